This design comes from an exercise in tuning for small area on the open sky130 flow, not from production work.
Where RTL was checked, it was by simulation tests only, not by an equivalence proof against the original.
Runs are listed by start time; runs that overlapped did not see each other's results, and the first one shown may already differ from the original design.
Not every run is shown, and edits may drop behaviour that the tests do not exercise.
Only the layout flow was run in runs 1 and 3 to 5; the RTL was not checked for function there.
No activity file was given, so power comes from the tool's default toggle rates.

### flow/design.v
package ray_pkg;
  typedef logic signed [31:0] fip32_t;
  typedef fip32_t [0:2] vec3_t;
  typedef vec3_t [0:1] ray_t;
  localparam fip32_t FIP_ONE = 32'sh0001_0000;
  typedef enum logic {
    IDLE = 1'b0,
    RUN  = 1'b1
  } state_t;
endpackage
module fip_32_adder (
  input  logic signed [31:0] a,
  input  logic signed [31:0] b,
  output logic signed [31:0] sum,
  output logic               overflow
);
  assign sum = a + b;
  assign overflow = (a[31] == b[31]) && (sum[31] != a[31]);
endmodule
module ray_gen_vec3_add
(
  input  logic signed [0:2][31:0] a,
  input  logic signed [0:2][31:0] b,
  output logic signed [0:2][31:0] sum,
  output logic                    overflow
);
  logic [2:0] comp_ovf;
  for (genvar c = 0; c < 3; c++) begin : g_comp
    fip_32_adder u_add (
      .a        (a[c]),
      .b        (b[c]),
      .sum      (sum[c]),
      .overflow (comp_ovf[c])
    );
  end
  assign overflow = |comp_ovf;
endmodule
module ray_gen
#(
  parameter int WIDTH  = 320,
  parameter int HEIGHT = 240
) (
  input  logic                            clk,
  input  logic                            reset,
  input  logic                            i_start,
  input  logic signed [0:2][31:0]         i_eye,
  input  logic signed [0:2][31:0]         i_base,
  input  logic signed [0:2][31:0]         i_du,
  input  logic signed [0:2][31:0]         i_dv,
  output logic signed [0:1][0:2][31:0]    o_ray,
  output logic                            o_valid,
  input  logic                            i_ready,
  output logic [$clog2(WIDTH+1)-1:0]      o_px,
  output logic [$clog2(HEIGHT+1)-1:0]     o_py,
  output logic                            o_last,
  output logic                            o_busy,
  output logic                            o_done,
  output logic                            o_overflow
);
  localparam int PXW = $clog2(WIDTH + 1);
  localparam int PYW = $clog2(HEIGHT + 1);
  localparam logic [PXW-1:0] PX_LAST = PXW'(WIDTH - 1);
  localparam logic [PYW-1:0] PY_LAST = PYW'(HEIGHT - 1);
  ray_pkg::state_t state;
  ray_pkg::vec3_t  eye_q;
  ray_pkg::vec3_t  du_q;
  ray_pkg::vec3_t  dv_q;
  ray_pkg::vec3_t  dir_q;
  ray_pkg::vec3_t  row_base_q;
  ray_pkg::vec3_t  dir_step;
  ray_pkg::vec3_t  row_step;
  logic   du_ovf;
  logic   dv_ovf;
  ray_gen_vec3_add u_add_du (
    .a        (dir_q),
    .b        (du_q),
    .sum      (dir_step),
    .overflow (du_ovf)
  );
  ray_gen_vec3_add u_add_dv (
    .a        (row_base_q),
    .b        (dv_q),
    .sum      (row_step),
    .overflow (dv_ovf)
  );
  assign o_ray[0] = eye_q;
  assign o_ray[1] = dir_q;
  always_ff @(posedge clk or posedge reset) begin
    if (reset) begin
      state      <= ray_pkg::IDLE;
      eye_q      <= '0;
      du_q       <= '0;
      dv_q       <= '0;
      dir_q      <= '0;
      row_base_q <= '0;
      o_px       <= '0;
      o_py       <= '0;
      o_valid    <= 1'b0;
      o_busy     <= 1'b0;
      o_done     <= 1'b0;
      o_last     <= 1'b0;
      o_overflow <= 1'b0;
    end else begin
      o_done <= 1'b0;
      case (state)
        ray_pkg::IDLE: begin
          if (i_start) begin
            eye_q      <= i_eye;
            du_q       <= i_du;
            dv_q       <= i_dv;
            dir_q      <= i_base;
            row_base_q <= i_base;
            o_px       <= '0;
            o_py       <= '0;
            o_overflow <= 1'b0;
            o_last     <= (WIDTH == 1) && (HEIGHT == 1);
            o_valid    <= 1'b1;
            o_busy     <= 1'b1;
            state      <= ray_pkg::RUN;
          end
        end
        ray_pkg::RUN: begin
          if (i_ready) begin
            if (o_last) begin
              o_valid <= 1'b0;
              o_busy  <= 1'b0;
              o_done  <= 1'b1;
              state   <= ray_pkg::IDLE;
            end else if (o_px != PX_LAST) begin
              dir_q      <= dir_step;
              o_px       <= o_px + 1'b1;
              o_overflow <= o_overflow | du_ovf;
              o_last     <= ((o_px + 1'b1) == PX_LAST) && (o_py == PY_LAST);
            end else begin
              row_base_q <= row_step;
              dir_q      <= row_step;
              o_px       <= '0;
              o_py       <= o_py + 1'b1;
              o_overflow <= o_overflow | dv_ovf;
              o_last     <= (WIDTH == 1) && ((o_py + 1'b1) == PY_LAST);
            end
          end
        end
        default: state <= ray_pkg::IDLE;
      endcase
    end
  end
endmodule
### flow/run.sh
#!/bin/bash
# synth_recipe.tcl (not shown) runs the flow's synth.tcl, then flattens the netlist and writes it again
# the make line also repeats each setting of config.mk as NAME=value (left out here)
make -C /OpenROAD-flow-scripts/flow DESIGN_CONFIG=/design/flow/config.mk WORK_HOME=/design/flow/orfs CLKGATE_MAP_FILE= SYNTH_SCRIPT=/design/flow/synth_recipe.tcl finish
### flow/config.mk
export PLATFORM = sky130hd
export DESIGN_NAME = ray_gen
export DESIGN_NICKNAME = ray_gen
export VERILOG_FILES = /design/flow/design.v
export SDC_FILE = /design/flow/constraint.sdc
export NUM_CORES = 4
export LEC_CHECK = 0
export CAP_MARGIN = 20
export CORE_MARGIN = 2
export CORE_UTILIZATION = 40
export SLEW_MARGIN = 20
### flow/constraint.sdc
create_clock -name core_clock -period 5.0 [get_ports {clk}]
set_input_delay 1.0000 -clock core_clock [delete_from_list [all_inputs] [get_ports {clk}]]
set_output_delay 1.0000 -clock core_clock [all_outputs]
set_load 0.01 [all_outputs]
==> summary.txt, run 1 <==
Die
  • Ports: roughly 600
  • Core Region: about 75000 um^2
  • Die ar.: about 78000 um^2
  • # rows: 100
  • Initial Util: around 41%
  • Die H: 279 um
  • Die Width: between 200 and 300 um

Global route
  • Total track usage: ~28%
  • Initial antenna violation count: 11
  • Vias in the first global route: roughly 27000
  • Remaining Overflow, GRT: 0
  • Largest net degree at the start of global routing: roughly 190
  • First-pass GRT wire length: between 150000 and 200000 um

Placed design
  • Routability cong.: between 0.9 and 1
  • Pre-CTS setup slack: about 1.4 ns
  • I/O Buffers: between 600 and 700
  • Detailed placer's ending HPWL: between 80000 and 90000 um

Timing
  • # setup viols final: 0
  • Fin worst setup slack: roughly 1.3 ns
  • Fin crit period: between 3 and 4 ns
  • Clk_skew: 0.0255 ns
  • Relative slew slack: 26.6%
  • RSZ-0062 raised after global routing: false
  • Slew Limit Fails: 0
  • Worst-Margin Slew: roughly 1.1 ns
  • Final TNS setup: 0 ns
  • Hold Vio Cnt, Final: 0
  • Max Freq: between 200 and 300 MHz
  • Final period util: around three quarters

Power and ir drop
  • Net Sw Power: between 6 and 7 mW
  • Worst IR Drop VDD: 0.343 mV
  • Part of the power in registers: approximately 31%
  • Sw Share: 37.6%
  • Design Power: between 15 and 20 mW
  • Combinational share of power: between 40 and 50%
  • P_leak: roughly 19 nW
  • Clk pwr share: between 20 and 30%
  • Internal power: between 10 and 15 mW
  • Power Density: ~460 nW/um^2

Setup path
  • Crit path launch type: flip-flop
  • WS Path Type: flip-flop to flip-flop
  • Max incr delay on CP: between 0.9 and 1 ns
  • Crit path max fanout: 80
  • Cells along the critical path: ha_1, and3_1, nand3_1, or3_2, nand2_1, nand2_4, buf_12, a21oi_1, a21oi_1
  • Crit-path slowest cell: or3_2
  • CP arrival: roughly 4.2 ns
  • Most used cell along the critical path: a21oi_1
  • Worst EP required: between 5 and 6 ns
  • Worst setup EP type: flip-flop

Status
  • Status: no timing/DRC/antenna violations

Clock tree
  • Hold buffer count at CTS: 0
  • CTS root buf: clkbuf_16
  • Clock latency (worst-skew pair): 0.63 ns
  • Num CTS Buffers: 58
  • Setup repair bufs after CTS: 0
  • CTS H-tree lvls: 2
  • Worst-case clock buffer depth: 3
  • Clock Sinks: 502
  • CTS resizes: 0
  • Clk slew on worst S/H paths: 0.06 ns
  • CTS tree: done

Detailed routing
  • Via count: ~28000
  • Drt pass-1 iters: 6
  • DR DRC count: 0
  • Wire per inst: around 22 um
  • 1st-iter DRT viols: roughly 2200
  • Antenna Nets Post-Route: 0
  • Routed WL: around 110000 um
  • Vias per inst: roughly 5.5

Synth
  • Post-Syn Instances: roughly 3700
  • Seq/Total Area, Yosys: 41.6%
  • Yosys cell types: 87
  • Post-Synthesis Mean Instance Area: about 8.3 um^2
  • Post-Syn Area: 30200 um^2
  • Ys Warns: 1
  • Post-synth EDFFs: 0
  • Syn nets: between 4000 and 5000
  • Post-synthesis async set-or-reset flop share: 100%
  • Top_reg_cell synth: dfrtp_1
  • FF+latch count, synth: 502

Final layout
  • Final Util: between 50% and 60%
  • Area grow syn2layout: 30.0%
  • Fill count: approximately 7000
  • Fraction of layout cells with a size suffix above 1: between 4 and 5%
  • Final net count: about 4800

Flow run
  • Max capacitance violation total: 0

Min path
  • HP Class: flip-flop to flip-flop
[layout by cell type (no fill, tap or decap), types with 14 or more instances in the layout]
cell type	instances
o211ai_1	26
o21ai_0	242
buf_4	28
nor3_1	38
dfrtp_1	501
mux2i_1	43
o22ai_1	24
a221oi_1	20
nand3_1	47
a21o_1	105
xor2_1	62
a21oi_1	255
o21bai_1	19
clkdlybuf4s50_1	601
and3_1	25
clkbuf_16	61
a31oi_1	43
nand2b_1	14
nor2_1	199
xnor2_1	106
a211oi_1	37
ha_1	189
o31ai_1	15
or3_1	14
inv_1	48
nor2b_1	29
o21a_1	31
nand4_1	22
nand2_1	1139
[final timing paths]
kind                           start  cells past startpoint              to  slack [ns]
max                          o_px[0]                      9  row_base_q[53]        1.33
min                        eye_q[91]                      2       eye_q[91]        0.47
max reg2reg                  o_px[0]                      9  row_base_q[53]        1.33
min reg2reg                eye_q[91]                      2       eye_q[91]        0.47
max in group asynchronous      reset                      3        du_q[33]        2.93
min in group asynchronous      reset                      2  row_base_q[80]        0.93
[worst max-delay path, delay by kind of cell (launching register included)]
family / cells / cell delay [ns]
and+or+nand+nor: 5 / 2.06
buffers and inverters: 1 / 0.31
AOI/OAI and AO/OA: 2 / 0.31
adders and majority gates: 1 / 0.29
DFF: 1 / 0.43
[power groups by stage]
stage	logic, mW	clock network [mW]	registers [mW]
3_5_place_dp	7.75	0	5.74
2_1_floorplan	4.84	0	5.63
3_3_place_gp	7.72	0	5.74
4_1_cts	7.79	4.76	5.69
5_1_grt	8.65	4.91	5.76
6_report	7.83	4.67	5.69
[cell families after synthesis]
logic type                 Yosys count  synth area share [%]
adders and majority gates          195                  8.23
xor gates and xnor gates           168                  4.87
buffers and inverters              235                  2.95
DFF                                502                  41.6
and+or+nand+nor                   1584                  21.5
muxes                               45                  1.50
AOI/OAI and AO/OA                  928                  19.3
[flip-flops by register name, indices dropped and copies added (netlist names)]
signal and flops:
o_overflow 1, o_px 9, o_busy 1, du_q 96, dv_q 96, dir_q 96
state 1, o_py 8, eye_q 96, o_done 1, row_base_q 96, o_last 1
[synthesized netlist by cell type (all sizes together) (9+ instances only)]
cell	number	share of area, %
nor3	39	0.66
or3	15	0.31
a22oi	11	0.27
ha	189	7.8
o21bai	19	0.47
buf	26	0.35
nand3	47	0.78
o211ai	26	0.65
nand4	22	0.46
nand2	1142	14
clkbuf	159	2.0
a221oi	22	0.68
xor2	62	1.8
mux2i	43	1.4
xnor2	106	3.1
nand2b	14	0.29
or2	10	0.21
a31oi	44	0.93
o21a	31	0.77
a211o	9	0.26
dfrtp	502	42
o31ai	17	0.46
o22ai	24	0.50
inv	50	0.62
a21o	107	2.7
nor2b	31	0.67
nor2	204	2.5
o21ai	248	4.1
a211oi	39	1.0
a21oi	255	4.2
and3	25	0.52
[layer usage]
metal	GRT usage, %	wire length [um]
met4	11.6	4820
met5	0	63
met2	44.4	50800
met3	6.14	8440
met1	38.2	49200
[stage by stage]
step	cells	instance area, um^2	hold slack [ns]
after floorplan	3657	30200	0.443
after global placement	5079	37200	0.456
after detailed placement	5079	37200	0.461
after CTS	5188	39300	0.476
after global routing	5191	39300	0.484
final	5193	39300	0.471
[cell type report]
cell class | count | area, um^2 | area share, %
flip-flops and latches | 502 | 12600 | 32.0
clock buffers | 87 | 1750 | 4.47
well taps | 969 | 1210 | 3.09
inverters | 50 | 193 | 0.491
multi-input cells | 2920 | 16800 | 42.8
repair buffers | 638 | 6410 | 16.3
clock inverters | 22 | 322 | 0.819
diodes | 5 | 12.5 | 0.0319
==> inputs of run 2 (changes only) <==
==> flow/design.v (replaced) <==
package ray_pkg;
  typedef logic signed [31:0] fip32_t;
  typedef fip32_t [0:2] vec3_t;
  typedef vec3_t [0:1] ray_t;
  localparam fip32_t FIP_ONE = 32'sh0001_0000;
  typedef enum logic {
    IDLE = 1'b0,
    RUN  = 1'b1
  } state_t;
endpackage
module fip_32_adder (
  input  logic signed [31:0] a,
  input  logic signed [31:0] b,
  output logic signed [31:0] sum,
  output logic               overflow
);
  assign sum = a + b;
  assign overflow = (a[31] == b[31]) && (sum[31] != a[31]);
endmodule
module ray_gen_vec3_add
(
  input  logic signed [0:2][31:0] a,
  input  logic signed [0:2][31:0] b,
  output logic signed [0:2][31:0] sum,
  output logic                    overflow
);
  logic [2:0] comp_ovf;
  for (genvar c = 0; c < 3; c++) begin : g_comp
    fip_32_adder u_add (
      .a        (a[c]),
      .b        (b[c]),
      .sum      (sum[c]),
      .overflow (comp_ovf[c])
    );
  end
  assign overflow = |comp_ovf;
endmodule
module ray_gen
#(
  parameter int WIDTH  = 320,
  parameter int HEIGHT = 240
) (
  input  logic                            clk,
  input  logic                            reset,
  input  logic                            i_start,
  input  logic signed [0:2][31:0]         i_eye,
  input  logic signed [0:2][31:0]         i_base,
  input  logic signed [0:2][31:0]         i_du,
  input  logic signed [0:2][31:0]         i_dv,
  output logic signed [0:1][0:2][31:0]    o_ray,
  output logic                            o_valid,
  input  logic                            i_ready,
  output logic [$clog2(WIDTH+1)-1:0]      o_px,
  output logic [$clog2(HEIGHT+1)-1:0]     o_py,
  output logic                            o_last,
  output logic                            o_busy,
  output logic                            o_done,
  output logic                            o_overflow
);
  localparam int PXW = $clog2(WIDTH + 1);
  localparam int PYW = $clog2(HEIGHT + 1);
  localparam logic [PXW-1:0] PX_LAST = PXW'(WIDTH - 1);
  localparam logic [PYW-1:0] PY_LAST = PYW'(HEIGHT - 1);
  logic            run;
  ray_pkg::vec3_t  eye_q;
  ray_pkg::vec3_t  du_q;
  ray_pkg::vec3_t  dv_q;
  ray_pkg::vec3_t  dir_q;
  ray_pkg::vec3_t  row_base_q;
  ray_pkg::vec3_t  add_a;
  ray_pkg::vec3_t  add_b;
  ray_pkg::vec3_t  add_sum;
  logic            add_ovf;
  logic row_end;
  logic last_px;
  assign row_end = (o_px == PX_LAST);
  assign last_px = row_end && (o_py == PY_LAST);
  assign add_a = row_end ? row_base_q : dir_q;
  assign add_b = row_end ? dv_q : du_q;
  ray_gen_vec3_add u_add (
    .a        (add_a),
    .b        (add_b),
    .sum      (add_sum),
    .overflow (add_ovf)
  );
  assign o_ray[0] = eye_q;
  assign o_ray[1] = dir_q;
  assign o_valid  = run;
  assign o_busy   = run;
  assign o_last   = last_px;
  always_ff @(posedge clk or posedge reset) begin
    if (reset) begin
      run        <= 1'b0;
      o_done     <= 1'b0;
      o_overflow <= 1'b0;
    end else begin
      o_done <= run && i_ready && last_px;
      if (!run) begin
        if (i_start) begin
          run        <= 1'b1;
          o_overflow <= 1'b0;
        end
      end else if (i_ready) begin
        if (last_px) run <= 1'b0;
        else         o_overflow <= o_overflow | add_ovf;
      end
    end
  end
  always_ff @(posedge clk) begin
    if (!run) begin
      eye_q <= i_eye;
      du_q  <= i_du;
      dv_q  <= i_dv;
      dir_q <= i_base;
      o_px  <= '0;
      o_py  <= '0;
    end else if (i_ready) begin
      dir_q <= add_sum;
      if (row_end) begin
        o_px <= '0;
        o_py <= o_py + 1'b1;
      end else begin
        o_px <= o_px + 1'b1;
      end
    end
  end
  always_ff @(posedge clk) begin
    if (o_px == '0) row_base_q <= dir_q;
  end
endmodule
==> summary.txt, run 2 <==
Final layout
  • Final net count: 3098
  • Cell area after layout: 32500 um^2
  • Fill count: a little under 5000
  • Final Util: between 50% and 60%
  • Commonest cells after routing, fill and taps aside: 636 x nand2_1, 601 x clkdlybuf4s50_1, 480 x edfxtp_1
  • FF+latch area: between 10000 and 15000 um^2
  • Most common library cell in the layout ignoring fill and taps: nand2_1
  • Area grow syn2layout: 37.8%
  • Fraction of layout cells with a size suffix above 1: 7.69%
  • Area of the multi-input gates: 8440 um^2
  • Non-filler instance count after layout: roughly 3400

Detailed routing
  • Wire per inst: around 21 um
  • Routed WL: between 70000 and 80000 um
  • Vias per inst: ~5.1
  • Drt pass-1 iters: 5
  • DR DRC count: 0
  • Via count: between 15000 and 20000
  • 1st-iter DRT viols: 957
  • Antenna Nets Post-Route: 0

Synth
  • Top cells by area, synth: edfxtp_1 61%, nand2_1 10%, ha_1 5.1%, mux2_2 3.4%, xnor2_1 2.5%
  • Commonest cells in the netlist: 636 x nand2_1, 480 x edfxtp_1, 96 x ha_1, 83 x a21oi_1, 83 x nor2_1
  • Post-Syn Area: 23600 um^2
  • Top-count cell post-synth: nand2_1
  • FF+latch count, synth: 500
  • Seq/Total Area, Yosys: 62.9%
  • Syn nets: around 2500
  • Post-Syn Instances: about 2000
  • Post-Synthesis Mean Instance Area: 11.8 um^2
  • Post-synth EDFFs: 480
  • Yosys cell types: 73
  • Yosys top cell area share: approximately three fifths
  • Top_reg_cell synth: edfxtp_1
  • Ys Warns: 1
  • Post-synth top area cell: edfxtp_1
  • Post-synthesis async set-or-reset flop share: less than 1%

Setup path
  • Worst setup EP type: flip-flop
  • CP Buf/Inv Count: 1
  • Cells along the critical path: ha_1, nand4_1, or4_4, buf_12, nand2_1, nand2_1, ha_1, fa_1, a211oi_2, nor2_1, a21oi_2, a21oi_1, o31a_2, a21bo_2, a21o_1, a211o_1, a31o_2
  • Worst EP required: roughly 5.4 ns
  • Crit path max-delay family: compound AO/OA/AOI/OAI gates
  • Crit path launch type: flip-flop
  • WS Path Type: flip-flop to flip-flop
  • CP arrival: 5.08 ns
  • Max incr delay on CP: slightly below 0.6 ns
  • Crit path max fanout: 10
  • Crit-path slowest cell: or4_4

Power and ir drop
  • P_leak: between 10 and 15 nW
  • Worst IR Drop VDD: 0.284 mV
  • Power Density: 457 nW/um^2

Timing
  • Slew Limit Fails: 0
  • Relative slew slack: 41.0%
  • Final TNS setup: 0 ns
  • Fin crit period: around 4.7 ns
  • Hold Vio Cnt, Final: 0
  • Final period util: 94.2%
  • Fin worst setup slack: about 0.29 ns
  • Max Freq: roughly 210 MHz
  • Clk_skew: roughly 0.024 ns
  • Worst-Margin Slew: between 0.8 and 0.9 ns
  • # setup viols final: 0

Global route
  • Vias in the first global route: between 15000 and 20000
  • Total track usage: about 23%
  • Initial antenna violation count: 23
  • First-pass GRT wire length: 105000 um
  • Remaining Overflow, GRT: 0
  • Largest net degree at the start of global routing: between 100 and 150

Clock tree
  • Worst-case clock buffer depth: 3
  • CTS root buf: clkbuf_16
  • Clock latency (worst-skew pair): ~0.62 ns
  • Clock Sinks: 500
  • Num CTS Buffers: 56
  • Clk slew on worst S/H paths: 0.06 ns
  • CTS H-tree lvls: 2
  • CTS tree: done
  • Hold buffer count at CTS: 0

Placed design
  • Routability cong.: 0.893
  • Dpl cell area: between 30000 and 40000 um^2
  • Detailed placer's ending HPWL: roughly 52000 um
  • I/O Buffers: around 600
  • Pre-CTS setup slack: between 0.05 and 0.06 ns
  • DP Cell Count: about 3300

Die
  • # rows: 88
  • Die ar.: between 60000 and 70000 um^2
  • Die H: 247 um
  • Ports: 602
  • Initial Util: about two fifths
  • Core Region: 58000 um^2
  • Die Width: 247 um

Flow run
  • Max capacitance violation total: 0

Min path
  • HP Class: flip-flop to flip-flop

Status
  • Status: no timing/DRC/antenna violations
-- run 2: cell types whose count changed after synthesis, sizes merged, moves of 121 or more --
cell	change
o21ai	-194
nor2	-121
nand2	-506
edfxtp	+480
a21oi	-168
dfrtp	-499
-- run 2: routing by layer --
| metal | GRT usage (%) | wire (um) | vias up |
|---|---|---|---|
| li1 | - | - | 8429 |
| met1 | 27.9 | 28600 | 8332 |
| met2 | 38.8 | 34900 | 560 |
| met3 | 7.12 | 6470 | 119 |
| met4 | 7.28 | 1690 | 20 |
| met5 | 0 | 136 | - |
-- run 2: layout make-up --
class / count / area share, %
antenna: 15 / 0.116
inverter: 30 / 0.370
sequential: 500 / 45.7
clock buffer: 75 / 4.75
timing repair buffer: 621 / 19.4
multi-input combinational: 1402 / 26.0
clock inverter: 24 / 0.809
tap: 765 / 2.95
-- run 2: cell families after synthesis --
family,Yosys count,share of synthesized area [%]
and+or+nand+nor,829,14.3
xor gates and xnor gates,92,3.42
DFF,500,62.9
adders and majority gates,99,5.35
AOI/OAI and AO/OA,304,8.75
muxes,77,3.65
buffers and inverters,101,1.62
-- run 2: metrics by stage --
| step | power, mW | hold slack [ns] |
|---|---|---|
| after detailed placement | 10.8 | 0.463 |
| after global routing | 15.7 | 0.481 |
| final | 14.9 | 0.474 |
| after CTS | 14.9 | 0.472 |
| after floorplan | 8.86 | 0.508 |
| after global placement | 10.7 | 0.458 |
-- run 2: worst paths after layout --
path / depth (start not counted) / startpoint / end / slack [ns]
setup / recovery: 17 / o_px[0] / dir_q[22] / 0.29
hold / removal: 0 / dir_q[35] / row_base_q[35] / 0.47
min in group asynchronous: 2 / reset / o_overflow / 0.58
max in group asynchronous: 2 / reset / run / 4.24
hold reg to reg: 0 / dir_q[35] / row_base_q[35] / 0.47
setup reg to reg: 17 / o_px[0] / dir_q[22] / 0.29
-- run 2: repair_timing --
| item | CTS | global route |
|---|---|---|
| hold endpoints to repair | 0 | 0 |
| setup buffers | 0 | 2 |
| gates resized for setup | 0 | 8 |
| endpoints found under the setup margin | 0 | 21 |
-- run 2: power breakdown --
| part | switching [mW] | internal [mW] | leakage [nW] | total [mW] |
|---|---|---|---|---|
| Sequential | 0.351 | 5.38 | 4.56 | 5.73 |
| Clock | 1.69 | 2.41 | 0.884 | 4.10 |
| Combinational | 2.48 | 2.55 | 6.92 | 5.02 |
==> inputs of run 3 (changes only) <==
--- a/flow/design.v
+++ b/flow/design.v
@@ -15,5 +15,53 @@
   output logic               overflow
 );
-  assign sum = a + b;
+  localparam int N = 32;
+  localparam int L = 5;   
+  logic [N-1:0] p;
+  logic [N-1:0] g;
+  logic [N-1:0] gu [0:L];
+  logic [N-1:0] pu [0:L];
+  logic [N-1:0] gd [0:L-1];
+  logic [N-1:0] pd [0:L-1];
+  assign p = a ^ b;
+  assign g = a & b;
+  assign gu[0] = g;
+  assign pu[0] = p;
+  for (genvar l = 0; l < L; l++) begin : g_up
+    for (genvar i = 0; i < N; i++) begin : g_bit
+      if ((i + 1) % (2 << l) == 0) begin : g_node
+        assign gu[l+1][i] = gu[l][i] | (pu[l][i] & gu[l][i - (1 << l)]);
+        assign pu[l+1][i] = pu[l][i] & pu[l][i - (1 << l)];
+      end else begin : g_pass
+        assign gu[l+1][i] = gu[l][i];
+        assign pu[l+1][i] = pu[l][i];
+      end
+    end
+  end
+  for (genvar k = 0; k < L - 1; k++) begin : g_dn
+    localparam int l = L - 2 - k;
+    for (genvar i = 0; i < N; i++) begin : g_bit
+      if (((i + 1) % (2 << l) == (1 << l)) && (i >= (2 << l))) begin : g_node
+        if (k == 0) begin : g_first
+          assign gd[k][i] = gu[L][i] | (pu[L][i] & gu[L][i - (1 << l)]);
+          assign pd[k][i] = pu[L][i] & pu[L][i - (1 << l)];
+        end else begin : g_next
+          assign gd[k][i] = gd[k-1][i] | (pd[k-1][i] & gd[k-1][i - (1 << l)]);
+          assign pd[k][i] = pd[k-1][i] & pd[k-1][i - (1 << l)];
+        end
+      end else begin : g_pass
+        if (k == 0) begin : g_first
+          assign gd[k][i] = gu[L][i];
+          assign pd[k][i] = pu[L][i];
+        end else begin : g_next
+          assign gd[k][i] = gd[k-1][i];
+          assign pd[k][i] = pd[k-1][i];
+        end
+      end
+    end
+  end
+  assign sum[0] = p[0];
+  for (genvar i = 1; i < N; i++) begin : g_sum
+    assign sum[i] = p[i] ^ gd[L-2][i-1];
+  end
   assign overflow = (a[31] == b[31]) && (sum[31] != a[31]);
 endmodule
@@ -74,5 +122,4 @@
   logic row_end;
   logic last_px;
-  assign row_end = (o_px == PX_LAST);
   assign last_px = row_end && (o_py == PY_LAST);
   assign add_a = row_end ? row_base_q : dir_q;
@@ -115,4 +162,5 @@
       o_px  <= '0;
       o_py  <= '0;
+      row_end <= (WIDTH == 1);
     end else if (i_ready) begin
       dir_q <= add_sum;
@@ -120,6 +168,8 @@
         o_px <= '0;
         o_py <= o_py + 1'b1;
+        row_end <= (WIDTH == 1);
       end else begin
         o_px <= o_px + 1'b1;
+        row_end <= (o_px == PX_LAST - 1'b1);
       end
     end
==> flow/flow/run.sh (new file) <==
#!/bin/bash
set -euo pipefail
export BUFFER_PORTS_ARGS="-buffer_cell sky130_fd_sc_hd__buf_1"
bash standard.sh > standard.log 2>&1
==> flow/standard.sh (new file) <==
#!/bin/bash
# synth_recipe.tcl (not shown) runs the flow's synth.tcl, then flattens the netlist and writes it again
# the make line also repeats each setting of config.mk as NAME=value (left out here)
make -C /OpenROAD-flow-scripts/flow DESIGN_CONFIG=/design/flow/config.mk WORK_HOME=/design/flow/orfs CLKGATE_MAP_FILE= SYNTH_SCRIPT=/design/flow/synth_recipe.tcl "${@:-finish}"
removed: flow/run.sh
==> summary.txt, run 3 <==
Timing
  • RSZ-0062 raised after global routing: false
  • Slew Limit Fails: 0
  • Hold Vio Cnt, Final: 0
  • # setup viols final: 0
  • Final period util: between 80 and 90%
  • Relative slew slack: a little under half
  • Worst-Margin Slew: just over 0.8 ns
  • Max Freq: between 200 and 250 MHz
  • Clk_skew: around 0.014 ns
  • Fin crit period: about 4.4 ns
  • Worst hold slack: 0.289 ns
  • Final TNS setup: 0 ns

Detailed routing
  • Vias per inst: 4.97
  • Drt pass-1 iters: 5
  • Via count: roughly 14000
  • Antenna Nets Post-Route: 0
  • Wire per inst: approximately 21 um
  • Routed WL: slightly above 60000 um
  • 1st-iter DRT viols: a little over 800
  • DR DRC count: 0

Setup path
  • Crit. Startpoint: row_end
  • R2R Path End: o_overflow
  • CP arrival: 4.88 ns
  • Max incr delay on CP: between 0.7 and 0.8 ns
  • Worst setup EP type: flip-flop
  • Worst R2R Setup Slack: 0.56 ns
  • RR Startpoint: row_end
  • WS Path Type: flip-flop to flip-flop
  • Cells along the critical path: buf_4, mux2_2, fa_1, a211oi_1, o211ai_1, nand4b_1, a21oi_1, o21ai_0, a21oi_1, fa_1, mux4_2, o2111ai_1, a31oi_1, o22ai_1
  • Crit-path slowest cell: dfxtp_4
  • Worst EP required: 5.44 ns
  • R2R cell count: 14
  • Crit path max fanout: 31
  • Crit path launch type: flip-flop

Power and ir drop
  • Clk pwr share: just under 30%
  • Internal power: slightly above 9 mW
  • Sw Share: roughly 30%
  • Power Density: 485 nW/um^2
  • Net Sw Power: 3.95 mW
  • Part of the power in registers: a little over two fifths
  • P_leak: approximately 9.3 nW
  • Worst IR Drop VDD: 0.407 mV
  • Combinational share of power: a little over a quarter

Die
  • Die ar.: 58100 um^2
  • Ports: ~600
  • Initial Util: between 40 and 50%
  • # rows: 86
  • Die Width: between 200 and 250 um
  • Core Region: about 55000 um^2
  • Die H: between 200 and 250 um

Clock tree
  • Setup repair bufs after CTS: 0
  • Clock latency (worst-skew pair): 0.60 ns
  • CTS resizes: 0
  • Hold buffer count at CTS: 0
  • Clock Sinks: between 500 and 600
  • Worst-case clock buffer depth: 3
  • CTS H-tree lvls: 2
  • CTS tree: done
  • CTS root buf: clkbuf_16
  • Clk slew on worst S/H paths: approximately 0.06 ns
  • Num CTS Buffers: 54

Flow run
  • Max capacitance violation total: 0

Global route
  • Vias in the first global route: 14900
  • Initial antenna violation count: 11
  • First-pass GRT wire length: roughly 88000 um
  • Remaining Overflow, GRT: 0
  • Total track usage: between 20% and 30%
  • Largest net degree at the start of global routing: 129

Synth
  • Syn nets: approximately 1900
  • Yosys top cell area share: 64.2%
  • Post-Syn Area: about 22000 um^2
  • Commonest cells in the netlist: 480 x edfxtp_1, 193 x mux2_2, 91 x ha_1, 68 x nor2_1, 63 x a21oi_1
  • Post-synthesis async set-or-reset flop share: 0.599%
  • Post-synth EDFFs: between 400 and 500
  • Post-Synthesis Mean Instance Area: 16.0 um^2
  • FF+latch count, synth: ~500
  • Post-synth top area cell: edfxtp_1
  • Yosys cell types: 55
  • Seq/Total Area, Yosys: approximately two thirds
  • Top cells by area, synth: edfxtp_1 64%, mux2_2 9.7%, ha_1 5.1%, fa_1 4.3%, mux2i_1 2.2%
  • Ys Warns: 6
  • Top_reg_cell synth: edfxtp_1
  • Post-Syn Instances: approximately 1400
  • Top-count cell post-synth: edfxtp_1

Placed design
  • Detailed placer's ending HPWL: 44900 um
  • Routability cong.: between 0.8 and 0.9
  • I/O Buffers: about 600
  • Dpl cell area: 25700 um^2

Final layout
  • Final net count: between 2000 and 3000
  • Commonest cells after routing, fill and taps aside: 601 x buf_1, 480 x edfxtp_1, 193 x mux2_2
  • Fraction of layout cells with a size suffix above 1: about 14%
  • Final Util: between 40% and 50%
  • Fill count: between 4000 and 5000
  • Area grow syn2layout: 22.0%
  • Most common library cell in the layout ignoring fill and taps: buf_1
  • Cell area after layout: between 20000 and 30000 um^2

Min path
  • HP Class: input port to asynchronous set/reset pin

Status
  • Status: no timing/DRC/antenna violations
-- run 3: final cells by class --
class	count	area, um^2	area share, %
flip-flops and latches	501	14900	54.2
clock inverters	26	249	0.909
multi-input cells	797	7210	26.3
repair buffers	622	2480	9.04
diodes	2	5.00	0.0183
well taps	748	936	3.42
inverters	62	240	0.877
clock buffers	71	1440	5.24
-- run 3: how the worst max path moves through the flow --
stage,to,slack (ns),depth (start not counted)
after floorplan,du_q[0],0.06,3
after global placement,o_overflow,0.60,14
after detailed placement,o_overflow,0.50,14
after CTS,o_overflow,0.47,14
after global routing,o_overflow,0.14,14
final,o_overflow,0.56,14
-- run 3: power groups by stage --
stage                     logic [mW]  clock network (mW)  registers, mW
after floorplan                 2.30                   0           5.99
after global placement          3.57                   0           5.88
after detailed placement        3.65                   0           5.92
after CTS                       3.68                3.94           5.83
after global routing            4.10                4.11           5.90
final                           3.62                3.83           5.82
-- run 3: kinds of logic after synthesis --
| family | share of synthesized area (%) |
|---|---|
| XOR/XNOR | 2.46 |
| multiplexers | 12.0 |
| buffers and inverters | 1.89 |
| AO/OA/AOI/OAI | 4.46 |
| AND/OR/NAND/NOR | 3.80 |
| adder cells (fa/ha/maj) | 9.35 |
| flip-flops | 66.1 |
-- run 3: through the flow --
step | total power, mW | setup slack (ns) | cells
2_1_floorplan | 8.28 | 0.0615 | 1402
3_3_place_gp | 9.46 | 0.597 | 2730
3_5_place_dp | 9.56 | 0.499 | 2730
4_1_cts | 13.5 | 0.474 | 2827
5_1_grt | 14.1 | 0.140 | 2828
6_report | 13.3 | 0.557 | 2829
-- run 3: critical path: cells and delay by family (launching register included) --
family | cells | cell delay [ns]
AND/OR/NAND/NOR | 1 | 0.17
adder cells (fa/ha/maj) | 2 | 0.87
AO/OA/AOI/OAI | 8 | 1.53
flip-flops | 1 | 0.73
buffers and inverters | 1 | 0.32
multiplexers | 2 | 0.64
-- run 3: routing by layer --
metal  vias up  part of all wire, %  track usage, %
met1      6884                   38            23.7
met2       499                   50            35.9
met5         -                 0.15               0
li1       6546                    -               -
met4        14                  3.6            7.88
met3       110                  8.0            5.84
==> inputs of run 4 (changes only) <==
--- a/flow/design.v
+++ b/flow/design.v
@@ -122,7 +122,11 @@
   logic row_end;
   logic last_px;
+  logic run_d;
+  logic row_end_d;
+  logic sel_dir;    
+  logic sel_row;    
   assign last_px = row_end && (o_py == PY_LAST);
-  assign add_a = row_end ? row_base_q : dir_q;
-  assign add_b = row_end ? dv_q : du_q;
+  assign add_a = ({96{sel_dir}} & dir_q) | ({96{sel_row}} & row_base_q) | ({96{!run}} & i_base);
+  assign add_b = ({96{sel_dir}} & du_q) | ({96{sel_row}} & dv_q);
   ray_gen_vec3_add u_add (
     .a        (add_a),
@@ -136,19 +140,32 @@
   assign o_busy   = run;
   assign o_last   = last_px;
+  always_comb begin
+    if (!run) begin
+      run_d     = i_start;
+      row_end_d = (WIDTH == 1);
+    end else if (i_ready) begin
+      run_d     = !last_px;
+      row_end_d = row_end ? (WIDTH == 1) : (o_px == PX_LAST - 1'b1);
+    end else begin
+      run_d     = 1'b1;
+      row_end_d = row_end;
+    end
+  end
   always_ff @(posedge clk or posedge reset) begin
     if (reset) begin
       run        <= 1'b0;
+      sel_dir    <= 1'b0;
+      sel_row    <= 1'b0;
       o_done     <= 1'b0;
       o_overflow <= 1'b0;
     end else begin
-      o_done <= run && i_ready && last_px;
+      run     <= run_d;
+      sel_dir <= run_d && !row_end_d;
+      sel_row <= run_d && row_end_d;
+      o_done  <= run && i_ready && last_px;
       if (!run) begin
-        if (i_start) begin
-          run        <= 1'b1;
-          o_overflow <= 1'b0;
-        end
-      end else if (i_ready) begin
-        if (last_px) run <= 1'b0;
-        else         o_overflow <= o_overflow | add_ovf;
+        if (i_start) o_overflow <= 1'b0;
+      end else if (i_ready && !last_px) begin
+        o_overflow <= o_overflow | add_ovf;
       end
     end
@@ -159,8 +176,7 @@
       du_q  <= i_du;
       dv_q  <= i_dv;
-      dir_q <= i_base;
+      dir_q <= add_sum;
       o_px  <= '0;
       o_py  <= '0;
-      row_end <= (WIDTH == 1);
     end else if (i_ready) begin
       dir_q <= add_sum;
@@ -168,12 +184,11 @@
         o_px <= '0;
         o_py <= o_py + 1'b1;
-        row_end <= (WIDTH == 1);
       end else begin
         o_px <= o_px + 1'b1;
-        row_end <= (o_px == PX_LAST - 1'b1);
       end
     end
   end
   always_ff @(posedge clk) begin
+    row_end <= row_end_d;
     if (o_px == '0) row_base_q <= dir_q;
   end
--- a/flow/config.mk
+++ b/flow/config.mk
@@ -9,3 +9,6 @@
 export CORE_MARGIN = 2
 export CORE_UTILIZATION = 40
+export CTS_BUF_LIST = sky130_fd_sc_hd__clkbuf_4
+export CTS_CLUSTER_DIAMETER = 50
+export CTS_CLUSTER_SIZE = 10
 export SLEW_MARGIN = 20
==> summary.txt, run 4 <==
Status
  • Status: no timing/DRC/antenna violations

Detailed routing
  • Wire per inst: 21.1 um
  • Drt pass-1 iters: 7
  • DR DRC count: 0
  • Antenna Nets Post-Route: 0
  • Via count: 14800
  • Vias per inst: between 5 and 6
  • 1st-iter DRT viols: roughly 800
  • Routed WL: between 60000 and 70000 um

Synth
  • Ys Warns: 6
  • Yosys top cell area share: 65.7%
  • Post-synth top area cell: edfxtp_1
  • Top-count cell post-synth: edfxtp_1
  • Commonest cells in the netlist: 480 x edfxtp_1, 157 x inv_1, 100 x nand2_1, 93 x a22o_1, 91 x ha_1
  • Top cells by area, synth: edfxtp_1 66%, ha_1 5.2%, fa_1 4.4%, a22o_1 3.7%, inv_1 2.7%
  • Post-Syn Instances: 1505
  • Top_reg_cell synth: edfxtp_1
  • Syn nets: slightly above 2000
  • Post-synthesis async set-or-reset flop share: 0.994%
  • Post-synth EDFFs: 480
  • Post-Synthesis Mean Instance Area: roughly 15 um^2
  • Post-Syn Area: approximately 22000 um^2
  • FF+latch count, synth: 503
  • Seq/Total Area, Yosys: between 60% and 70%
  • Yosys cell types: 51

Timing
  • Max Freq: 214 MHz
  • Hold Vio Cnt, Final: 0
  • Slew Limit Fails: 0
  • Final period util: between 90 and 100%
  • Final TNS setup: 0 ns
  • Fin crit period: ~4.7 ns
  • Fin worst setup slack: between 0.3 and 0.4 ns
  • Relative slew slack: a little under two fifths
  • Worst-Margin Slew: between 0.9 and 1 ns
  • # setup viols final: 0
  • Clk_skew: 0.0510 ns
  • RSZ-0062 raised after global routing: false

Die
  • # rows: 85
  • Die Width: approximately 240 um
  • Initial Util: 40.6%
  • Die ar.: between 50000 and 60000 um^2
  • Ports: ~600
  • Die H: ~240 um
  • Core Region: between 50000 and 60000 um^2

Setup path
  • Worst path depth: 16
  • RR Startpoint: sel_dir
  • Crit path max fanout: 25
  • CP Buf/Inv Count: 0
  • Crit path max-delay family: compound AO/OA/AOI/OAI gates
  • R2R cell count: 16
  • WS Path Type: flip-flop to flip-flop
  • Crit-path slowest cell: dfrtp_4
  • Critical Path End: o_overflow
  • Worst R2R Setup Slack: roughly 0.32 ns
  • CP arrival: between 5 and 6 ns
  • Crit path launch type: flip-flop
  • R2R Path End: o_overflow
  • Cells along the critical path: a22oi_1, o21ai_0, ha_1, fa_1, a211oi_1, o211ai_1, a31o_4, o21ai_1, a21oi_1, o41a_1, fa_1, and2_1, mux2i_1, nand3_1, a31oi_1, o22ai_1
  • Worst EP required: approximately 5.7 ns
  • Most used cell along the critical path: fa_1
  • Crit. Startpoint: sel_dir
  • Worst setup EP type: flip-flop
  • Max incr delay on CP: between 0.6 and 0.7 ns

Final layout
  • Fill count: 4893
  • Cell area after layout: about 26000 um^2
  • Final Util: about half
  • Area grow syn2layout: 19.0%
  • Most common library cell in the layout ignoring fill and taps: buf_1
  • Commonest cells after routing, fill and taps aside: 601 x buf_1, 480 x edfxtp_1, 157 x inv_1
  • Fraction of layout cells with a size suffix above 1: 6.21%
  • Final net count: roughly 2700
  • Non-filler instance count after layout: 2878

Clock tree
  • Clk slew on worst S/H paths: around 0.12 ns
  • CTS tree: done
  • Worst-case clock buffer depth: 3
  • Clock Sinks: about 500
  • Clock latency (worst-skew pair): 0.85 ns
  • CTS resizes: 0
  • Num CTS Buffers: 67
  • CTS H-tree lvls: 3
  • Setup repair bufs after CTS: 0
  • CTS root buf: clkbuf_4

Flow run
  • Max capacitance violation total: 0

Power and ir drop
  • Clk pwr share: between 20% and 30%
  • Power Density: 455 nW/um^2
  • Internal power: 8.07 mW
  • Combinational share of power: between 20% and 30%
  • Part of the power in registers: about half
  • P_leak: about 9.4 nW
  • Worst IR Drop VDD: approximately 0.21 mV
  • Sw Share: 32.1%
  • Net Sw Power: roughly 3.8 mW

Placed design
  • Dpl cell area: between 20000 and 30000 um^2
  • I/O Buffers: ~600
  • Routability cong.: 0.826
  • Pre-CTS setup slack: about 0.057 ns
  • Detailed placer's ending HPWL: 44400 um
  • DP Cell Count: approximately 2800

Global route
  • Initial antenna violation count: 3
  • Vias in the first global route: 15200
  • Total track usage: about a fifth
  • Remaining Overflow, GRT: 0
  • Largest net degree at the start of global routing: 80
  • First-pass GRT wire length: 89000 um

Min path
  • HP Class: input port to flip-flop
  • WHS Path Cells: 1
-- run 4: cell count changes after synthesis, moves of 21 or more --
cell	delta
a22o_1	+93
a22oi_1	+76
buf_2	-24
clkbuf_1	+30
inv_1	+96
mux2_2	-193
mux2i_1	-45
nand2_1	+41
nor2_1	-28
o21ai_0	+48
xnor2_1	-21
-- run 4: worst min-delay path by stage --
stage                     slack [ns]  startpoint       endpoint
after floorplan                 0.50     row_end        o_py[1]
after global placement          0.46    dir_q[6]  row_base_q[6]
after detailed placement        0.46    dir_q[6]  row_base_q[6]
after CTS                       0.21   i_eye[23]      eye_q[23]
after global routing            0.21    i_du[95]       du_q[95]
final                           0.32    i_du[26]       du_q[26]
-- run 4: layout make-up --
type / count / area (um^2) / area share (%)
Tap cell: 696 / 871 / 3.33
Clock inverter: 24 / 388 / 1.48
Timing Repair Buffer: 626 / 2520 / 9.65
Sequential cell: 503 / 14900 / 57.1
Inverter: 158 / 601 / 2.30
Multi-Input combinational cell: 789 / 6250 / 23.9
Antenna cell: 7 / 17.5 / 0.0670
Clock buffer: 75 / 563 / 2.16
-- run 4: through the flow --
step	hold slack (ns)	power [mW]
after CTS	0.209	12.0
after detailed placement	0.462	9.25
after global placement	0.460	9.13
after global routing	0.209	12.6
after floorplan	0.505	8.05
final	0.316	11.9
-- run 4: metal layers --
metal  global-route usage [%]  vias up  share of wire (%)
met5                        0        -                  0
met4                     6.50        0                2.6
met3                     5.31       85                7.1
met2                     35.3      527                 50
met1                     26.3     7275                 41
li1                         -     6901                  -
-- run 4: cell families after synthesis --
kind of cell    synth area share [%]
flops                           67.9
simple gates                    4.32
mux                            0.182
compound gates                  12.0
fa+ha+maj                       9.57
buf+inv                         3.66
xor+xnor                        2.39
-- run 4: what timing repair did --
| item | 4_1_cts | 5_1_grt |
|---|---|---|
| hold buffers | 1 | 0 |
| endpoints found under the hold margin | 5 | 0 |
| setup endpoints to repair | 0 | 0 |
-- run 4: power groups by stage --
stage | clock network, mW | logic [mW] | registers [mW]
finish | 2.74 | 3.29 | 5.85
global route | 2.95 | 3.72 | 5.92
CTS | 2.82 | 3.34 | 5.85
detailed placement | 0 | 3.31 | 5.94
global placement | 0 | 3.22 | 5.92
floorplan | 0 | 2.01 | 6.03
==> inputs of run 5 (changes only) <==
--- a/flow/config.mk
+++ b/flow/config.mk
@@ -9,6 +9,6 @@
 export CORE_MARGIN = 2
 export CORE_UTILIZATION = 40
-export CTS_BUF_LIST = sky130_fd_sc_hd__clkbuf_4
-export CTS_CLUSTER_DIAMETER = 50
-export CTS_CLUSTER_SIZE = 10
+export CTS_BUF_LIST = sky130_fd_sc_hd__clkbuf_8
+export CTS_CLUSTER_DIAMETER = 60
+export CTS_CLUSTER_SIZE = 16
 export SLEW_MARGIN = 20
==> summary.txt, run 5 <==
Synth
  • Post-Syn Area: about 22000 um^2
  • Ys Warns: 6
  • Post-synthesis async set-or-reset flop share: less than 1%
  • XOR/XNOR Fraction of Synth Area: roughly 2.4%
  • Largest family of logic cells by synthesized area: compound AO/OA/AOI/OAI gates
  • Yosys cell types: 51
  • FF+latch count, synth: roughly 500
  • Top-count cell post-synth: edfxtp_1
  • Compound-Gate Fraction of Synth Area: between 10% and 20%
  • Syn nets: around 2000
  • Top_reg_cell synth: edfxtp_1
  • Post-synthesis simple-gate area fraction: 4.32%
  • Yosys top cell area share: 65.7%
  • Seq/Total Area, Yosys: between 60% and 70%
  • Top cells by area, synth: edfxtp_1 66%, ha_1 5.2%, fa_1 4.4%, a22o_1 3.7%, inv_1 2.7%
  • Adder-cell share of the synthesized area: under 10%
  • Post-synth EDFFs: 480
  • Commonest cells in the netlist: 480 x edfxtp_1, 157 x inv_1, 100 x nand2_1, 93 x a22o_1, 91 x ha_1
  • Post-Synthesis Mean Instance Area: 14.6 um^2
  • Post-Syn Instances: approximately 1500
  • Post-synth top area cell: edfxtp_1
  • Post-synthesis mux area share: less than 1%

Timing
  • Worst-Margin Slew: between 0.9 and 1 ns
  • Relative slew slack: a little over a third
  • Hold Vio Cnt, Final: 0
  • Max Freq: approximately 210 MHz
  • Final period util: between 90% and 100%
  • Clk_skew: between 0.03 and 0.04 ns
  • Slew Limit Fails: 0
  • # setup viols final: 0
  • Final TNS setup: 0 ns
  • Fin crit period: approximately 4.7 ns
  • RSZ-0062 raised after global routing: false

Detailed routing
  • DR DRC count: 0
  • Via count: between 10000 and 15000
  • Wire per inst: between 20 and 25 um
  • Antenna Nets Post-Route: 0
  • Drt pass-1 iters: 5
  • 1st-iter DRT viols: about 840
  • Routed WL: between 50000 and 60000 um
  • Vias per inst: approximately 5

Final layout
  • Area grow syn2layout: 18.8%
  • Commonest cells after routing, fill and taps aside: 601 x buf_1, 480 x edfxtp_1, 162 x inv_1
  • Cell area after layout: approximately 26000 um^2
  • Fraction of layout cells with a size suffix above 1: 5.11%
  • Final net count: approximately 2700
  • Most common library cell in the layout ignoring fill and taps: buf_1
  • Fill count: 4878

Die
  • Die H: between 200 and 250 um
  • Initial Util: 40.6%
  • Die Width: around 240 um
  • Core Region: between 50000 and 60000 um^2
  • # rows: 85
  • Die ar.: 56800 um^2
  • Ports: around 600

Power and ir drop
  • P_leak: between 9 and 10 nW
  • Design Power: about 12 mW
  • Worst IR Drop VDD: 0.261 mV
  • Power Density: 449 nW/um^2

Clock tree
  • CTS resizes: 0
  • Clock latency (worst-skew pair): ~0.64 ns
  • Clock Sinks: approximately 500
  • Setup repair bufs after CTS: 0
  • CTS root buf: clkbuf_8
  • CTS tree: done
  • CTS H-tree lvls: 2
  • Num CTS Buffers: 46
  • Hold buffer count at CTS: 0
  • Clk slew on worst S/H paths: 0.10 ns
  • Worst-case clock buffer depth: 3

Setup path
  • CP Buf/Inv Count: 0
  • Crit path max fanout: 25
  • Cells along the critical path: a22oi_1, o21ai_0, ha_1, fa_1, a211oi_1, o211ai_1, a31o_4, o21ai_1, a21oi_1, o41a_1, fa_1, and2_1, mux2i_1, nand3_1, a31oi_1, o22ai_1
  • Worst EP required: approximately 5.5 ns
  • CP arrival: 5.17 ns
  • Crit path launch type: flip-flop
  • Crit path max-delay family: compound AO/OA/AOI/OAI gates
  • Crit-path slowest cell: dfrtp_4
  • Max incr delay on CP: between 0.6 and 0.7 ns
  • WS Path Type: flip-flop to flip-flop
  • Most used cell along the critical path: fa_1
  • Worst setup EP type: flip-flop

Placed design
  • Routability cong.: a little over 0.8
  • Detailed placer's ending HPWL: 44400 um
  • Dpl cell area: between 20000 and 30000 um^2
  • I/O Buffers: approximately 600

Global route
  • First-pass GRT wire length: slightly below 90000 um
  • Vias in the first global route: approximately 15000
  • Largest net degree at the start of global routing: 80
  • Initial antenna violation count: 2
  • Remaining Overflow, GRT: 0
  • Total track usage: between 20% and 30%

Status
  • Status: no timing/DRC/antenna violations

Min path
  • HP Class: input port to asynchronous set/reset pin

Flow run
  • Max capacitance violation total: 0
run 5: area by class of cell:
cell class | count | area (um^2) | share of cell area [%]
Antenna cell | 2 | 5.00 | 0.0192
Clock buffer | 50 | 688 | 2.64
Clock inverter | 27 | 238 | 0.912
Inverter | 158 | 601 | 2.30
Multi-Input combinational cell | 789 | 6250 | 24.0
Sequential cell | 503 | 14900 | 57.2
Tap cell | 696 | 871 | 3.34
Timing Repair Buffer | 625 | 2510 | 9.63
run 5: report_power, final:
part / total, mW / internal [mW] / switching (mW)
clock network: 2.55 / 1.03 / 1.52
logic: 3.29 / 1.35 / 1.94
registers: 5.85 / 5.48 / 0.376
run 5: metal layers:
| layer | share of wire (%) | global-route usage, % | wire length (um) | vias up |
|---|---|---|---|---|
| li1 | - | - | - | 6828 |
| met1 | 41 | 26.0 | 24700 | 7200 |
| met2 | 50 | 35.7 | 30100 | 498 |
| met3 | 6.7 | 4.42 | 4010 | 74 |
| met4 | 2.0 | 5.13 | 1210 | 0 |
| met5 | 0 | 0 | 0 | - |
run 5: worst paths after layout:
check | start | to | slack (ns) | cells past startpoint
min in group core_clock | dir_q[6] | row_base_q[6] | 0.48 | 0
max | sel_dir | o_overflow | 0.34 | 16
max in group asynchronous | reset | run | 4.52 | 2
min | reset | o_done | 0.24 | 2
min reg2reg | dir_q[6] | row_base_q[6] | 0.48 | 0
max reg2reg | sel_dir | o_overflow | 0.34 | 16
run 5: through the flow:
stage          util (%)  instances  hold slack (ns)  setup WS [ns]
6_report           48.3       2850            0.239          0.338
5_1_grt            48.3       2850            0.194         0.0573
4_1_cts            48.3       2848            0.166          0.264
3_5_place_dp       46.5       2771            0.462         0.0567
3_3_place_gp       46.5       2771            0.460          0.152
2_1_floorplan         -       1505            0.505          0.231
run 5: cells by family after synthesis:
kind of cell | after synthesis
buffers and inverters | 213
AOI/OAI and AO/OA | 372
adders and majority gates | 139
and+or+nand+nor | 214
muxes | 4
xor gates and xnor gates | 60
DFF | 503
run 5: worst reg2reg max path: stages (launching register included):
cell	delay [ns]
dfrtp_4	0.65
a22oi_1	0.25
o21ai_0	0.14
ha_1	0.31
fa_1	0.46
a211oi_1	0.31
o211ai_1	0.20
a31o_4	0.30
o21ai_1	0.27
a21oi_1	0.15
o41a_1	0.34
fa_1	0.49
and2_1	0.18
mux2i_1	0.13
nand3_1	0.09
a31oi_1	0.18
o22ai_1	0.10
==> inputs of run 6 (changes only) <==
--- a/flow/design.v
+++ b/flow/design.v
@@ -127,6 +127,11 @@
   logic sel_row;    
   assign last_px = row_end && (o_py == PY_LAST);
-  assign add_a = ({96{sel_dir}} & dir_q) | ({96{sel_row}} & row_base_q) | ({96{!run}} & i_base);
-  assign add_b = ({96{sel_dir}} & du_q) | ({96{sel_row}} & dv_q);
+  logic a_dir, a_row, b_du, b_dv;
+  assign a_dir = sel_dir | (sel_row & !i_ready);
+  assign a_row = sel_row & i_ready;
+  assign b_du  = sel_dir & i_ready;
+  assign b_dv  = sel_row & i_ready;
+  assign add_a = ({96{a_dir}} & dir_q) | ({96{a_row}} & row_base_q) | ({96{!run}} & i_base);
+  assign add_b = ({96{b_du}} & du_q) | ({96{b_dv}} & dv_q);
   ray_gen_vec3_add u_add (
     .a        (add_a),
@@ -176,9 +181,7 @@
       du_q  <= i_du;
       dv_q  <= i_dv;
-      dir_q <= add_sum;
       o_px  <= '0;
       o_py  <= '0;
     end else if (i_ready) begin
-      dir_q <= add_sum;
       if (row_end) begin
         o_px <= '0;
@@ -191,4 +194,5 @@
   always_ff @(posedge clk) begin
     row_end <= row_end_d;
+    dir_q   <= add_sum;
     if (o_px == '0) row_base_q <= dir_q;
   end
==> summary.txt, run 6 <==
Status
  • Status: no timing/DRC/antenna violations

Setup path
  • Worst setup EP type: flip-flop
  • RR Startpoint: sel_row
  • Crit path max fanout: 52
  • Worst R2R Setup Slack: approximately 0.23 ns
  • R2R Path End: o_overflow
  • CP arrival: approximately 5.3 ns
  • Crit path launch type: flip-flop
  • WS Path Type: flip-flop to flip-flop
  • Worst EP required: roughly 5.5 ns
  • R2R cell count: 18

Final layout
  • Area grow syn2layout: 23.3%
  • Final net count: roughly 2600
  • Non-filler instance count after layout: ~2800
  • FF+latch area: about 14000 um^2
  • Most common library cell in the layout ignoring fill and taps: buf_1
  • Commonest cells after routing, fill and taps aside: 600 x buf_1, 384 x edfxtp_1, 114 x dfxtp_1
  • Area of the multi-input gates: around 6600 um^2
  • Cell area after layout: roughly 26000 um^2
  • Final Util: around 50%
  • Fill count: 4665
  • Fraction of layout cells with a size suffix above 1: a little under a tenth

Clock tree
  • Worst-case clock buffer depth: 3
  • Setup repair bufs after CTS: 0
  • CTS root buf: clkbuf_8
  • Hold buffer count at CTS: 0
  • Clock latency (worst-skew pair): ~0.67 ns
  • CTS tree: done
  • Num CTS Buffers: 46
  • Clk slew on worst S/H paths: about 0.09 ns
  • CTS resizes: 0
  • Clock Sinks: about 500
  • CTS H-tree lvls: 2

Timing
  • Fin worst setup slack: around 0.23 ns
  • Slew Limit Fails: 0
  • # setup viols final: 0
  • Final TNS setup: 0 ns
  • Clk_skew: roughly 0.055 ns
  • Hold Vio Cnt, Final: 0
  • Fin crit period: 4.77 ns
  • Worst hold slack: 0.260 ns
  • Relative slew slack: between 40% and 50%
  • Max Freq: ~210 MHz
  • Worst-Margin Slew: about 0.85 ns
  • Final period util: 95.4%
  • RSZ-0062 raised after global routing: false

Synth
  • Post-synth EDFFs: between 300 and 400
  • Yosys cell types: 58
  • Post-synth top area cell: edfxtp_1
  • Ys Warns: 6
  • FF+latch count, synth: between 500 and 600
  • Seq/Total Area, Yosys: between 60% and 70%
  • Top_reg_cell synth: edfxtp_1
  • Post-Synthesis Mean Instance Area: around 15 um^2
  • Commonest cells in the netlist: 384 x edfxtp_1, 114 x dfxtp_1, 94 x a221o_1, 93 x a22o_1, 91 x ha_1
  • Top cells by area, synth: edfxtp_1 55%, dfxtp_1 11%, ha_1 5.4%, fa_1 4.6%, a221o_1 4.5%
  • Post-Syn Instances: ~1400
  • Top-count cell post-synth: edfxtp_1
  • Yosys top cell area share: approximately 55%
  • Post-Syn Area: 21100 um^2
  • Post-synthesis async set-or-reset flop share: less than 1%
  • Syn nets: about 1900

Power and ir drop
  • Worst IR Drop VDD: ~0.28 mV
  • Part of the power in registers: between 40% and 50%
  • Design Power: between 10 and 15 mW
  • Sw Share: about a third
  • Combinational share of power: 30.9%
  • P_leak: ~10 nW
  • Net Sw Power: 4.02 mW
  • Power Density: 465 nW/um^2
  • Internal power: ~8.1 mW
  • Clk pwr share: 22.4%

Global route
  • First-pass GRT wire length: slightly above 90000 um
  • Routing usage on met3: ~6.7%
  • Total track usage: 22.7%
  • Initial antenna violation count: 21
  • Largest net degree at the start of global routing: 68
  • GR met2 Demand/Resource: a little over a third
  • Most Crowded Layer GR: met2
  • Remaining Overflow, GRT: 0
  • M1 GR Usage: 28.9%
  • Vias in the first global route: between 15000 and 20000

Placed design
  • Routability cong.: 0.882
  • I/O Buffers: 601
  • Detailed placer's ending HPWL: between 40000 and 50000 um
  • Dpl cell area: 24900 um^2
  • DP Cell Count: 2749
  • Pre-CTS setup slack: -0.383 ns

Detailed routing
  • Drt pass-1 iters: 4
  • Antenna Nets Post-Route: 0
  • 1st-iter DRT viols: about 910
  • DR DRC count: 0
  • Wire per inst: roughly 22 um
  • Routed WL: between 60000 and 70000 um
  • Via count: about 15000
  • Vias per inst: 5.17

Die
  • Core Region: between 50000 and 60000 um^2
  • Ports: 602
  • # rows: 84
  • Die ar.: roughly 55000 um^2
  • Initial Util: roughly two fifths
  • Die H: between 200 and 250 um
  • Die Width: about 230 um

Min path
  • HP Class: input port to asynchronous set/reset pin

Flow run
  • Max capacitance violation total: 0
## run 6: how the worst max path moves through the flow
stage / start / end / slack (ns) / cells after the start
after floorplan: i_ready / o_overflow / 0.15 / 20
after global placement: i_ready / o_overflow / -0.37 / 19
after detailed placement: i_ready / o_overflow / -0.38 / 19
after CTS: sel_row / o_overflow / 0.20 / 18
after global routing: sel_row / o_overflow / 0.006 / 18
final: sel_row / o_overflow / 0.23 / 18
## run 6: power groups by stage
stage	clock, mW	sequential, mW	combinational (mW)
final	2.70	5.64	3.74
after global routing	2.94	5.71	4.16
after CTS	2.80	5.64	3.77
after detailed placement	0	5.74	3.73
after global placement	0	5.70	3.66
after floorplan	0	5.83	2.03
## run 6: final cells by class
type	instances	share of cell area [%]
repair buffers	714	12.4
inverters	90	1.33
clock buffers	52	2.75
well taps	688	3.31
diodes	14	0.135
flip-flops and latches	503	53.7
multi-input cells	754	25.2
clock inverters	33	1.17
## run 6: routing by layer
metal	vias to the layer above	part of all wire (%)
met1	7257	41
met5	-	0.10
met4	10	3.5
met3	121	7.9
met2	536	47
li1	6805	-
## run 6: logic make-up (layout without fill, tap and decap cells)
| kind of cell | Yosys count | in the layout | synth area share [%] |
|---|---|---|---|
| other | 0 | 14 | 0 |
| flip-flops | 503 | 503 | 66.1 |
| XOR/XNOR | 61 | 61 | 2.53 |
| buffers and inverters | 153 | 889 | 2.82 |
| adder cells (fa/ha/maj) | 139 | 139 | 9.96 |
| multiplexers | 3 | 3 | 0.142 |
| AO/OA/AOI/OAI | 312 | 312 | 12.3 |
| AND/OR/NAND/NOR | 239 | 239 | 6.11 |
## run 6: worst max-delay path, stage by stage (launching register included)
cell and delay, ns:
dfrtp_2 0.43, buf_4 0.34, and3_1 0.26, a221o_1 0.26, ha_1 0.23, fa_1 0.41
nand3_1 0.11, a21oi_1 0.08, o211ai_1 0.38, nor2_1 0.13, nor4_1 0.26, buf_4 0.16
a211oi_1 0.06, a211o_1 0.29, fa_1 0.51, or3_1 0.42, nand4_1 0.11, a31oi_1 0.09
a21oi_1 0.13
==> inputs of run 7 (changes only) <==
--- a/flow/config.mk
+++ b/flow/config.mk
@@ -6,4 +6,5 @@
 export NUM_CORES = 4
 export LEC_CHECK = 0
+export ABC_AREA = 1
 export CAP_MARGIN = 20
 export CORE_MARGIN = 2
==> summary.txt, run 7 <==
Status
  • Status: no timing/DRC/antenna violations

Detailed routing
  • Via count: 15200
  • Routed WL: between 60000 and 70000 um
  • 1st-iter DRT viols: slightly below 900
  • Antenna Nets Post-Route: 0
  • Wire per inst: 20.9 um
  • Vias per inst: 5.01
  • Drt pass-1 iters: 5
  • DR DRC count: 0

Die
  • Initial Util: ~41%
  • Die Width: around 240 um
  • # rows: 84
  • Core Region: around 53000 um^2
  • Die ar.: 55500 um^2
  • Die H: around 240 um
  • Ports: 602

Final layout
  • Fraction of layout cells with a size suffix above 1: between 6 and 7%
  • Non-filler instance count after layout: 3032
  • Commonest cells after routing, fill and taps aside: 600 x buf_1, 384 x edfxtp_1, 348 x nand2_1
  • Area grow syn2layout: 19.2%
  • Final net count: 2830
  • Fill count: 4821
  • Final Util: approximately 49%
  • Most common library cell in the layout ignoring fill and taps: buf_1

Clock tree
  • Hold buffer count at CTS: 0
  • Num CTS Buffers: 45
  • Clk slew on worst S/H paths: approximately 0.10 ns
  • CTS tree: done
  • CTS resizes: 0
  • Clock Sinks: approximately 500
  • Worst-case clock buffer depth: 3
  • CTS root buf: clkbuf_8
  • CTS H-tree lvls: 2
  • Clock latency (worst-skew pair): 0.65 ns
  • Setup repair bufs after CTS: 0

Global route
  • Vias in the first global route: between 15000 and 20000
  • Total track usage: a little under a quarter
  • Largest net degree at the start of global routing: between 70 and 80
  • Initial antenna violation count: 13
  • First-pass GRT wire length: between 90000 and 100000 um
  • Remaining Overflow, GRT: 0

Setup path
  • CP Buf/Inv Count: 2
  • R2R cell count: 23
  • Max incr delay on CP: between 0.5 and 0.6 ns
  • R2R Path End: o_overflow
  • RR Startpoint: run
  • Worst EP required: roughly 5.6 ns
  • Critical Path End: o_overflow
  • Most used cell along the critical path: nand2_1
  • Crit path max fanout: 45
  • Crit. Startpoint: run
  • Cells along the critical path: inv_8, buf_4, nand2_1, nand3_1, ha_1, nand2_1, nand2_1, a21oi_1, nand2_1, nand2_1, nand2_2, nand2_1, nand2_2, nand2_1, nand2_1, nand2_1, nand2_1, fa_1, xor2_1, nand2_1, nand3_1, nand2_1, nand2_1
  • Worst R2R Setup Slack: ~0.87 ns
  • Worst setup EP type: flip-flop
  • Crit path max-delay family: simple AND/OR/NAND/NOR gates
  • Crit path launch type: flip-flop
  • CP arrival: about 4.7 ns
  • WS Path Type: flip-flop to flip-flop
  • Crit-path slowest cell: dfrtp_1
  • Worst path depth: 23

Synth
  • Top-count cell post-synth: edfxtp_1
  • Yosys top cell area share: 53.7%
  • Post-Syn Area: between 20000 and 25000 um^2
  • Seq/Total Area, Yosys: about 65%
  • Yosys cell types: 44
  • Post-synth top area cell: edfxtp_1
  • Ys Warns: 6
  • Post-synthesis async set-or-reset flop share: less than 1%
  • Top_reg_cell synth: edfxtp_1
  • FF+latch count, synth: around 500
  • Commonest cells in the netlist: 384 x edfxtp_1, 348 x nand2_1, 195 x inv_1, 114 x dfxtp_1, 91 x ha_1
  • Syn nets: roughly 2200
  • Post-synth EDFFs: between 300 and 400
  • Top cells by area, synth: edfxtp_1 54%, dfxtp_1 11%, nand2_1 6.1%, ha_1 5.3%, fa_1 4.5%
  • Post-Syn Instances: 1687
  • Post-Synthesis Mean Instance Area: about 13 um^2

Flow run
  • Max capacitance violation total: 0

Timing
  • # setup viols final: 0
  • Relative slew slack: a little over two fifths
  • Clk_skew: just over 0.04 ns
  • Fin crit period: a little over 4 ns
  • Max Freq: 242 MHz
  • Slew Limit Fails: 0
  • Worst-Margin Slew: 0.857 ns
  • Fin worst setup slack: 0.870 ns
  • Final TNS setup: 0 ns
  • Hold Vio Cnt, Final: 0
  • Final period util: roughly 83%
  • RSZ-0062 raised after global routing: false

Placed design
  • Routability cong.: around 0.94
  • I/O Buffers: about 600
  • DP Cell Count: a little under 3000
  • Detailed placer's ending HPWL: about 48000 um
  • Pre-CTS setup slack: between 0.3 and 0.4 ns

Power and ir drop
  • Power Density: about 460 nW/um^2
  • Worst IR Drop VDD: around 0.27 mV
  • P_leak: just under 10 nW

Min path
  • HP Class: input port to asynchronous set/reset pin
==> run 7: changes by cell type after synthesis, sizes merged, moves of 26 or more <==
cell,change
inv,+117
nor2b,-26
a221o,-94
o22ai,+26
nand2,+321
and3,-78
a22o,-84
a32o,+70
nand3,+41
a22oi,+49
==> run 7: final cells by class <==
class / instances / area (um^2) / area share [%]
repair buffers: 630 / 2550 / 9.97
diodes: 4 / 10.0 / 0.0391
clock buffers: 50 / 688 / 2.69
flip-flops and latches: 503 / 13900 / 54.5
well taps: 688 / 861 / 3.36
inverters: 207 / 795 / 3.10
clock inverters: 34 / 304 / 1.19
multi-input cells: 916 / 6440 / 25.2
==> run 7: how the worst min path moves through the flow <==
stage / start / endpoint
detailed placement: dir_q[87] / row_base_q[87]
global route: reset / sel_dir
floorplan: row_end / sel_row
global placement: dir_q[16] / row_base_q[16]
finish: reset / o_overflow
CTS: reset / sel_dir
==> run 7: report_power, final <==
group	leakage (nW)	total (mW)	internal, mW	switching (mW)
registers	4.47	5.62	5.20	0.417
logic	4.87	3.40	1.27	2.13
clock network	0.531	2.64	1.13	1.51
total	9.87	11.7	7.61	4.05
==> run 7: logic make-up after synthesis <==
| group | count (synthesis) | share of synthesized area, % |
|---|---|---|
| XOR/XNOR | 51 | 2.15 |
| flip-flops | 503 | 64.9 |
| AND/OR/NAND/NOR | 486 | 9.31 |
| AO/OA/AOI/OAI | 240 | 8.70 |
| buffers and inverters | 268 | 5.14 |
| adder cells (fa/ha/maj) | 139 | 9.78 |
==> run 7: metal layers <==
metal	share of wire (%)	global-route usage (%)	vias to the layer above
li1	-	-	7127
met1	40	27.7	7369
met2	50	39.3	576
met3	6.9	4.98	104
met4	2.9	7.22	12
met5	0.13	0	-
==> run 7: stage by stage <==
stage	total power [mW]	area (um^2)	hold WS (ns)
after floorplan	7.83	21500	0.491
after global placement	9.04	24600	0.441
after detailed placement	9.15	24600	0.441
after CTS	11.8	25600	0.185
after global routing	12.5	25600	0.211
final	11.7	25600	0.239
==> inputs of run 8 (changes only) <==
--- a/flow/design.v
+++ b/flow/design.v
@@ -23,6 +23,9 @@
   logic [N-1:0] gd [0:L-1];
   logic [N-1:0] pd [0:L-1];
-  assign p = a ^ b;
-  assign g = a & b;
+  logic [N-1:0] an, bn, sn;
+  assign an = ~a;
+  assign bn = ~b;
+  assign p = an ^ bn;
+  assign g = {an[N-1:1] & bn[N-1:1], (an[0] & bn[0]) | (an[0] ^ bn[0])};
   assign gu[0] = g;
   assign pu[0] = p;
@@ -60,8 +63,9 @@
     end
   end
-  assign sum[0] = p[0];
+  assign sn[0] = ~p[0];
   for (genvar i = 1; i < N; i++) begin : g_sum
-    assign sum[i] = p[i] ^ gd[L-2][i-1];
-  end
+    assign sn[i] = p[i] ^ gd[L-2][i-1];
+  end
+  assign sum = ~sn;
   assign overflow = (a[31] == b[31]) && (sum[31] != a[31]);
 endmodule
--- a/flow/config.mk
+++ b/flow/config.mk
@@ -6,10 +6,10 @@
 export NUM_CORES = 4
 export LEC_CHECK = 0
-export ABC_AREA = 1
 export CAP_MARGIN = 20
 export CORE_MARGIN = 2
-export CORE_UTILIZATION = 40
+export CORE_UTILIZATION = 65
 export CTS_BUF_LIST = sky130_fd_sc_hd__clkbuf_8
 export CTS_CLUSTER_DIAMETER = 60
 export CTS_CLUSTER_SIZE = 16
+export PLACE_DENSITY = 0.75
 export SLEW_MARGIN = 20
==> summary.txt, run 8 <==
Detailed routing
  • Drt pass-1 iters: 9
  • Wire per inst: roughly 24 um
  • Antenna Nets Post-Route: 0
  • Routed WL: roughly 59000 um
  • DR DRC count: 0
  • Via count: around 15000
  • 1st-iter DRT viols: roughly 1400
  • Vias per inst: between 6 and 7

Clock tree
  • Clock latency (worst-skew pair): slightly below 0.6 ns
  • CTS resizes: 0
  • Clk slew on worst S/H paths: roughly 0.1 ns
  • Hold buffer count at CTS: 0
  • Clock Sinks: between 500 and 600
  • Worst-case clock buffer depth: 3
  • Num CTS Buffers: 38
  • CTS root buf: clkbuf_8
  • Setup repair bufs after CTS: 0
  • CTS tree: done
  • CTS H-tree lvls: 2

Timing
  • Max Freq: about 220 MHz
  • Hold Vio Cnt, Final: 0
  • RSZ-0062 raised after global routing: false
  • Slew Limit Fails: 0
  • Fin worst setup slack: roughly 0.48 ns
  • Relative slew slack: between 40% and 50%
  • Fin crit period: between 4 and 5 ns
  • Clk_skew: about 0.024 ns
  • # setup viols final: 0
  • Final period util: between 90 and 100%
  • Final TNS setup: 0 ns
  • Worst-Margin Slew: about 0.79 ns

Power and ir drop
  • Internal power: a little under 8 mW
  • P_leak: around 8.7 nW
  • Combinational share of power: a little over a third
  • Clk pwr share: about 17%
  • Sw Share: between 30% and 40%
  • Worst IR Drop VDD: approximately 0.3 mV
  • Part of the power in registers: between 40% and 50%
  • Design Power: roughly 12 mW
  • Power Density: between 400 and 500 nW/um^2
  • Net Sw Power: about 4.2 mW

Global route
  • Largest net degree at the start of global routing: 57
  • Remaining Overflow, GRT: 0
  • Total track usage: a little over a third
  • Vias in the first global route: approximately 15000
  • First-pass GRT wire length: slightly below 90000 um
  • GR met2 Demand/Resource: 58.5%
  • Most Crowded Layer GR: met2
  • M1 GR Usage: about 45%
  • Initial antenna violation count: 14
  • Routing usage on met3: ~10%

Placed design
  • Pre-CTS setup slack: -0.0513 ns
  • I/O Buffers: between 600 and 700
  • Routability cong.: ~0.97
  • Detailed placer's ending HPWL: between 40000 and 50000 um

Setup path
  • Crit path max fanout: 16
  • Worst setup EP type: flip-flop
  • WS Path Type: input port to flip-flop
  • Crit path launch type: input port
  • Worst EP required: ~5.5 ns
  • CP arrival: between 4 and 5 ns

Synth
  • Yosys top cell area share: a little under three fifths
  • Top_reg_cell synth: edfxtp_1
  • Seq/Total Area, Yosys: a little under 70%
  • Post-Synthesis Mean Instance Area: about 15 um^2
  • Post-synth EDFFs: 384
  • FF+latch count, synth: between 500 and 600
  • Ys Warns: 6
  • Commonest cells in the netlist: 384 x edfxtp_1, 114 x dfxtp_1, 91 x ha_1, 79 x a22oi_1, 76 x inv_1
  • Syn nets: about 1900
  • Post-synthesis async set-or-reset flop share: less than 1%
  • Top-count cell post-synth: edfxtp_1
  • Post-synth top area cell: edfxtp_1
  • Post-Syn Instances: about 1300
  • Post-Syn Area: about 20000 um^2
  • Top cells by area, synth: edfxtp_1 56%, dfxtp_1 11%, ha_1 5.6%, fa_1 4.7%, a222oi_1 3.7%
  • Yosys cell types: 55

Final layout
  • Final net count: roughly 2500
  • Fill count: between 2000 and 2500
  • Most common library cell in the layout ignoring fill and taps: buf_1
  • Commonest cells after routing, fill and taps aside: 601 x buf_1, 384 x edfxtp_1, 114 x dfxtp_1
  • Area grow syn2layout: 19.0%
  • Fraction of layout cells with a size suffix above 1: between 6 and 7%

Die
  • Initial Util: 65.5%
  • Core Region: between 30000 and 40000 um^2
  • Die Width: 182 um
  • Ports: around 600
  • Die H: approximately 180 um
  • # rows: 65
  • Die ar.: 33000 um^2

Status
  • Status: no timing/DRC/antenna violations

Flow run
  • Max capacitance violation total: 0

Min path
  • HP Class: input port to asynchronous set/reset pin
==> run 8: changes by cell type after synthesis, sizes merged, moves of 45 or more <==
cell,delta
a222oi,+75
a32o,-70
inv,-130
nand2,-320
nand3,-45
==> run 8: metrics by stage <==
stage	area [um^2]	hold slack (ns)	cells	util (%)
final	24400	0.293	2428	77.9
after global routing	24400	0.277	2419	77.8
after CTS	24400	0.273	2416	77.8
after detailed placement	23700	0.445	2347	75.6
after global placement	23700	0.439	2347	75.6
after floorplan	20500	0.499	1329	-
==> run 8: kinds of logic (layout without fill, tap and decap cells) <==
group                    count (synthesis)  after routing  share of synthesized area, %
adder cells (fa/ha/maj)                139            139                          10.2
multiplexers                             2              2                        0.0977
AO/OA/AOI/OAI                          327            327                          12.4
flip-flops                             503            503                          68.0
XOR/XNOR                                58             58                          2.48
AND/OR/NAND/NOR                        167            167                          4.29
buffers and inverters                  133            818                          2.45
other                                    0             12                             0
==> run 8: final cells by class <==
cell class              count  area, um^2  area share (%)
clock inverters            27         115           0.472
flip-flops and latches    503       13900            57.2
well taps                 402         503            2.06
repair buffers            672        2850            11.7
clock buffers              42         578            2.37
multi-input cells         693        6070            24.9
inverters                  77         297            1.22
diodes                     12        30.0           0.123
==> run 8: worst max-delay path, stage by stage <==
cell,delay [ns]
buf_1,0.18
buf_4,0.20
and2_4,0.26
buf_4,0.26
a222oi_1,0.10
ha_1,0.38
a21oi_1,0.17
o21ai_0,0.17
a2111oi_0,0.64
o211ai_1,0.15
a311oi_1,0.25
a21oi_1,0.10
fa_1,0.46
a21oi_1,0.15
mux2i_1,0.08
and4b_1,0.24
o41ai_2,0.19
==> run 8: path summary, 6_finish.rpt <==
kind / slack (ns) / from / end / cells past startpoint
max: 0.48 / i_ready / o_overflow / 17
min: 0.29 / reset / sel_row / 2
min reg2reg: 0.46 / dir_q[86] / row_base_q[86] / 0
max in group asynchronous: 4.51 / reset / run / 2
min in group core_clock: 0.46 / dir_q[86] / row_base_q[86] / 0
max reg2reg: 0.55 / run / o_overflow / 13
==> run 8: power by group through the flow <==
stage                     sequential [mW]  clock [mW]  combinational (mW)
final                                5.72        2.08                4.29
after global placement               5.77           0                4.08
after CTS                            5.71        2.10                4.28
after global routing                 5.78        2.26                4.78
after detailed placement             5.80           0                4.25
after floorplan                      5.89           0                2.54
==> run 8: routing by layer <==
layer | share of wire [%] | wire length (um) | vias to the layer above
li1 | - | - | 6529
met1 | 38 | 22300 | 7146
met2 | 48 | 28400 | 805
met3 | 9.9 | 5890 | 139
met5 | 0.077 | 46 | -
met4 | 4.8 | 2850 | 8
==> inputs of run 9 (changes only) <==
--- a/flow/config.mk
+++ b/flow/config.mk
@@ -6,10 +6,10 @@
 export NUM_CORES = 4
 export LEC_CHECK = 0
+export ABC_AREA = 1
 export CAP_MARGIN = 20
 export CORE_MARGIN = 2
-export CORE_UTILIZATION = 65
+export CORE_UTILIZATION = 40
 export CTS_BUF_LIST = sky130_fd_sc_hd__clkbuf_8
 export CTS_CLUSTER_DIAMETER = 60
 export CTS_CLUSTER_SIZE = 16
-export PLACE_DENSITY = 0.75
 export SLEW_MARGIN = 20
==> summary.txt, run 9 <==
Status
  • Status: no timing/DRC/antenna violations

Setup path
  • R2R cell count: 23
  • Max incr delay on CP: between 0.7 and 0.8 ns
  • Most used cell along the critical path: nand2_1
  • RR Startpoint: run
  • WS Path Type: flip-flop to flip-flop
  • Worst EP required: roughly 5.6 ns
  • CP arrival: 4.63 ns
  • Crit path launch type: flip-flop
  • CP Buf/Inv Count: 3
  • Worst path depth: 23
  • Crit. Startpoint: run
  • Crit path max-delay family: simple AND/OR/NAND/NOR gates
  • Worst setup EP type: flip-flop
  • Crit path max fanout: 84
  • Cells along the critical path: inv_8, buf_12, a22o_1, a21oi_1, ha_1, nand2_1, inv_1, nand2_1, nand2_1, a21oi_1, nand2_2, nand2_1, nand2_2, nand2_1, nand2_1, nand2_1, nand2_1, fa_1, xnor2_1, nand2_1, nand3_1, nand2_1, a21oi_1
  • Crit-path slowest cell: dfrtp_1

Detailed routing
  • Vias per inst: around 5
  • Via count: between 10000 and 15000
  • Wire per inst: 20.0 um
  • Drt pass-1 iters: 5
  • 1st-iter DRT viols: 829
  • Antenna Nets Post-Route: 0
  • DR DRC count: 0
  • Routed WL: slightly above 60000 um

Synth
  • Post-Synthesis Mean Instance Area: 13.0 um^2
  • Post-synth top area cell: edfxtp_1
  • Yosys cell types: 41
  • Post-Syn Area: 21600 um^2
  • Top_reg_cell synth: edfxtp_1
  • FF+latch count, synth: 503
  • Seq/Total Area, Yosys: around 65%
  • Post-synthesis async set-or-reset flop share: less than 1%
  • Commonest cells in the netlist: 384 x edfxtp_1, 278 x inv_1, 202 x nand2_1, 126 x a22o_1, 114 x dfxtp_1
  • Syn nets: about 2200
  • Yosys top cell area share: a little over half
  • Top cells by area, synth: edfxtp_1 53%, dfxtp_1 11%, ha_1 5.3%, a22o_1 5.1%, inv_1 4.8%
  • Post-synth EDFFs: 384
  • Ys Warns: 6
  • Post-Syn Instances: between 1500 and 2000
  • Top-count cell post-synth: edfxtp_1

Timing
  • Fin crit period: about 4 ns
  • Slew Limit Fails: 0
  • Worst hold slack: 0.221 ns
  • Final period util: a little over 80%
  • Relative slew slack: around 53%
  • Final TNS setup: 0 ns
  • RSZ-0062 raised after global routing: false
  • Clk_skew: 0.0455 ns
  • Worst-Margin Slew: about 0.7 ns
  • # setup viols final: 0
  • Hold Vio Cnt, Final: 0
  • Max Freq: 247 MHz

Power and ir drop
  • Internal power: a little under 8 mW
  • P_leak: ~10 nW
  • Design Power: between 10 and 15 mW
  • Worst IR Drop VDD: around 0.25 mV
  • Combinational share of power: between 30 and 40%
  • Clk pwr share: 19.7%
  • Part of the power in registers: a little under half
  • Sw Share: a little over a third
  • Power Density: between 400 and 500 nW/um^2
  • Net Sw Power: about 4.4 mW

Die
  • Die H: between 200 and 250 um
  • Die Width: between 200 and 250 um
  • Initial Util: about 40%
  • Ports: 602
  • # rows: 85
  • Core Region: about 54000 um^2
  • Die ar.: approximately 56000 um^2

Final layout
  • Fraction of layout cells with a size suffix above 1: between 6 and 7%
  • Area grow syn2layout: 18.9%
  • Most common library cell in the layout ignoring fill and taps: buf_1
  • Non-filler instance count after layout: 3026
  • Cell area after layout: 25700 um^2
  • Commonest cells after routing, fill and taps aside: 601 x buf_1, 384 x edfxtp_1, 295 x inv_1
  • Final net count: about 2800

Global route
  • Total track usage: 21.3%
  • Vias in the first global route: about 15000
  • Largest net degree at the start of global routing: 97
  • Initial antenna violation count: 6
  • Remaining Overflow, GRT: 0
  • First-pass GRT wire length: 90200 um

Placed design
  • I/O Buffers: 601
  • Detailed placer's ending HPWL: about 45000 um
  • DP Cell Count: 2940
  • Routability cong.: ~0.86
  • Dpl cell area: 24800 um^2

Clock tree
  • Clock latency (worst-skew pair): around 0.66 ns
  • CTS resizes: 0
  • CTS tree: done
  • Worst-case clock buffer depth: 3
  • Clock Sinks: slightly above 500
  • Setup repair bufs after CTS: 0
  • Clk slew on worst S/H paths: about 0.10 ns
  • CTS H-tree lvls: 2
  • Num CTS Buffers: 43
  • CTS root buf: clkbuf_8
  • Hold buffer count at CTS: 0

Min path
  • HP Class: input port to asynchronous set/reset pin

Flow run
  • Max capacitance violation total: 0
run 9: cell types whose count changed after synthesis, sizes merged, moves of 22 or more:
| cell | previous run | this run |
|---|---|---|
| nand2 | 37 | 210 |
| buf | 8 | 40 |
| nor2b | 22 | 0 |
| a221oi | 7 | 33 |
| a21oi | 47 | 88 |
| inv | 77 | 284 |
| clkbuf | 48 | 13 |
| a22o | 18 | 126 |
| nor2 | 30 | 81 |
| a222oi | 75 | 0 |
| a22oi | 79 | 2 |
run 9: worst paths after layout:
kind	end	slack, ns
min	o_overflow	0.22
max	o_overflow	0.94
min in group core_clock	row_base_q[18]	0.46
min reg2reg	row_base_q[18]	0.46
max reg2reg	o_overflow	0.94
max in group asynchronous	sel_dir	4.58
run 9: metal layers:
| metal | global-route usage [%] | vias up | routed length (um) |
|---|---|---|---|
| li1 | - | 7053 | - |
| met5 | 0 | - | 0 |
| met3 | 4.75 | 104 | 4060 |
| met1 | 25.8 | 7066 | 24000 |
| met4 | 9.47 | 0 | 2390 |
| met2 | 36.5 | 496 | 30200 |
run 9: through the flow:
| stage | utilization [%] | worst slack [ns] |
|---|---|---|
| 2_1_floorplan | - | 0.364 |
| 3_3_place_gp | 46.3 | 0.369 |
| 3_5_place_dp | 46.3 | 0.334 |
| 4_1_cts | 47.9 | 0.885 |
| 5_1_grt | 47.9 | 0.534 |
| 6_report | 47.9 | 0.943 |
run 9: power by group through the flow:
| stage | combinational (mW) | sequential (mW) | clock (mW) |
|---|---|---|---|
| after floorplan | 2.59 | 5.93 | 0 |
| after global placement | 4.03 | 5.79 | 0 |
| after detailed placement | 4.12 | 5.82 | 0 |
| after CTS | 4.16 | 5.73 | 2.49 |
| after global routing | 4.66 | 5.80 | 2.62 |
| final | 4.10 | 5.73 | 2.41 |
run 9: cell families after synthesis:
kind of cell / share of synthesized area (%)
compound gates: 11.1
xor+xnor: 1.91
fa+ha+maj: 9.72
buf+inv: 6.32
flops: 64.5
simple gates: 6.45
run 9: cell type report:
cell class | count | area (um^2)
clock inverters | 35 | 233
clock buffers | 45 | 619
multi-input cells | 828 | 6320
repair buffers | 629 | 2600
flip-flops and latches | 503 | 13900
inverters | 284 | 1080
well taps | 696 | 871
fillers | 4975 | 27900
diodes | 6 | 15.0
==> inputs of run 10 (changes only) <==
--- a/flow/config.mk
+++ b/flow/config.mk
@@ -6,6 +6,5 @@
 export NUM_CORES = 4
 export LEC_CHECK = 0
-export ABC_AREA = 1
-export CAP_MARGIN = 20
+export CAP_MARGIN = 0
 export CORE_MARGIN = 2
 export CORE_UTILIZATION = 40
@@ -13,3 +12,3 @@
 export CTS_CLUSTER_DIAMETER = 60
 export CTS_CLUSTER_SIZE = 16
-export SLEW_MARGIN = 20
+export SLEW_MARGIN = 0
==> summary.txt, run 10 <==
Die
  • # rows: 82
  • Die Width: roughly 230 um
  • Ports: 602
  • Die H: 230 um
  • Die ar.: ~53000 um^2
  • Initial Util: between 40 and 50%
  • Core Region: 50400 um^2

Timing
  • Final period util: approximately 93%
  • Worst-Margin Slew: around 1 ns
  • Slew Limit Fails: 0
  • Fin worst setup slack: 0.366 ns
  • Hold Vio Cnt, Final: 0
  • Max Freq: between 200 and 250 MHz
  • Fin crit period: between 4 and 5 ns
  • Final TNS setup: 0 ns
  • RSZ-0062 raised after global routing: false
  • Clk_skew: 0.0373 ns
  • Worst hold slack: roughly 0.23 ns
  • # setup viols final: 0
  • Relative slew slack: about a third

Clock tree
  • Worst-case clock buffer depth: 3
  • CTS root buf: clkbuf_8
  • Setup repair bufs after CTS: 0
  • Hold buffer count at CTS: 0
  • CTS resizes: 0
  • Clock Sinks: ~500
  • Num CTS Buffers: between 40 and 50
  • Clk slew on worst S/H paths: approximately 0.11 ns
  • CTS H-tree lvls: 2
  • CTS tree: done
  • Clock latency (worst-skew pair): between 0.6 and 0.7 ns

Final layout
  • Fraction of layout cells with a size suffix above 1: approximately 6.7%
  • Non-filler instance count after layout: roughly 2700
  • Fill count: roughly 4500
  • Most common library cell in the layout ignoring fill and taps: buf_1
  • Commonest cells after routing, fill and taps aside: 601 x buf_1, 384 x edfxtp_1, 114 x dfxtp_1
  • Cell area after layout: about 25000 um^2
  • Area grow syn2layout: 21.9%
  • Final Util: between 40% and 50%
  • Final net count: 2504

Synth
  • Top-count cell post-synth: edfxtp_1
  • FF+latch count, synth: approximately 500
  • Post-synth top area cell: edfxtp_1
  • Post-Syn Area: roughly 20000 um^2
  • Yosys top cell area share: approximately 56%
  • Seq/Total Area, Yosys: 68.0%
  • Commonest cells in the netlist: 384 x edfxtp_1, 114 x dfxtp_1, 91 x ha_1, 79 x a22oi_1, 76 x inv_1
  • Ys Warns: 6
  • Top cells by area, synth: edfxtp_1 56%, dfxtp_1 11%, ha_1 5.6%, fa_1 4.7%, a222oi_1 3.7%
  • Post-synth EDFFs: ~380
  • Syn nets: approximately 1900
  • Yosys cell types: 55
  • Post-Synthesis Mean Instance Area: 15.4 um^2
  • Top_reg_cell synth: edfxtp_1
  • Post-synthesis async set-or-reset flop share: less than 1%
  • Post-Syn Instances: approximately 1300

Detailed routing
  • Antenna Nets Post-Route: 0
  • DR DRC count: 0
  • Via count: ~14000
  • Routed WL: 59500 um
  • 1st-iter DRT viols: between 1000 and 1500
  • Wire per inst: between 20 and 25 um
  • Drt pass-1 iters: 9
  • Vias per inst: 5.29

Global route
  • GR met2 Demand/Resource: 37.6%
  • Routing usage on met3: 5.10%
  • Initial antenna violation count: 9
  • M1 GR Usage: 27.0%
  • Vias in the first global route: about 14000
  • First-pass GRT wire length: a little under 90000 um
  • Largest net degree at the start of global routing: 85
  • Remaining Overflow, GRT: 0
  • Total track usage: a little over a fifth
  • Most Crowded Layer GR: met2

Power and ir drop
  • Design Power: about 13 mW
  • P_leak: 8.77 nW
  • Worst IR Drop VDD: about 0.26 mV
  • Power Density: between 500 and 600 nW/um^2

Placed design
  • I/O Buffers: ~600
  • Routability cong.: 0.886
  • Pre-CTS setup slack: -0.273 ns
  • Dpl cell area: roughly 24000 um^2
  • Detailed placer's ending HPWL: between 40000 and 50000 um
  • DP Cell Count: ~2600

Flow run
  • Max capacitance violation total: 0

Setup path
  • Cells along the critical path: buf_1, inv_2, a21o_4, buf_12, a221o_1, ha_1, fa_1, nand2b_1, a21oi_1, o2111ai_1, o31ai_1, o21ai_0, buf_4, o211ai_1, fa_1, nor3b_1, and4b_1, o41ai_2
  • Crit path max fanout: between 40 and 50
  • Most used cell along the critical path: fa_1
  • Crit path launch type: input port
  • Worst setup EP type: flip-flop
  • CP arrival: between 5 and 6 ns
  • Max incr delay on CP: between 0.4 and 0.5 ns
  • CP Buf/Inv Count: 4
  • Crit path max-delay family: compound AO/OA/AOI/OAI gates
  • WS Path Type: input port to flip-flop
  • Crit-path slowest cell: o31ai_1
  • Worst EP required: roughly 5.6 ns

Min path
  • HP Class: input port to asynchronous set/reset pin

Status
  • Status: no timing/DRC/antenna violations
## run 10: cell count changes after synthesis, moves of 16 or more
cell | before | now
a221o_1 | 0 | 16
clkbuf_1 | 13 | 48
a221oi_2 | 24 | 0
a21oi_1 | 79 | 47
inv_1 | 278 | 76
nand2_1 | 202 | 37
nor2b_1 | 0 | 22
nor2_1 | 78 | 30
buf_2 | 24 | 0
nand3_1 | 31 | 12
a222oi_1 | 0 | 75
a22o_1 | 126 | 18
a22oi_1 | 2 | 79
o21ai_0 | 5 | 28
## run 10: kinds of logic (layout without fill, tap and decap cells)
family | Yosys count | in the layout | share of synthesized area (%)
XOR/XNOR | 58 | 58 | 2.48
buffers and inverters | 133 | 816 | 2.45
AND/OR/NAND/NOR | 167 | 167 | 4.29
adder cells (fa/ha/maj) | 139 | 139 | 10.2
other | 0 | 6 | 0
multiplexers | 2 | 2 | 0.0977
AO/OA/AOI/OAI | 327 | 327 | 12.4
flip-flops | 503 | 503 | 68.0
## run 10: worst reg2reg max path, stage by stage (launching register included)
cell and delay, ns:
dfrtp_1 0.54, a21o_4 0.34, buf_12 0.20, a221o_1 0.34, ha_1 0.21, fa_1 0.40, nand2b_1 0.18, a21oi_1 0.23
o2111ai_1 0.28, o31ai_1 0.47, o21ai_0 0.17, buf_4 0.16, o211ai_1 0.14, fa_1 0.26, nor3b_1 0.19, and4b_1 0.23
o41ai_2 0.19
## run 10: metal layers
metal | up-vias | part of all wire (%)
li1 | 6511 | -
met1 | 7011 | 39
met2 | 603 | 50
met3 | 90 | 7.9
met4 | 4 | 3.2
met5 | - | 0.045
## run 10: final cells by class
type                    count  area (um^2)  area share, %
flip-flops and latches    503        13900           55.8
diodes                      6         15.0         0.0601
inverters                  77          297           1.19
well taps                 672          841           3.36
multi-input cells         693         6070           24.3
repair buffers            658         2820           11.3
clock inverters            35          369           1.48
clock buffers              46          633           2.53
## run 10: worst paths after layout
path / from / endpoint / slack (ns) / depth (start not counted)
max: i_ready / o_overflow / 0.37 / 18
min: reset / sel_dir / 0.23 / 2
max reg2reg: sel_row / o_overflow / 0.39 / 16
min reg2reg: dir_q[8] / row_base_q[8] / 0.46 / 0
max in group asynchronous: reset / run / 4.58 / 2
min in group core_clock: dir_q[8] / row_base_q[8] / 0.46 / 0
## run 10: power breakdown
group          switching [mW]  internal, mW
clock network            1.48          1.21
registers               0.434          5.27
logic                    2.34          1.78
==> inputs of run 11 (changes only) <==
--- a/flow/config.mk
+++ b/flow/config.mk
@@ -6,5 +6,5 @@
 export NUM_CORES = 4
 export LEC_CHECK = 0
-export CAP_MARGIN = 0
+export CAP_MARGIN = 20
 export CORE_MARGIN = 2
 export CORE_UTILIZATION = 40
@@ -12,3 +12,3 @@
 export CTS_CLUSTER_DIAMETER = 60
 export CTS_CLUSTER_SIZE = 16
-export SLEW_MARGIN = 0
+export SLEW_MARGIN = 20
==> summary.txt, run 11 <==
Status
  • Status: no timing/DRC/antenna violations

Setup path
  • Worst EP required: between 5 and 6 ns
  • CP Buf/Inv Count: 4
  • Cells along the critical path: buf_1, inv_2, a21o_4, buf_12, a221o_1, ha_1, fa_1, nand2b_1, a21oi_1, o2111ai_1, o31ai_1, o21ai_0, buf_4, o211ai_1, fa_1, nor3b_1, and4b_1, o41ai_2
  • Worst setup EP type: flip-flop
  • WS Path Type: input port to flip-flop
  • Worst path depth: 18
  • Max incr delay on CP: approximately 0.46 ns
  • CP arrival: roughly 5.2 ns
  • R2R cell count: 16
  • Crit path max-delay family: compound AO/OA/AOI/OAI gates
  • Worst R2R Setup Slack: 0.39 ns
  • Crit path max fanout: 44
  • Crit path launch type: input port
  • Most used cell along the critical path: fa_1
  • Crit-path slowest cell: o31ai_1

Synth
  • Top-count cell post-synth: edfxtp_1
  • Post-synthesis simple-gate area fraction: about 4.3%
  • Post-Synthesis Mean Instance Area: 15.4 um^2
  • Post-synth EDFFs: around 380
  • Post-synthesis async set-or-reset flop share: less than 1%
  • Post-Syn Instances: ~1300
  • Post-synthesis mux area share: 0.0977%
  • FF+latch count, synth: roughly 500
  • Post-synth top area cell: edfxtp_1
  • Post-Syn Area: around 20000 um^2
  • Adder-cell share of the synthesized area: approximately a tenth
  • Largest family of logic cells by synthesized area: compound AO/OA/AOI/OAI gates
  • XOR/XNOR Fraction of Synth Area: under 10%
  • Top cells by area, synth: edfxtp_1 56%, dfxtp_1 11%, ha_1 5.6%, fa_1 4.7%, a222oi_1 3.7%
  • Top_reg_cell synth: edfxtp_1
  • Commonest cells in the netlist: 384 x edfxtp_1, 114 x dfxtp_1, 91 x ha_1, 79 x a22oi_1, 76 x inv_1
  • Syn nets: 1856
  • Seq/Total Area, Yosys: 68.0%
  • Yosys cell types: 55
  • Compound-Gate Fraction of Synth Area: between 10% and 20%
  • Yosys top cell area share: 56.3%
  • Ys Warns: 6

Clock tree
  • CTS root buf: clkbuf_8
  • Hold buffer count at CTS: 0
  • Num CTS Buffers: 44
  • Clk slew on worst S/H paths: approximately 0.11 ns
  • Setup repair bufs after CTS: 0
  • CTS tree: done
  • Worst-case clock buffer depth: 3
  • Clock latency (worst-skew pair): 0.65 ns
  • Clock Sinks: 503
  • CTS H-tree lvls: 2
  • CTS resizes: 0

Die
  • Die Width: around 230 um
  • # rows: 82
  • Core Region: between 50000 and 60000 um^2
  • Die ar.: ~53000 um^2
  • Ports: between 600 and 700
  • Die H: ~230 um
  • Initial Util: 40.7%

Detailed routing
  • Vias per inst: between 5 and 6
  • Via count: about 14000
  • Routed WL: just under 60000 um
  • Wire per inst: around 22 um
  • Met1 WL: around 23000 um
  • DR DRC count: 0
  • 1st-iter DRT viols: about 1200
  • Antenna Nets Post-Route: 0
  • WL met3: 4680 um
  • DR WL met2: ~30000 um
  • Top layer in use: met5
  • Drt pass-1 iters: 9

Power and ir drop
  • Clk pwr share: approximately 22%
  • P_leak: just under 9 nW
  • Design Power: about 13 mW
  • Net Sw Power: about 4.3 mW
  • Power Density: 501 nW/um^2
  • Internal power: between 8 and 9 mW
  • Combinational share of power: 33.0%
  • Worst IR Drop VDD: 0.258 mV
  • Part of the power in registers: between 40% and 50%
  • Sw Share: about a third

Placed design
  • I/O Buffers: approximately 600
  • DP Cell Count: about 2600
  • Detailed placer's ending HPWL: roughly 45000 um
  • Dpl cell area: 24000 um^2
  • Pre-CTS setup slack: -0.273 ns
  • Routability cong.: 0.886

Final layout
  • Fill count: between 4000 and 5000
  • Cell area after layout: 25000 um^2
  • Fraction of layout cells with a size suffix above 1: about 6.7%
  • Area grow syn2layout: 21.9%
  • Final net count: about 2500
  • Most common library cell in the layout ignoring fill and taps: buf_1
  • Commonest cells after routing, fill and taps aside: 601 x buf_1, 384 x edfxtp_1, 114 x dfxtp_1
  • Non-filler instance count after layout: ~2700

Global route
  • First-pass GRT wire length: 87400 um
  • Largest net degree at the start of global routing: 85
  • Vias in the first global route: ~14000
  • Initial antenna violation count: 9
  • Total track usage: 21.9%
  • Remaining Overflow, GRT: 0

Timing
  • Hold Vio Cnt, Final: 0
  • Fin worst setup slack: 0.366 ns
  • Clk_skew: around 0.037 ns
  • RSZ-0062 raised after global routing: false
  • Fin crit period: roughly 4.6 ns
  • Slew Limit Fails: 0
  • Relative slew slack: around 33%
  • # setup viols final: 0
  • Worst-Margin Slew: about 1 ns
  • Max Freq: around 220 MHz
  • Final period util: between 90 and 100%

Min path
  • HP Class: input port to asynchronous set/reset pin

Flow run
  • Max capacitance violation total: 0
[run 11: cell counts after synthesis]
Identical to the previous run, type by type.
[run 11: layer usage]
layer  track usage [%]  vias up
li1                  -     6511
met1              27.0     7011
met2              37.6      603
met3              5.10       90
met4              8.04        4
met5                 0        -
[run 11: metrics by stage]
| step | util [%] | hold slack, ns | setup TNS [ns] |
|---|---|---|---|
| after floorplan | - | 0.499 | 0 |
| after global placement | 47.6 | 0.440 | -0.401 |
| after detailed placement | 47.6 | 0.438 | -0.378 |
| after CTS | 49.6 | 0.186 | 0 |
| after global routing | 49.6 | 0.224 | 0 |
| final | 49.6 | 0.233 | 0 |
[run 11: layout make-up]
| class | instances | area (um^2) | share of cell area (%) |
|---|---|---|---|
| clock inverters | 35 | 369 | 1.48 |
| flip-flops and latches | 503 | 13900 | 55.8 |
| well taps | 672 | 841 | 3.36 |
| repair buffers | 658 | 2820 | 11.3 |
| multi-input cells | 693 | 6070 | 24.3 |
| clock buffers | 46 | 633 | 2.53 |
| inverters | 77 | 297 | 1.19 |
| diodes | 6 | 15.0 | 0.0601 |
[run 11: cell families (layout without fill, tap and decap cells)]
kind of cell	after synthesis	in the layout
buf+inv	133	816
simple gates	167	167
fa+ha+maj	139	139
flops	503	503
compound gates	327	327
xor+xnor	58	58
other cells	0	6
mux	2	2
[run 11: final timing paths]
kind                           from             to
min in group core_clock    dir_q[8]  row_base_q[8]
min reg2reg                dir_q[8]  row_base_q[8]
max                         i_ready     o_overflow
max reg2reg                 sel_row     o_overflow
min                           reset        sel_dir
max in group asynchronous     reset            run
[run 11: power groups by stage]
stage	clock (mW)	sequential, mW	combinational, mW
final	2.69	5.70	4.13
after global placement	0	5.77	4.09
after global routing	2.91	5.78	4.68
after floorplan	0	5.89	2.54
after CTS	2.78	5.70	4.19
after detailed placement	0	5.80	4.16
[run 11: worst register-to-register path, cell delays in order, from the launching register on]
cell       delay, ns
dfrtp_1         0.54
a21o_4          0.34
buf_12          0.20
a221o_1         0.34
ha_1            0.21
fa_1            0.40
nand2b_1        0.18
a21oi_1         0.23
o2111ai_1       0.28
o31ai_1         0.47
o21ai_0         0.17
buf_4           0.16
o211ai_1        0.14
fa_1            0.26
nor3b_1         0.19
and4b_1         0.23
o41ai_2         0.19
==> inputs of run 12 (changes only) <==
--- a/flow/config.mk
+++ b/flow/config.mk
@@ -8,7 +8,8 @@
 export CAP_MARGIN = 20
 export CORE_MARGIN = 2
-export CORE_UTILIZATION = 40
-export CTS_BUF_LIST = sky130_fd_sc_hd__clkbuf_8
-export CTS_CLUSTER_DIAMETER = 60
-export CTS_CLUSTER_SIZE = 16
+export CORE_UTILIZATION = 55
+export CTS_BUF_LIST = sky130_fd_sc_hd__clkbuf_16
+export CTS_CLUSTER_DIAMETER = 70
+export CTS_CLUSTER_SIZE = 24
+export PLACE_DENSITY = 0.65
 export SLEW_MARGIN = 20
==> summary.txt, run 12 <==
Detailed routing
  • Drt pass-1 iters: 9
  • Via count: ~14000
  • WL met3: around 4800 um
  • Vias per inst: between 5 and 6
  • DR WL met2: ~28000 um
  • DR DRC count: 0
  • Wire per inst: about 23 um
  • Routed WL: roughly 58000 um
  • Antenna Nets Post-Route: 0
  • 1st-iter DRT viols: roughly 1100
  • Met1 WL: about 22000 um
  • Top layer in use: met5

Synth
  • Post-Syn Instances: around 1300
  • Post-synthesis simple-gate area fraction: around 4.3%
  • Yosys top cell area share: about 56%
  • Top_reg_cell synth: edfxtp_1
  • Post-synthesis mux area share: less than 1%
  • Seq/Total Area, Yosys: 68.0%
  • Commonest cells in the netlist: 384 x edfxtp_1, 114 x dfxtp_1, 91 x ha_1, 79 x a22oi_1, 76 x inv_1
  • Post-Syn Area: a little over 20000 um^2
  • Top cells by area, synth: edfxtp_1 56%, dfxtp_1 11%, ha_1 5.6%, fa_1 4.7%, a222oi_1 3.7%
  • Ys Warns: 6
  • Adder-cell share of the synthesized area: around a tenth
  • FF+latch count, synth: ~500
  • Compound-Gate Fraction of Synth Area: around an eighth
  • Top-count cell post-synth: edfxtp_1
  • Post-Synthesis Mean Instance Area: ~15 um^2
  • Yosys cell types: 55
  • Largest family of logic cells by synthesized area: compound AO/OA/AOI/OAI gates
  • Post-synth EDFFs: approximately 380
  • Post-synthesis async set-or-reset flop share: 0.994%
  • Post-synth top area cell: edfxtp_1
  • Syn nets: about 1900
  • XOR/XNOR Fraction of Synth Area: 2.48%

Die
  • Die ar.: a little under 40000 um^2
  • Ports: 602
  • Core Region: 36700 um^2
  • Die H: 197 um
  • Die Width: roughly 200 um
  • Initial Util: between 50% and 60%
  • # rows: 70

Clock tree
  • Clock Sinks: a little over 500
  • CTS H-tree lvls: 2
  • CTS tree: done
  • Setup repair bufs after CTS: 0
  • Clk slew on worst S/H paths: 0.08 ns
  • Num CTS Buffers: 34
  • Hold buffer count at CTS: 0
  • Clock latency (worst-skew pair): 0.55 ns
  • Worst-case clock buffer depth: 3
  • CTS resizes: 0
  • CTS root buf: clkbuf_16

Power and ir drop
  • Sw Share: approximately a third
  • Design Power: roughly 13 mW
  • Worst IR Drop VDD: around 0.34 mV
  • Clk pwr share: a little under a quarter
  • Power Density: 514 nW/um^2
  • Part of the power in registers: between 40 and 50%
  • Net Sw Power: about 4.3 mW
  • P_leak: between 8 and 9 nW
  • Internal power: 8.50 mW
  • Combinational share of power: between 30 and 40%

Timing
  • Slew Limit Fails: 0
  • Worst hold slack: around 0.34 ns
  • Hold Vio Cnt, Final: 0
  • Worst-Margin Slew: approximately 1.0 ns
  • Fin crit period: 4.60 ns
  • RSZ-0062 raised after global routing: false
  • Final period util: 92.0%
  • Max Freq: approximately 220 MHz
  • Clk_skew: 0.0132 ns
  • # setup viols final: 0
  • Fin worst setup slack: roughly 0.40 ns
  • Relative slew slack: about a third

Setup path
  • R2R cell count: 16
  • Crit path max fanout: 36
  • CP arrival: about 5.0 ns
  • Worst R2R Setup Slack: 0.64 ns
  • Worst setup EP type: flip-flop
  • RR Startpoint: sel_row
  • R2R Path End: o_overflow
  • Crit path launch type: input port
  • WS Path Type: input port to flip-flop
  • Worst EP required: 5.40 ns

Final layout
  • Fill count: between 2000 and 3000
  • Commonest cells after routing, fill and taps aside: 601 x buf_1, 384 x edfxtp_1, 114 x dfxtp_1
  • Cell area after layout: approximately 25000 um^2
  • Most common library cell in the layout ignoring fill and taps: buf_1
  • Fraction of layout cells with a size suffix above 1: about 6.6%
  • Area grow syn2layout: 21.5%
  • Final net count: between 2000 and 3000

Flow run
  • Max capacitance violation total: 0

Global route
  • Total track usage: around 29%
  • Initial antenna violation count: 6
  • Largest net degree at the start of global routing: 84
  • Remaining Overflow, GRT: 0
  • First-pass GRT wire length: ~83000 um
  • Vias in the first global route: approximately 14000

Placed design
  • Pre-CTS setup slack: -0.0629 ns
  • Detailed placer's ending HPWL: 44500 um
  • I/O Buffers: approximately 600
  • Routability cong.: 0.889
  • Dpl cell area: 23800 um^2

Status
  • Status: no timing/DRC/antenna violations

Min path
  • HP Class: input port to asynchronous set/reset pin
## run 12: cell counts after synthesis
No cell type changed its count.
## run 12: cell type report
cell class / count / area (um^2) / share of cell area [%]
multi-input combinational: 693 / 6070 / 24.4
tap: 468 / 586 / 2.35
antenna: 4 / 10.0 / 0.0402
sequential: 503 / 13900 / 55.9
clock buffer: 37 / 926 / 3.72
clock inverter: 23 / 209 / 0.839
timing repair buffer: 665 / 2870 / 11.5
inverter: 77 / 297 / 1.19
## run 12: per-stage QoR
stage / setup TNS [ns] / utilization (%) / instances
floorplan: 0 / - / 1329
global placement: 0 / 64.8 / 2406
detailed placement: -0.0629 / 64.8 / 2406
CTS: 0 / 67.9 / 2466
global route: 0 / 67.9 / 2468
finish: 0 / 67.9 / 2470
## run 12: how the worst max path moves through the flow
stage	endpoint	from	slack (ns)	depth (start not counted)
after floorplan	o_overflow	i_ready	0.37	17
after global placement	o_overflow	i_ready	0.03	18
after detailed placement	o_overflow	i_ready	-0.06	18
after CTS	o_overflow	i_ready	0.48	18
after global routing	o_overflow	i_ready	0.25	15
final	o_overflow	i_ready	0.40	18
## run 12: cells by family (layout without fill, tap and decap cells)
kind of cell             after synthesis  in the layout
flip-flops                           503            503
AO/OA/AOI/OAI                        327            327
AND/OR/NAND/NOR                      167            167
adder cells (fa/ha/maj)              139            139
buffers and inverters                133            802
XOR/XNOR                              58             58
multiplexers                           2              2
other                                  0              4
## run 12: power groups by stage
stage               sequential [mW]  clock [mW]  combinational [mW]
CTS                            5.69        2.95                4.23
detailed placement             5.79           0                4.20
finish                         5.70        2.90                4.21
floorplan                      5.89           0                2.54
global placement               5.76           0                4.09
global route                   5.77        3.10                4.72
## run 12: critical path, cell delays in order
cell       delay (ns)
buf_1            0.15
buf_4            0.24
and2_4           0.29
buf_12           0.25
a222oi_1         0.10
buf_4            0.19
ha_1             0.22
a21oi_1          0.16
o21ai_0          0.15
a2111oi_0        0.62
o211ai_1         0.15
a311oi_1         0.23
a21oi_1          0.09
fa_1             0.48
and3_1           0.22
mux2i_1          0.12
and4b_1          0.26
o41ai_2          0.07
## run 12: layer usage
metal  global-route usage (%)  vias up
met2                     48.0      666
met4                     11.6        6
met3                     6.64      108
met5                        0        -
met1                     37.8     6837
li1                         -     6520
==> inputs of run 13 (changes only) <==
--- a/flow/design.v
+++ b/flow/design.v
@@ -21,6 +21,4 @@
   logic [N-1:0] gu [0:L];
   logic [N-1:0] pu [0:L];
-  logic [N-1:0] gd [0:L-1];
-  logic [N-1:0] pd [0:L-1];
   logic [N-1:0] an, bn, sn;
   assign an = ~a;
@@ -30,9 +28,10 @@
   assign gu[0] = g;
   assign pu[0] = p;
-  for (genvar l = 0; l < L; l++) begin : g_up
+  for (genvar l = 0; l < L; l++) begin : g_lv
     for (genvar i = 0; i < N; i++) begin : g_bit
-      if ((i + 1) % (2 << l) == 0) begin : g_node
-        assign gu[l+1][i] = gu[l][i] | (pu[l][i] & gu[l][i - (1 << l)]);
-        assign pu[l+1][i] = pu[l][i] & pu[l][i - (1 << l)];
+      if ((i >> l) % 2 == 1) begin : g_node
+        localparam int J = ((i >> l) << l) - 1;
+        assign gu[l+1][i] = gu[l][i] | (pu[l][i] & gu[l][J]);
+        assign pu[l+1][i] = pu[l][i] & pu[l][J];
       end else begin : g_pass
         assign gu[l+1][i] = gu[l][i];
@@ -41,29 +40,7 @@
     end
   end
-  for (genvar k = 0; k < L - 1; k++) begin : g_dn
-    localparam int l = L - 2 - k;
-    for (genvar i = 0; i < N; i++) begin : g_bit
-      if (((i + 1) % (2 << l) == (1 << l)) && (i >= (2 << l))) begin : g_node
-        if (k == 0) begin : g_first
-          assign gd[k][i] = gu[L][i] | (pu[L][i] & gu[L][i - (1 << l)]);
-          assign pd[k][i] = pu[L][i] & pu[L][i - (1 << l)];
-        end else begin : g_next
-          assign gd[k][i] = gd[k-1][i] | (pd[k-1][i] & gd[k-1][i - (1 << l)]);
-          assign pd[k][i] = pd[k-1][i] & pd[k-1][i - (1 << l)];
-        end
-      end else begin : g_pass
-        if (k == 0) begin : g_first
-          assign gd[k][i] = gu[L][i];
-          assign pd[k][i] = pu[L][i];
-        end else begin : g_next
-          assign gd[k][i] = gd[k-1][i];
-          assign pd[k][i] = pd[k-1][i];
-        end
-      end
-    end
-  end
   assign sn[0] = ~p[0];
   for (genvar i = 1; i < N; i++) begin : g_sum
-    assign sn[i] = p[i] ^ gd[L-2][i-1];
+    assign sn[i] = p[i] ^ gu[L][i-1];
   end
   assign sum = ~sn;
==> flow/config.mk (replaced) <==
export PLATFORM = sky130hd
export DESIGN_NAME = ray_gen
export DESIGN_NICKNAME = ray_gen
export VERILOG_FILES = /design/flow/design.v
export SDC_FILE = /design/flow/constraint.sdc
export NUM_CORES = 4
export LEC_CHECK = 0
export CAP_MARGIN = 20
export CORE_MARGIN = 2
export CORE_UTILIZATION = 65
export CTS_BUF_LIST = sky130_fd_sc_hd__clkbuf_8
export CTS_CLUSTER_DIAMETER = 60
export CTS_CLUSTER_SIZE = 16
export PLACE_DENSITY = 0.75
export SLEW_MARGIN = 20
==> summary.txt, run 13 <==
Status
  • Status: no timing/DRC/antenna violations

Power and ir drop
  • Combinational share of power: between 30% and 40%
  • Power Density: 511 nW/um^2
  • Sw Share: between 30% and 40%
  • P_leak: roughly 8.5 nW
  • Clk pwr share: 18.7%
  • Part of the power in registers: a little under half
  • Internal power: 7.99 mW
  • Net Sw Power: ~4.2 mW
  • Worst IR Drop VDD: 0.316 mV

Detailed routing
  • DR DRC count: 0
  • Routed WL: between 50000 and 60000 um
  • Antenna Nets Post-Route: 0
  • Drt pass-1 iters: 9
  • Wire per inst: roughly 25 um
  • Via count: between 10000 and 15000
  • Vias per inst: just over 6
  • 1st-iter DRT viols: about 2000

Final layout
  • Fill count: 1947
  • Final net count: approximately 2500
  • Final Util: slightly below 80%
  • Non-filler instance count after layout: around 2400
  • Area grow syn2layout: 18.0%
  • Commonest cells after routing, fill and taps aside: 601 x buf_1, 384 x edfxtp_1, 114 x dfxtp_1
  • Most common library cell in the layout ignoring fill and taps: buf_1
  • Fraction of layout cells with a size suffix above 1: 4.80%

Synth
  • Yosys cell types: 63
  • Commonest cells in the netlist: 384 x edfxtp_1, 114 x dfxtp_1, 94 x ha_1, 89 x a22oi_1, 85 x a222oi_1
  • Post-Syn Area: between 20000 and 25000 um^2
  • Post-synth top area cell: edfxtp_1
  • Ys Warns: 4
  • FF+latch count, synth: slightly above 500
  • Post-Syn Instances: 1358
  • Seq/Total Area, Yosys: 68.7%
  • Syn nets: 1855
  • Post-Synthesis Mean Instance Area: 14.9 um^2
  • Top-count cell post-synth: edfxtp_1
  • Post-synthesis async set-or-reset flop share: less than 1%
  • Top cells by area, synth: edfxtp_1 57%, dfxtp_1 11%, ha_1 5.8%, a222oi_1 4.2%, a22oi_1 3.3%
  • Yosys top cell area share: a little under three fifths
  • Post-synth EDFFs: about 380
  • Top_reg_cell synth: edfxtp_1

Clock tree
  • Setup repair bufs after CTS: 0
  • CTS tree: done
  • Clock Sinks: roughly 500
  • Worst-case clock buffer depth: 3
  • Clock latency (worst-skew pair): just under 0.6 ns
  • Clk slew on worst S/H paths: about 0.10 ns
  • CTS resizes: 0
  • Num CTS Buffers: 39
  • Hold buffer count at CTS: 0
  • CTS root buf: clkbuf_8
  • CTS H-tree lvls: 2

Global route
  • Total track usage: between 30% and 40%
  • First-pass GRT wire length: approximately 90000 um
  • Largest net degree at the start of global routing: between 80 and 90
  • Vias in the first global route: ~15000
  • Remaining Overflow, GRT: 0
  • Initial antenna violation count: 16

Timing
  • Slew Limit Fails: 0
  • # setup viols final: 0
  • Clk_skew: 0.0229 ns
  • RSZ-0062 raised after global routing: false
  • Hold Vio Cnt, Final: 0
  • Final period util: roughly four fifths
  • Fin crit period: roughly 4.1 ns
  • Final TNS setup: 0 ns
  • Worst hold slack: about 0.32 ns
  • Relative slew slack: about half
  • Max Freq: ~240 MHz
  • Worst-Margin Slew: roughly 0.77 ns

Die
  • Die H: 181 um
  • Die ar.: around 33000 um^2
  • Ports: around 600
  • Initial Util: around 66%
  • Die Width: roughly 180 um
  • Core Region: roughly 30000 um^2
  • # rows: 64

Setup path
  • WS Path Type: input port to flip-flop
  • CP arrival: approximately 4.6 ns
  • Crit path max-delay family: compound AO/OA/AOI/OAI gates
  • Max incr delay on CP: around 0.44 ns
  • Cells along the critical path: buf_1, inv_1, a21o_4, a221o_1, ha_1, fa_1, nor2b_1, o2111ai_1, a21oi_1, o21a_1, o31ai_2, o31ai_1, buf_4, mux2i_1, nand4_1, o31a_1
  • Crit path launch type: input port
  • Crit path max fanout: 29
  • Worst setup EP type: flip-flop
  • Worst EP required: ~5.5 ns
  • Crit-path slowest cell: fa_1
  • CP Buf/Inv Count: 3

Placed design
  • Routability cong.: 0.944
  • I/O Buffers: between 600 and 700
  • Detailed placer's ending HPWL: 45600 um
  • DP Cell Count: 2324

Min path
  • HP Class: input port to asynchronous set/reset pin

Flow run
  • Max capacitance violation total: 0
[run 13: changes by cell type in the layout (fill, tap and decap cells not counted), moves of 12 or more]
cell and delta:
inv_1 -18, clkbuf_8 +41, buf_4 -31, clkbuf_16 -37, fa_1 -33, xnor2_1 +12
xor2_1 +13, a21oi_1 +14, nor2_1 +27
[run 13: power groups by stage]
stage,Sequential [mW],Clock (mW),Combinational [mW]
2_1_floorplan,5.88,0,2.62
3_3_place_gp,5.74,0,4.02
3_5_place_dp,5.78,0,4.14
4_1_cts,5.69,2.32,4.18
5_1_grt,5.76,2.46,4.66
6_report,5.70,2.29,4.23
[run 13: cell type report]
type / count / area [um^2] / area share [%]
clock buffers: 41 / 564 / 2.36
multi-input cells: 758 / 5990 / 25.0
diodes: 13 / 32.5 / 0.136
repair buffers: 628 / 2520 / 10.5
inverters: 39 / 154 / 0.643
flip-flops and latches: 503 / 13900 / 58.3
well taps: 396 / 495 / 2.07
clock inverters: 29 / 230 / 0.962
[run 13: cells by family (layout without fill, tap and decap cells)]
group	count (synthesis)	after routing	share of synthesized area, %
compound gates	360	360	13.5
mux	1	1	0.0494
flops	503	503	68.7
other cells	0	13	0
simple gates	205	205	5.05
xor+xnor	83	83	3.59
buf+inv	97	737	1.81
fa+ha+maj	109	109	7.28
[run 13: final timing paths]
path | from | endpoint | slack (ns) | cells after the start
setup reg to reg | run | dir_q[55] | 0.91 | 14
hold / removal | reset | o_overflow | 0.32 | 2
max in group asynchronous | reset | sel_row | 4.45 | 2
setup / recovery | i_ready | o_overflow | 0.91 | 16
hold reg to reg | dir_q[14] | row_base_q[14] | 0.46 | 0
min in group core_clock | dir_q[14] | row_base_q[14] | 0.46 | 0
[run 13: through the flow]
step / area (um^2) / setup slack (ns) / power (mW)
5_1_grt: 23900 / 0.613 / 12.9
6_report: 23900 / 0.909 / 12.2
2_1_floorplan: 20300 / 0.0677 / 8.50
4_1_cts: 23900 / 0.992 / 12.2
3_3_place_gp: 23100 / 0.517 / 9.76
3_5_place_dp: 23100 / 0.382 / 9.93
[run 13: routing by layer]
layer / GRT usage, % / share of wire [%] / vias to the layer above
met5: 0 / 0.15 / -
met4: 14.8 / 4.3 / 12
met3: 10.5 / 12 / 146
met2: 57.3 / 48 / 878
met1: 46.6 / 36 / 7135
li1: - / - / 6611
==> inputs of run 14 (changes only) <==
--- a/flow/config.mk
+++ b/flow/config.mk
@@ -9,7 +9,7 @@
 export CORE_MARGIN = 2
 export CORE_UTILIZATION = 65
-export CTS_BUF_LIST = sky130_fd_sc_hd__clkbuf_8
-export CTS_CLUSTER_DIAMETER = 60
-export CTS_CLUSTER_SIZE = 16
+export CTS_BUF_LIST = sky130_fd_sc_hd__clkbuf_4
+export CTS_CLUSTER_DIAMETER = 40
+export CTS_CLUSTER_SIZE = 8
 export PLACE_DENSITY = 0.75
 export SLEW_MARGIN = 20
==> summary.txt, run 14 <==
Status
  • Status: no timing/DRC/antenna violations

Die
  • Die Width: around 180 um
  • Core Region: roughly 31000 um^2
  • Die H: 181 um
  • Ports: approximately 600
  • # rows: 64
  • Die ar.: roughly 33000 um^2
  • Initial Util: between 60% and 70%

Synth
  • Post-synth top area cell: edfxtp_1
  • Post-synth EDFFs: ~380
  • Top cells by area, synth: edfxtp_1 57%, dfxtp_1 11%, ha_1 5.8%, a222oi_1 4.2%, a22oi_1 3.3%
  • Syn nets: around 1900
  • Post-synthesis async set-or-reset flop share: 0.994%
  • Top_reg_cell synth: edfxtp_1
  • Ys Warns: 4
  • Top-count cell post-synth: edfxtp_1
  • Seq/Total Area, Yosys: slightly below 70%
  • Commonest cells in the netlist: 384 x edfxtp_1, 114 x dfxtp_1, 94 x ha_1, 89 x a22oi_1, 85 x a222oi_1
  • Yosys cell types: 63
  • Post-Syn Instances: ~1400
  • FF+latch count, synth: between 500 and 600
  • Yosys top cell area share: ~57%
  • Post-Synthesis Mean Instance Area: ~15 um^2
  • Post-Syn Area: between 20000 and 25000 um^2

Setup path
  • Worst setup EP type: flip-flop
  • Crit. Startpoint: run
  • Worst EP required: roughly 5.6 ns
  • Max incr delay on CP: 0.45 ns
  • WS Path Type: flip-flop to flip-flop
  • CP Buf/Inv Count: 3
  • Crit path launch type: flip-flop
  • Crit path max fanout: 84
  • Worst R2R Setup Slack: 0.95 ns
  • Crit-path slowest cell: dfrtp_1
  • RR Startpoint: run
  • CP arrival: between 4 and 5 ns
  • Cells along the critical path: inv_8, buf_12, buf_4, a222oi_1, ha_1, o21a_1, nor2_1, a31oi_1, and3_1, o21ai_0, a31oi_1, nor2_1, o21ai_0, xnor2_1
  • Crit path max-delay family: compound AO/OA/AOI/OAI gates

Detailed routing
  • Antenna Nets Post-Route: 0
  • DR DRC count: 0
  • Via count: between 15000 and 20000
  • Routed WL: roughly 60000 um
  • 1st-iter DRT viols: about 2000
  • Vias per inst: 6.12
  • Wire per inst: 24.2 um
  • Drt pass-1 iters: 10

Timing
  • Final period util: 81.1%
  • RSZ-0062 raised after global routing: false
  • Clk_skew: 0.0330 ns
  • Hold Vio Cnt, Final: 0
  • Relative slew slack: 48.9%
  • Final TNS setup: 0 ns
  • Max Freq: about 250 MHz
  • Fin crit period: 4.05 ns
  • # setup viols final: 0
  • Slew Limit Fails: 0
  • Worst-Margin Slew: between 0.7 and 0.8 ns

Final layout
  • Non-filler instance count after layout: 2473
  • Commonest cells after routing, fill and taps aside: 601 x buf_1, 384 x edfxtp_1, 126 x clkbuf_4
  • Final net count: roughly 2500
  • Fraction of layout cells with a size suffix above 1: under 10%
  • Most common library cell in the layout ignoring fill and taps: buf_1
  • Area grow syn2layout: 19.4%

Global route
  • Remaining Overflow, GRT: 0
  • First-pass GRT wire length: ~90000 um
  • Largest net degree at the start of global routing: 85
  • Total track usage: 36.1%
  • Initial antenna violation count: 23
  • Vias in the first global route: 14900

Clock tree
  • Clk slew on worst S/H paths: about 0.080 ns
  • CTS H-tree lvls: 3
  • CTS root buf: clkbuf_4
  • CTS tree: done
  • Worst-case clock buffer depth: 3
  • Hold buffer count at CTS: 0
  • Clock Sinks: slightly above 500
  • CTS resizes: 0
  • Setup repair bufs after CTS: 0
  • Num CTS Buffers: 74
  • Clock latency (worst-skew pair): approximately 0.72 ns

Power and ir drop
  • P_leak: 8.63 nW
  • Worst IR Drop VDD: between 0.3 and 0.4 mV
  • Power Density: 522 nW/um^2

Placed design
  • I/O Buffers: about 600
  • Routability cong.: 0.944
  • DP Cell Count: about 2300
  • Detailed placer's ending HPWL: 45600 um

Min path
  • HP Class: input port to asynchronous set/reset pin

Flow run
  • Max capacitance violation total: 0
[run 14: routing by layer]
| layer | global-route usage, % | vias to the layer above | wire (um) |
|---|---|---|---|
| li1 | - | 6742 | - |
| met1 | 46.2 | 7239 | 21200 |
| met2 | 56.9 | 952 | 28300 |
| met3 | 11.6 | 172 | 7440 |
| met4 | 16.1 | 20 | 2750 |
| met5 | 0 | - | 137 |
[run 14: worst paths after layout]
path | endpoint | cells past startpoint
max | dir_q[55] | 14
min | run | 2
max reg2reg | dir_q[55] | 14
min reg2reg | row_base_q[32] | 0
max in group asynchronous | o_overflow | 2
min in group core_clock | eye_q[42] | 1
[run 14: metrics by stage]
stage | area [um^2] | hold WS [ns] | setup WS, ns | power, mW | utilization [%]
CTS | 24200 | 0.163 | 1.03 | 12.6 | 78.8
global placement | 23100 | 0.440 | 0.517 | 9.76 | 75.3
global route | 24200 | 0.176 | 0.656 | 13.3 | 78.9
finish | 24200 | 0.207 | 0.947 | 12.6 | 78.9
floorplan | 20300 | 0.499 | 0.0677 | 8.50 | -
detailed placement | 23100 | 0.443 | 0.382 | 9.93 | 75.3
[run 14: cell families after synthesis]
kind of cell	after synthesis	share of synthesized area (%)
compound gates	360	13.5
xor+xnor	83	3.59
fa+ha+maj	109	7.28
buf+inv	97	1.81
flops	503	68.7
mux	1	0.0494
simple gates	205	5.05
[run 14: where the power goes]
group / total [mW] / internal (mW) / switching [mW]
Sequential: 5.70 / 5.27 / 0.437
Combinational: 4.23 / 1.74 / 2.48
Clock: 2.71 / 1.29 / 1.41
Total: 12.6 / 8.31 / 4.33
[run 14: area by class of cell]
class	count	area (um^2)
Fill cell	1911	6460
Sequential cell	503	13900
Tap cell	396	495
Clock inverter	11	136
Timing Repair Buffer	628	2520
Clock buffer	126	946
Inverter	39	154
Multi-Input combinational cell	758	5990
Antenna cell	12	30.0
[run 14: worst reg2reg max path: stages, from the launching register on]
cell and delay (ns):
dfrtp_1 0.45, inv_8 0.43, buf_12 0.49, buf_4 0.38
a222oi_1 0.17, ha_1 0.34, o21a_1 0.12, nor2_1 0.04
a31oi_1 0.30, and3_1 0.34, o21ai_0 0.19, a31oi_1 0.21
nor2_1 0.10, o21ai_0 0.28, xnor2_1 0.16
==> inputs of run 15 (changes only) <==
--- a/flow/design.v
+++ b/flow/design.v
@@ -113,6 +113,6 @@
   assign b_du  = sel_dir & i_ready;
   assign b_dv  = sel_row & i_ready;
-  assign add_a = ({96{a_dir}} & dir_q) | ({96{a_row}} & row_base_q) | ({96{!run}} & i_base);
-  assign add_b = ({96{b_du}} & du_q) | ({96{b_dv}} & dv_q);
+  assign add_a = ({96{a_dir}} & dir_q) | ({96{a_row}} & row_base_q);
+  assign add_b = ({96{b_du}} & du_q) | ({96{b_dv}} & dv_q) | ({96{!run}} & i_base);
   ray_gen_vec3_add u_add (
     .a        (add_a),
--- a/flow/config.mk
+++ b/flow/config.mk
@@ -9,7 +9,7 @@
 export CORE_MARGIN = 2
 export CORE_UTILIZATION = 65
-export CTS_BUF_LIST = sky130_fd_sc_hd__clkbuf_4
-export CTS_CLUSTER_DIAMETER = 40
-export CTS_CLUSTER_SIZE = 8
+export CTS_BUF_LIST = sky130_fd_sc_hd__clkbuf_8
+export CTS_CLUSTER_DIAMETER = 60
+export CTS_CLUSTER_SIZE = 16
 export PLACE_DENSITY = 0.75
 export SLEW_MARGIN = 20
==> summary.txt, run 15 <==
Global route
  • Total track usage: between 30% and 40%
  • Largest net degree at the start of global routing: around 110
  • GR met2 Demand/Resource: about three fifths
  • Most Crowded Layer GR: met2
  • M1 GR Usage: 46.2%
  • Initial antenna violation count: 10
  • First-pass GRT wire length: approximately 87000 um
  • Vias in the first global route: 14500
  • Remaining Overflow, GRT: 0
  • Routing usage on met3: 8.87%

Detailed routing
  • Vias per inst: slightly above 6
  • Wire per inst: about 25 um
  • Routed WL: slightly below 60000 um
  • Antenna Nets Post-Route: 0
  • Drt pass-1 iters: 9
  • Via count: around 15000
  • DR DRC count: 0
  • 1st-iter DRT viols: around 1900

Clock tree
  • CTS root buf: clkbuf_8
  • Setup repair bufs after CTS: 0
  • Hold buffer count at CTS: 0
  • CTS tree: done
  • Clock latency (worst-skew pair): approximately 0.59 ns
  • Clock Sinks: about 500
  • Clk slew on worst S/H paths: around 0.10 ns
  • Num CTS Buffers: 38
  • Worst-case clock buffer depth: 3
  • CTS H-tree lvls: 2
  • CTS resizes: 0

Placed design
  • Detailed placer's ending HPWL: roughly 46000 um
  • Dpl cell area: approximately 23000 um^2
  • I/O Buffers: about 600
  • Routability cong.: 1.01

Synth
  • Top_reg_cell synth: edfxtp_1
  • Post-Syn Area: approximately 20000 um^2
  • Post-synthesis async set-or-reset flop share: less than 1%
  • Commonest cells in the netlist: 384 x edfxtp_1, 114 x dfxtp_1, 96 x a22oi_1, 94 x ha_1, 85 x a222oi_1
  • Ys Warns: 4
  • Yosys cell types: 62
  • Seq/Total Area, Yosys: 68.9%
  • Post-Syn Instances: 1351
  • Post-synth EDFFs: 384
  • FF+latch count, synth: 503
  • Syn nets: 1848
  • Top cells by area, synth: edfxtp_1 57%, dfxtp_1 11%, ha_1 5.8%, a222oi_1 4.2%, a22oi_1 3.6%
  • Top-count cell post-synth: edfxtp_1
  • Yosys top cell area share: a little under three fifths
  • Post-synth top area cell: edfxtp_1
  • Post-Synthesis Mean Instance Area: roughly 15 um^2

Timing
  • RSZ-0062 raised after global routing: false
  • Final period util: between 80% and 90%
  • Slew Limit Fails: 0
  • # setup viols final: 0
  • Clk_skew: between 0.03 and 0.04 ns
  • Worst-Margin Slew: between 0.7 and 0.8 ns
  • Worst hold slack: 0.320 ns
  • Fin crit period: about 4.2 ns
  • Hold Vio Cnt, Final: 0
  • Relative slew slack: ~48%
  • Max Freq: around 240 MHz
  • Final TNS setup: 0 ns

Final layout
  • Fraction of layout cells with a size suffix above 1: approximately 4.8%
  • Area grow syn2layout: 17.7%
  • Cell area after layout: 23800 um^2
  • Area of the multi-input gates: between 5000 and 6000 um^2
  • Final net count: around 2500
  • Commonest cells after routing, fill and taps aside: 601 x buf_1, 384 x edfxtp_1, 114 x dfxtp_1
  • Most common library cell in the layout ignoring fill and taps: buf_1
  • Fill count: roughly 2000
  • FF+latch area: between 10000 and 15000 um^2

Setup path
  • R2R cell count: 12
  • Cells along the critical path: buf_1, inv_1, a21o_4, buf_12, a22oi_1, ha_1, nor2b_1, o2111ai_1, a211oi_2, o2111ai_1, nand2_1, a21oi_2, o21bai_1, a2111oi_0, nor3_1
  • Crit path max fanout: 36
  • R2R Path End: dir_q[59]
  • Crit-path slowest cell: a2111oi_0
  • Crit. Startpoint: i_ready
  • Worst EP required: ~5.5 ns
  • CP arrival: roughly 4.6 ns
  • Worst setup EP type: flip-flop
  • Worst R2R Setup Slack: ~1.1 ns
  • Most used cell along the critical path: o2111ai_1
  • RR Startpoint: run
  • Max incr delay on CP: ~0.43 ns
  • Crit path launch type: input port
  • Critical Path End: dir_q[59]
  • WS Path Type: input port to flip-flop

Die
  • Ports: approximately 600
  • Initial Util: 66.1%
  • Die H: ~180 um
  • Die Width: 180 um
  • # rows: 64
  • Die ar.: ~33000 um^2
  • Core Region: around 31000 um^2

Power and ir drop
  • Power Density: between 500 and 600 nW/um^2
  • Worst IR Drop VDD: roughly 0.41 mV
  • Design Power: ~12 mW
  • P_leak: around 8.6 nW

Status
  • Status: no timing/DRC/antenna violations

Min path
  • HP Class: input port to asynchronous set/reset pin

Flow run
  • Max capacitance violation total: 0
==> run 15: cell types whose count changed after synthesis, sizes merged, moves of 4 or more <==
cell	before	now
a221o	8	4
nand2	45	39
a22oi	89	96
nor2	57	49
nor2b	13	9
and3	14	2
xor2	40	35
nor3	10	18
inv	39	55
and2	6	10
buf	10	5
==> run 15: cell type report <==
cell class / instances / share of cell area (%)
multi-input cells: 738 / 24.7
flip-flops and latches: 503 / 58.6
repair buffers: 628 / 10.7
diodes: 3 / 0.0316
well taps: 396 / 2.08
clock inverters: 28 / 0.610
inverters: 55 / 0.899
clock buffers: 41 / 2.37
==> run 15: layer usage <==
metal  up-vias  wire length [um]
met3       143              6340
met2       892             28600
li1       6585                 -
met1      7187             21600
met4         4              2700
met5         -                27
==> run 15: worst max-delay path: cells and delay by family <==
kind	cells	cell delay (ns)
compound gates	8	2.37
buf+inv	3	0.53
simple gates	3	0.36
fa+ha+maj	1	0.30
==> run 15: power breakdown <==
part	leakage, nW	internal [mW]	switching, mW	total [mW]
logic	3.64	1.68	2.48	4.16
clock network	0.436	0.822	1.30	2.12
registers	4.47	5.27	0.426	5.70
total	8.55	7.78	4.20	12.0
==> run 15: kinds of logic after synthesis <==
family	Yosys count	synth area share, %
flip-flops	503	68.9
AO/OA/AOI/OAI	358	13.5
buffers and inverters	110	2.07
XOR/XNOR	78	3.38
multiplexers	2	0.0990
AND/OR/NAND/NOR	191	4.69
adder cells (fa/ha/maj)	109	7.30
==> run 15: worst min-delay path by stage <==
| stage | from | end | slack [ns] | cells past startpoint |
|---|---|---|---|---|
| 2_1_floorplan | dir_q[10] | row_base_q[10] | 0.50 | 0 |
| 3_3_place_gp | dir_q[85] | row_base_q[85] | 0.44 | 0 |
| 3_5_place_dp | dir_q[57] | row_base_q[57] | 0.44 | 0 |
| 4_1_cts | reset | o_overflow | 0.30 | 2 |
| 5_1_grt | reset | sel_dir | 0.32 | 2 |
| 6_report | reset | sel_row | 0.32 | 2 |
==> run 15: per-stage QoR <==
step | setup WS, ns | instances | util (%)
final | 0.846 | 2392 | 77.8
after global routing | 0.460 | 2392 | 77.8
after CTS | 0.908 | 2389 | 77.7
after detailed placement | 0.309 | 2320 | 75.4
after global placement | 0.400 | 2320 | 75.4
after floorplan | 0.208 | 1351 | -
==> inputs of run 16 (changes only) <==
--- a/flow/config.mk
+++ b/flow/config.mk
@@ -8,8 +8,8 @@
 export CAP_MARGIN = 20
 export CORE_MARGIN = 2
-export CORE_UTILIZATION = 65
+export CORE_UTILIZATION = 70
 export CTS_BUF_LIST = sky130_fd_sc_hd__clkbuf_8
 export CTS_CLUSTER_DIAMETER = 60
 export CTS_CLUSTER_SIZE = 16
-export PLACE_DENSITY = 0.75
+export PLACE_DENSITY = 0.8
 export SLEW_MARGIN = 20
==> summary.txt, run 16 <==
Final layout
  • Commonest cells after routing, fill and taps aside: 601 x buf_1, 384 x edfxtp_1, 114 x dfxtp_1
  • Area grow syn2layout: 18.1%
  • Most common library cell in the layout ignoring fill and taps: buf_1
  • Fill count: approximately 1600
  • Fraction of layout cells with a size suffix above 1: 5.53%
  • Final net count: around 2500
  • Final Util: between 80 and 90%

Synth
  • Post-Synthesis Mean Instance Area: 15.0 um^2
  • Yosys cell types: 62
  • Post-Syn Area: approximately 20000 um^2
  • Yosys top cell area share: a little under three fifths
  • Post-synthesis async set-or-reset flop share: less than 1%
  • Seq/Total Area, Yosys: 68.9%
  • Ys Warns: 4
  • Post-synth top area cell: edfxtp_1
  • Syn nets: ~1800
  • FF+latch count, synth: around 500
  • Top cells by area, synth: edfxtp_1 57%, dfxtp_1 11%, ha_1 5.8%, a222oi_1 4.2%, a22oi_1 3.6%
  • Post-synth EDFFs: approximately 380
  • Post-Syn Instances: 1351
  • Commonest cells in the netlist: 384 x edfxtp_1, 114 x dfxtp_1, 96 x a22oi_1, 94 x ha_1, 85 x a222oi_1
  • Top-count cell post-synth: edfxtp_1
  • Top_reg_cell synth: edfxtp_1

Setup path
  • Cells along the critical path: buf_1, inv_1, a21o_4, buf_4, a22o_1, ha_1, fa_1, nand2b_1, a21oi_1, o41a_1, a21oi_2, o31ai_1, a41o_1, a21o_1, a21oi_2, xor2_1
  • Worst EP required: approximately 5.5 ns
  • WS Path Type: input port to flip-flop
  • Crit path max fanout: 18
  • Crit-path slowest cell: fa_1
  • Crit path max-delay family: compound AO/OA/AOI/OAI gates
  • Crit. Startpoint: i_ready
  • Worst setup EP type: flip-flop
  • RR Startpoint: run
  • Most used cell along the critical path: a21oi_2
  • Max incr delay on CP: around 0.43 ns
  • CP Buf/Inv Count: 3
  • CP arrival: around 4.6 ns
  • Crit path launch type: input port

Timing
  • Final TNS setup: 0 ns
  • Clk_skew: slightly above 0.02 ns
  • Worst hold slack: approximately 0.3 ns
  • Final period util: between 80% and 90%
  • Fin crit period: about 4.2 ns
  • Fin worst setup slack: just over 0.8 ns
  • RSZ-0062 raised after global routing: false
  • # setup viols final: 0
  • Relative slew slack: 50.0%
  • Slew Limit Fails: 0
  • Hold Vio Cnt, Final: 0
  • Max Freq: between 200 and 250 MHz
  • Worst-Margin Slew: 0.742 ns

Min path
  • HP Class: input port to asynchronous set/reset pin

Power and ir drop
  • Worst IR Drop VDD: around 0.33 mV
  • Design Power: between 10 and 15 mW
  • P_leak: between 8 and 9 nW
  • Power Density: around 500 nW/um^2

Clock tree
  • Num CTS Buffers: 39
  • Setup repair bufs after CTS: 0
  • Clock latency (worst-skew pair): 0.58 ns
  • Clk slew on worst S/H paths: 0.10 ns
  • CTS tree: done
  • Clock Sinks: slightly above 500
  • Hold buffer count at CTS: 0
  • Worst-case clock buffer depth: 3
  • CTS resizes: 0
  • CTS root buf: clkbuf_8
  • CTS H-tree lvls: 2

Global route
  • Remaining Overflow, GRT: 0
  • Vias in the first global route: 14500
  • First-pass GRT wire length: about 88000 um
  • Initial antenna violation count: 4
  • Total track usage: ~40%
  • Largest net degree at the start of global routing: between 60 and 70

Die
  • Die H: 174 um
  • Ports: 602
  • Die ar.: slightly above 30000 um^2
  • Initial Util: 70.8%
  • Die Width: roughly 170 um
  • Core Region: 28500 um^2
  • # rows: 62

Detailed routing
  • 1st-iter DRT viols: around 2200
  • DR DRC count: 0
  • Vias per inst: roughly 6.3
  • Wire per inst: 25.4 um
  • Drt pass-1 iters: 17
  • Routed WL: ~60000 um
  • Via count: ~15000
  • Antenna Nets Post-Route: 0

Placed design
  • Detailed placer's ending HPWL: approximately 47000 um
  • Routability cong.: around 0.97
  • Pre-CTS setup slack: 0.351 ns
  • I/O Buffers: 601

Status
  • Status: no timing/DRC/antenna violations

Flow run
  • Max capacitance violation total: 0
## run 16: changes by cell type in the layout (fill, tap and decap cells not counted)
cell,delta
clkbuf_8,+1
clkinv_1,-1
clkinv_2,+3
bufinv_16,+2
clkinv_4,-1
clkinv_8,+1
buf_12,-4
buf_4,+16
clkinvlp_4,-2
inv_1,-1
diode_2,-1
## run 16: layer usage
layer	GRT usage [%]	wire length, um	up-vias
met2	61.4	27900	1078
met5	0	0	-
met3	10.4	7440	175
li1	-	-	6591
met4	19.9	3560	0
met1	52.6	22000	7182
## run 16: cells by family after synthesis
family,synth area share [%]
flip-flops,68.9
XOR/XNOR,3.38
multiplexers,0.0990
adder cells (fa/ha/maj),7.30
AO/OA/AOI/OAI,13.5
AND/OR/NAND/NOR,4.69
buffers and inverters,2.07
## run 16: per-stage QoR
step,instance area (um^2),std cells
after detailed placement,23100,2320
after floorplan,20200,1351
after global routing,23900,2392
final,23900,2393
after CTS,23900,2391
after global placement,23100,2320
## run 16: worst paths after layout
check                                      end  slack [ns]  depth (start not counted)
worst max-delay path                 dir_q[22]        0.82                         16
worst min-delay path                       run        0.30                          2
worst max register to register       dir_q[59]        0.94                         13
worst min register to register  row_base_q[10]        0.46                          0
max in group asynchronous               o_done        4.50                          2
min in group core_clock         row_base_q[10]        0.46                          0
## run 16: layout make-up
type	instances	area [um^2]	share of cell area (%)
diodes	2	5.00	0.0210
clock buffers	42	578	2.42
inverters	55	214	0.896
repair buffers	640	2590	10.8
flip-flops and latches	503	13900	58.4
clock inverters	29	205	0.859
multi-input cells	738	5880	24.6
well taps	384	480	2.01
## run 16: where the power goes
part,switching [mW],total [mW],internal [mW],leakage [nW]
combinational,2.60,4.29,1.69,3.69
clock,1.33,2.28,0.948,0.479
sequential,0.433,5.71,5.27,4.47
total,4.36,12.3,7.92,8.64

==> port drivers added, routing unchanged <==
The results above use ideal ports. As a check the final layouts listed here were re-extracted and re-timed, cells and wires unchanged.
Step 1 (the two cells are an assumption about what drives the block):
set clk [get_ports {clk}]
set_driving_cell -lib_cell sky130_fd_sc_hd__clkbuf_16 $clk
set_driving_cell -lib_cell sky130_fd_sc_hd__buf_2 [delete_from_list [all_inputs] $clk]
Step 2, shift: input delay + t, output delay - t, t = (earliest + latest rising clock arrival at the registers) / 2. This alone moves slack from input paths to output paths.
Slacks: ideal ports / drivers / drivers and shift; pairs: ideal ports / drivers.
run	t, ns	setup slack, ns	clock arrival spread, ns	slew at the worst register clock pin (ns)	cell pins on the clock port's net
run 1	0.689	1.331 / 1.331 / 1.331	0.029 / 0.028	0.07 / 0.07	1
run 2	0.663	0.292 / 0.292 / 0.292	0.027 / 0.027	0.06 / 0.06	1
run 3	0.651	0.557 / 0.557 / 0.557	0.014 / 0.014	0.06 / 0.06	1
run 4	0.881	0.323 / 0.323 / 0.131	0.051 / 0.051	0.12 / 0.12	1
run 5	0.678	0.338 / 0.338 / 0.141	0.038 / 0.038	0.10 / 0.10	1
run 6	0.690	0.230 / 0.230 / -0.417	0.055 / 0.055	0.10 / 0.10	1
run 7	0.685	0.870 / 0.870 / 0.349	0.045 / 0.044	0.11 / 0.11	1
run 8	0.617	0.484 / 0.482 / -0.135	0.025 / 0.025	0.11 / 0.11	1
run 9	0.703	0.943 / 0.943 / 0.376	0.045 / 0.046	0.11 / 0.11	1
run 10	0.694	0.366 / 0.393 / -0.300	0.039 / 0.039	0.11 / 0.11	1
run 11	0.694	0.366 / 0.393 / -0.300	0.039 / 0.039	0.11 / 0.11	1
run 12	0.595	0.401 / 0.424 / -0.171	0.016 / 0.016	0.09 / 0.09	1
run 13	0.617	0.909 / 0.911 / 0.308	0.029 / 0.029	0.10 / 0.10	1
run 14	0.748	0.947 / 0.947 / 0.300	0.033 / 0.033	0.11 / 0.11	1
run 15	0.623	0.846 / 0.861 / 0.238	0.046 / 0.046	0.11 / 0.11	1
run 16	0.616	0.823 / 0.848 / 0.232	0.026 / 0.026	0.11 / 0.11	1
With both steps, setup timing fails in 5 of these runs, where it was met with ideal ports.
